Source: an optimization exercise on an open RTL-to-GDS flow (aim: small area). Production flows keep margins and buffers that such runs may drop.
The RTL was checked by simulation tests, not by an equivalence proof against the original design.
The runs stand in the order in which they began. Some may have run side by side, so a run need not build on the results above it, and the first need not be the original design.
Not every run is shown, and edits may drop behaviour that the tests do not exercise.
No activity file was given, so power comes from the tool's default toggle rates. The flow treats the clock pin as an ideal source, which a real chip does not have.

===== config.mk =====
export PLATFORM = sky130hd
export DESIGN_NAME = piezo_phase_monitor
export DESIGN_NICKNAME = piezo_phase_monitor
export VERILOG_FILES = /design/flow/design.v
export SDC_FILE = /design/flow/constraint.sdc
export NUM_CORES = 4
export LEC_CHECK = 0
export CAP_MARGIN = 20
export CORE_MARGIN = 2
export CORE_UTILIZATION = 35
export SLEW_MARGIN = 20

===== constraint.sdc =====
create_clock -name core_clock -period 10.0 [get_ports {clk}]
set_input_delay 2.0000 -clock core_clock [delete_from_list [all_inputs] [get_ports {clk}]]
set_output_delay 2.0000 -clock core_clock [all_outputs]
set_load 0.01 [all_outputs]

===== design.v =====
package piezo_mon_pkg;
    localparam logic [6:0] ADDR_PERIOD = 7'h60;
    localparam logic [6:0] ADDR_STATUS = 7'h61;
    localparam logic [6:0] ADDR_CTRL   = 7'h62;
    localparam int RD_VALID_BIT = 31;
    localparam int ST_FRAME_LSB = 16;
    localparam int ST_STATE_LSB = 1;
    localparam int ST_LOST_BIT  = 0;
    localparam int CTRL_EN_BIT  = 0;
    localparam int CTRL_CLR_BIT = 1;
    typedef enum logic [1:0] {
        IDLE     = 2'd0,
        WAIT_REF = 2'd1,
        MEASURE  = 2'd2
    } mon_state_t;
endpackage
module piezo_mon_channel #(
    parameter int CNT_W = 16
) (
    input  logic             clk,
    input  logic             reset,
    input  logic             piezo_in,
    input  logic [CNT_W-1:0] cnt,
    input  logic             ref_rise,
    input  logic             armed,
    input  logic             clear,
    input  logic             publish,
    output logic [CNT_W-1:0] phase_pub,
    output logic             valid_pub
);
    logic [2:0]       sync_q, sync_d;
    logic             rise_q, rise_d;
    logic             seen_q, seen_d;
    logic             valid_q, valid_d;
    logic [CNT_W-1:0] cap_q, cap_d;
    logic [CNT_W-1:0] phase_q, phase_d;
    always_comb begin
        sync_d  = {sync_q[1:0], piezo_in};
        rise_d  = sync_q[1] & ~sync_q[2];
        seen_d  = seen_q;
        cap_d   = cap_q;
        phase_d = phase_q;
        valid_d = valid_q;
        if (publish) begin
            phase_d = cap_q;
            valid_d = seen_q;
        end
        if (clear) begin
            seen_d = 1'b0;
        end else if (ref_rise) begin
            seen_d = rise_q;
            if (rise_q) cap_d = '0;
        end else if (armed && rise_q && !seen_q) begin
            seen_d = 1'b1;
            cap_d  = cnt;
        end
    end
    always_ff @(posedge clk or posedge reset) begin
        if (reset) begin
            sync_q  <= '0;
            rise_q  <= 1'b0;
            seen_q  <= 1'b0;
            valid_q <= 1'b0;
            cap_q   <= '0;
            phase_q <= '0;
        end else begin
            sync_q  <= sync_d;
            rise_q  <= rise_d;
            seen_q  <= seen_d;
            valid_q <= valid_d;
            cap_q   <= cap_d;
            phase_q <= phase_d;
        end
    end
    assign phase_pub = phase_q;
    assign valid_pub = valid_q;
endmodule
module piezo_phase_monitor #(
    parameter int NUM_CH = 89,
    parameter int CNT_W  = 16
) (
    input  logic              clk,
    input  logic              reset,
    input  logic [NUM_CH-1:0] piezo_in,
    input  logic              ref_in,
    input  logic [6:0]        avs_address,
    input  logic              avs_read,
    output logic [31:0]       avs_readdata,
    input  logic              avs_write,
    input  logic [31:0]       avs_writedata,
    output logic              frame_done
);
    localparam logic [CNT_W-1:0] CNT_MAX = '1;
    piezo_mon_pkg::mon_state_t       state_q, state_d;
    logic [2:0]       ref_sync_q, ref_sync_d;
    logic             ref_rise_q, ref_rise_d;
    logic [CNT_W-1:0] cnt_q, cnt_d;
    logic             hold_q, hold_d;
    logic             enable_q, enable_d;
    logic             ref_lost_q, ref_lost_d;
    logic [15:0]      frame_cnt_q, frame_cnt_d;
    logic [CNT_W-1:0] period_q, period_d;
    logic             frame_done_q, frame_done_d;
    logic [31:0]      rdata_q, rdata_d;
    logic             armed, stopped, sat, clear, publish, ctrl_wr;
    logic [CNT_W-1:0] win_cnt;
    logic [CNT_W-1:0] phase_pub [NUM_CH];
    logic [NUM_CH-1:0] valid_pub;
    logic             wdata_unused;
    assign wdata_unused = ^avs_writedata[31:2];
    always_comb begin
        state_d = state_q;
        if (!enable_q) begin
            state_d = piezo_mon_pkg::IDLE;
        end else begin
            case (state_q)
                piezo_mon_pkg::IDLE:     state_d = piezo_mon_pkg::WAIT_REF;
                piezo_mon_pkg::WAIT_REF: if (ref_rise_q) state_d = piezo_mon_pkg::MEASURE;
                piezo_mon_pkg::MEASURE:  if (sat) state_d = piezo_mon_pkg::WAIT_REF;
                default:  state_d = piezo_mon_pkg::IDLE;
            endcase
        end
    end
    always_comb begin
        armed   = (state_q == piezo_mon_pkg::MEASURE);
        stopped = !enable_q || (state_q == piezo_mon_pkg::IDLE);
        sat     = armed && !ref_rise_q && (cnt_q == CNT_MAX);
        clear   = stopped || sat;
        publish = armed && enable_q && ref_rise_q;
        win_cnt = ref_rise_q ? '0 : cnt_q + CNT_W'(1);
    end
    always_comb begin
        ref_sync_d   = {ref_sync_q[1:0], ref_in};
        ref_rise_d   = ref_sync_q[1] & ~ref_sync_q[2];
        cnt_d        = cnt_q + CNT_W'(1);
        hold_d       = hold_q;
        if (stopped || ref_rise_q) begin
            cnt_d  = '0;
            hold_d = 1'b0;
        end else if (sat) begin
            cnt_d  = '0;
            hold_d = 1'b1;
        end else if (hold_q) begin
            cnt_d  = '0;
        end
        ctrl_wr      = avs_write && (avs_address == piezo_mon_pkg::ADDR_CTRL);
        enable_d     = ctrl_wr ? avs_writedata[piezo_mon_pkg::CTRL_EN_BIT] : enable_q;
        ref_lost_d   = ref_lost_q | sat;
        frame_cnt_d  = frame_cnt_q + 16'(publish);
        if (ctrl_wr && avs_writedata[piezo_mon_pkg::CTRL_CLR_BIT]) begin
            ref_lost_d  = 1'b0;
            frame_cnt_d = '0;
        end
        period_d     = publish ? cnt_q + CNT_W'(1) : period_q;
        frame_done_d = publish;
    end
    always_comb begin
        rdata_d = rdata_q;
        if (avs_read) begin
            rdata_d = '0;
            if (avs_address < 7'(NUM_CH)) begin
                rdata_d[piezo_mon_pkg::RD_VALID_BIT] = valid_pub[avs_address];
                rdata_d[CNT_W-1:0]    = phase_pub[avs_address];
            end else if (avs_address == piezo_mon_pkg::ADDR_PERIOD) begin
                rdata_d[CNT_W-1:0] = period_q;
            end else if (avs_address == piezo_mon_pkg::ADDR_STATUS) begin
                rdata_d[piezo_mon_pkg::ST_FRAME_LSB +: 16] = frame_cnt_q;
                rdata_d[piezo_mon_pkg::ST_STATE_LSB +: 2]  = state_q;
                rdata_d[piezo_mon_pkg::ST_LOST_BIT]        = ref_lost_q;
            end else if (avs_address == piezo_mon_pkg::ADDR_CTRL) begin
                rdata_d[piezo_mon_pkg::CTRL_EN_BIT] = enable_q;
            end
        end
    end
    always_ff @(posedge clk or posedge reset) begin
        if (reset) begin
            state_q      <= piezo_mon_pkg::IDLE;
            ref_sync_q   <= '0;
            ref_rise_q   <= 1'b0;
            cnt_q        <= '0;
            hold_q       <= 1'b0;
            enable_q     <= 1'b0;
            ref_lost_q   <= 1'b0;
            frame_cnt_q  <= '0;
            period_q     <= '0;
            frame_done_q <= 1'b0;
            rdata_q      <= '0;
        end else begin
            state_q      <= state_d;
            ref_sync_q   <= ref_sync_d;
            ref_rise_q   <= ref_rise_d;
            cnt_q        <= cnt_d;
            hold_q       <= hold_d;
            enable_q     <= enable_d;
            ref_lost_q   <= ref_lost_d;
            frame_cnt_q  <= frame_cnt_d;
            period_q     <= period_d;
            frame_done_q <= frame_done_d;
            rdata_q      <= rdata_d;
        end
    end
    for (genvar i = 0; i < NUM_CH; i++) begin : g_ch
        piezo_mon_channel #(.CNT_W(CNT_W)) u_ch (
            .clk       (clk),
            .reset     (reset),
            .piezo_in  (piezo_in[i]),
            .cnt       (win_cnt),
            .ref_rise  (ref_rise_q),
            .armed     (armed),
            .clear     (clear),
            .publish   (publish),
            .phase_pub (phase_pub[i]),
            .valid_pub (valid_pub[i])
        );
    end
    assign avs_readdata = rdata_q;
    assign frame_done   = frame_done_q;
endmodule

===== run.sh =====
#!/bin/bash
# synth_recipe.tcl (not shown) runs the flow's synth.tcl, then flattens the netlist and writes it again
# the make line also repeats each setting of config.mk as NAME=value (left out here)
make -C /OpenROAD-flow-scripts/flow DESIGN_CONFIG=/design/flow/config.mk WORK_HOME=/design/flow/orfs CLKGATE_MAP_FILE= SYNTH_SCRIPT=/design/flow/synth_recipe.tcl finish

==> results_dict.tcl, run 1 <==
set metrics [dict create \
    status "complete, no violations" \
    grt_use_total_pct 27.6 \
    dp_hpwl_microns 348000 \
    synth_edf_count 0 \
    worst_path_max_delay_cell "nor4_1" \
    grt_overflow 0 \
    max_stage_delay_ns 1.00 \
    cp.arrival_ns 7.15 \
    crit_top_cell "buf_4" \
    fin_crit_sh_pct 62.8 \
    synth.distinct_cells 84 \
    yosysTopAreaCell "dfrtp_1" \
    end_kind "register" \
    synth-simple-area-share_pct 15.7 \
    tns_ns 0 \
    fmax_ghz 0.159 \
    synth_ff_type "dfrtp_1" \
    totalWireLength_microns 557000 \
    initial_core_util_pct 35.2 \
    syn_avg_cell_area_sq_um 11.2 \
    critical_path_class "input port to register" \
    clk_latency_ns 1.03 \
    port_buffers 135 \
    drtIter0Drc 15200 \
    p_leak_uw 0.0813 \
    synth_compound_gate_area_share_pct 5.81 \
    syn2layout_area_growth_pct 16.2 \
    vias_per_cell 5.64 \
    worstPathRequired_ns 10.87 \
    final_nets 12500 \
    grt_setup_unrepaired "false" \
    cts_setup_buffers 0 \
    hp-class "register to register" \
    die_w_microns 629 \
    synth_seq_area_share_pct 63.5 \
    cts_made_buffers 379 \
    power_density_nw_per_um2 187 \
    synth_xor_area_share_pct 0.192 \
    grt_max_degree 185 \
    htree_levels 5 \
    cap_violations 0 \
    holdBufCountCts 0 \
    final_common_cell "nand2_1" \
    async_flop_share_pct 100 \
    cts_resized 0 \
    vias 101000 \
    setup-violations-final 0 \
    synth_comb_area_leader "simple AND/OR/NAND/NOR gates" \
    dieArea_sq_um 396000 \
    worstMarginPinSlew_ns 1.25 \
    layout_common_cells "nand2_1 (4634), dfrtp_1 (3471), mux2_2 (1433)" \
    ys.warnings.count 3 \
    hold_violations 0 \
    fp.dieH_microns 629 \
    drv_slew 0 \
    antenna_found_initial 59 \
    cts_root_buf "clkbuf_16" \
    routabilityCongestion 1.01 \
    clkSinkCount 3472 \
    synthCells 12300 \
    irDropWorstVdd_v 0.000175 \
    first_pass_iters 7 \
    grt_pass1_wl_microns 772000 \
    tritoncts "built" \
    worst_clock_skew_ns 0.0751 \
    grt_pass1_vias 95300 \
    final_core_util_pct 40.9 \
    min_period_ns 6.28 \
    synthAdderAreaFrac_pct 0.0274 \
    path_max_fanout 27 \
    yosys-top-cells-area "dfrtp_1 (63%), nand2_1 (13%), mux2_2 (12%)" \
    placementRows 229 \
    path_cells "buf_2, buf_4, or3_2, buf_4, nor2_1, buf_4, a22oi_1, nand4_1, nor4_1, and3_1, a21oi_1" \
    ioPinCount 166 \
    muxShareOfSynthArea_pct 12.4 \
    clock_path_buffers 4 \
    synth-seq-cells 3472 \
    slew-limit-headroom_pct 15.7 \
    startpoint_type "input port" \
    ant_nets 0 \
    clk_pin_slew_ns 0.06 \
    yosysTopAreaCellShare_pct 63.5 \
    layout-drive-gt1-share_pct 21.2 \
    synth_area_sq_um 137000 \
    drc 0 \
    core_sq_um 389000 \
    post_drt_wl_per_cell_microns 31.1 \
]
## per-stage QoR
step	setup WS [ns]	total power [uW]	hold WS (ns)	cell area (sq um)	cells
after global routing	4.12	30400	0.323	159000	17900
after CTS	4.23	29800	0.330	159000	17900
after floorplan	-40.35	14900	0.331	137000	12300
after detailed placement	3.21	15200	0.335	146000	17200
after global placement	3.23	15200	0.333	146000	17200
final	3.72	29700	0.334	159000	17900
## cell usage after synthesis (all sizes together), types with 4 or more instances
master   instances
a2111oi         11
a211oi           7
a21o            89
a21oi           54
a221oi          47
a222oi          38
a22o            84
a22oi          471
a31oi           22
a32oi           20
a41oi            7
and3            39
and4             7
and4b            4
buf            241
clkbuf         552
dfrtp         3472
inv              8
mux2          1433
mux2i           16
mux4            27
nand2         4634
nand2b           8
nand3           62
nand4           54
nand4b           5
nand4bb          6
nor2           348
nor2b          103
nor3            38
nor3b           11
nor4            39
nor4b            5
nor4bb           5
o2111ai          4
o211ai          14
o21ai          122
o221ai           4
o22a             4
o22ai           55
or3              8
or4             15
or4b             4
xnor2            9
xor2            21
## path summary, 6_finish.rpt
| kind | startpoint | to | slack [ns] | depth (start not counted) |
|---|---|---|---|---|
| worst min-delay path | g_ch[46].u_ch.sync_q[0] | g_ch[46].u_ch.sync_q[1] | 0.33 | 0 |
| worst min register to register | g_ch[46].u_ch.sync_q[0] | g_ch[46].u_ch.sync_q[1] | 0.33 | 0 |
| max in group asynchronous | reset | g_ch[34].u_ch.phase_q[14] | 6.25 | 5 |
| min in group asynchronous | reset | g_ch[64].u_ch.phase_q[0] | 1.96 | 3 |
| worst max-delay path | avs_address[6] | rdata_q[0] | 3.72 | 11 |
| worst max register to register | state_q[1] | g_ch[23].u_ch.valid_q | 5.34 | 8 |
## area by class of cell
class	count	area, sq um
Antenna cell	30	75.1
Clock buffer	552	11300
Clock inverter	138	1760
Fill cell	37300	230000
Inverter	9	45.0
Multi-Input combinational cell	8000	47700
Sequential cell	3472	86900
Tap cell	5197	6500
Timing Repair Buffer	520	4780
## metal layers
metal  vias to the layer above  part of all wire (%)  wire [microns]  global-route usage, %
met5                         -                 0.027             149                      0
met4                        24                   8.2           45900                   19.0
met3                      1531                    12           65300                   7.91
met2                      6035                    42          235000                   39.7
met1                     52300                    38          211000                   35.9
li1                      41100                     -               -                      -
## flip-flops by register name, summed over array words and instances, names as in the netlist
name               flops
g_ch.u_ch.cap_q     1424
g_ch.u_ch.phase_q   1424
g_ch.u_ch.sync_q     267
g_ch.u_ch.rise_q      89
g_ch.u_ch.seen_q      89
g_ch.u_ch.valid_q     89
rdata_q               32
cnt_q                 16
frame_cnt_q           16
period_q              16
ref_sync_q             3
state_q                2
enable_q               1
frame_done_q           1
hold_q                 1
ref_lost_q             1
ref_rise_q             1
## cell families after synthesis
| logic type | after synthesis |
|---|---|
| AOI/OAI and AO/OA | 1081 |
| xor gates and xnor gates | 30 |
| adders and majority gates | 3 |
| buffers and inverters | 802 |
| DFF | 3472 |
| muxes | 1476 |
| and+or+nand+nor | 5410 |
## where the power goes
group / internal (uW) / switching (uW)
Combinational: 143 / 614
Clock: 8600 / 6110
Sequential: 14100 / 55.0
## worst max-delay path: cells and delay by family
kind	cells	cell delay [ns]
AOI/OAI and AO/OA	2	0.48
buffers and inverters	4	1.70
and+or+nand+nor	5	2.84
==> inputs of run 2 (changes only) <==
==> design.v (replaced) <==
package piezo_mon_pkg;
    localparam logic [6:0] ADDR_PERIOD = 7'h60;
    localparam logic [6:0] ADDR_STATUS = 7'h61;
    localparam logic [6:0] ADDR_CTRL   = 7'h62;
    localparam int RD_VALID_BIT = 31;
    localparam int ST_FRAME_LSB = 16;
    localparam int ST_STATE_LSB = 1;
    localparam int ST_LOST_BIT  = 0;
    localparam int CTRL_EN_BIT  = 0;
    localparam int CTRL_CLR_BIT = 1;
    typedef enum logic [1:0] {
        IDLE     = 2'd0,
        WAIT_REF = 2'd1,
        MEASURE  = 2'd2
    } mon_state_t;
endpackage
module piezo_mon_channel #(
    parameter int CNT_W = 16
) (
    input  logic             clk,
    input  logic             reset,
    input  logic             piezo_in,
    input  logic [CNT_W-1:0] cnt1,       
    input  logic             g_ref,      
    input  logic             g_arm,      
    input  logic             g_keep,     
    input  logic             pub,        
    input  logic             pub_n,      
    output logic [CNT_W-1:0] phase_pub,
    output logic             valid_pub,
    output logic             pub_init
);
    logic             s0_q;
    logic             s1_q, s2_q, rise_q;
    logic             seen_q;
    logic             cap_init_q, valid_q, pub_init_q;
    logic [CNT_W-1:0] cap_q, phase_q;
    logic             ld_cnt, ld_any, hold;
    always_comb begin
        ld_cnt = g_arm & rise_q & ~seen_q;
        ld_any = rise_q & (g_ref | (g_arm & ~seen_q));
        hold   = ~ld_any;
    end
    always_ff @(posedge clk or posedge reset) begin
        if (reset) begin
            s0_q       <= 1'b0;
            cap_init_q <= 1'b0;
            valid_q    <= 1'b0;
            pub_init_q <= 1'b0;
        end else begin
            s0_q       <= piezo_in;
            cap_init_q <= cap_init_q | ld_any;
            valid_q    <= (pub & seen_q) | (pub_n & valid_q);
            pub_init_q <= (pub & cap_init_q) | (pub_n & pub_init_q);
        end
    end
    always_ff @(posedge clk) begin
        s1_q    <= s0_q;
        s2_q    <= s1_q;
        rise_q  <= s1_q & ~s2_q;
        seen_q  <= ld_any | (g_keep & seen_q);
        cap_q   <= ({CNT_W{ld_cnt}} & cnt1) | ({CNT_W{hold}} & cap_q);
        phase_q <= ({CNT_W{pub}} & cap_q) | ({CNT_W{pub_n}} & phase_q);
    end
    assign phase_pub = phase_q;
    assign valid_pub = valid_q;
    assign pub_init  = pub_init_q;
endmodule
module piezo_phase_monitor #(
    parameter int NUM_CH = 89,
    parameter int CNT_W  = 16
) (
    input  logic              clk,
    input  logic              reset,
    input  logic [NUM_CH-1:0] piezo_in,
    input  logic              ref_in,
    input  logic [6:0]        avs_address,
    input  logic              avs_read,
    output logic [31:0]       avs_readdata,
    input  logic              avs_write,
    input  logic [31:0]       avs_writedata,
    output logic              frame_done
);
    piezo_mon_pkg::mon_state_t state_q, state_d;
    logic             rs0_q;
    logic             rs1_q, rs2_q, ref_rise_q;
    logic [CNT_W-1:0] cnt1_q, cnt1_d;      
    logic             hold_q, hold_d;
    logic             enable_q, enable_d;
    logic             ref_lost_q, ref_lost_d;
    logic [15:0]      frame_cnt_q, frame_cnt_d;
    logic [CNT_W-1:0] period_q, period_d;
    logic             frame_done_q;
    logic             pub_q, pub_n_q, pub_next;
    logic [31:0]      rdata_q, rdata_d;
    logic             armed, stopped, sat, ctrl_wr, ref_rise_d;
    logic             g_ref, g_arm, g_keep;
    logic [CNT_W-1:0] phase_pub [NUM_CH];
    logic [NUM_CH-1:0] valid_pub, pub_init;
    always_comb begin
        armed   = (state_q == piezo_mon_pkg::MEASURE);
        stopped = !enable_q || (state_q == piezo_mon_pkg::IDLE);
        sat     = armed && !ref_rise_q && (cnt1_q == '0);
        g_ref   = ref_rise_q && !stopped;
        g_arm   = armed && enable_q && !ref_rise_q && !sat;
        g_keep  = !stopped && !sat && !ref_rise_q;
    end
    always_comb begin
        state_d = state_q;
        if (!enable_q) begin
            state_d = piezo_mon_pkg::IDLE;
        end else begin
            case (state_q)
                piezo_mon_pkg::IDLE:     state_d = piezo_mon_pkg::WAIT_REF;
                piezo_mon_pkg::WAIT_REF: if (ref_rise_q) state_d = piezo_mon_pkg::MEASURE;
                piezo_mon_pkg::MEASURE:  if (sat) state_d = piezo_mon_pkg::WAIT_REF;
                default:  state_d = piezo_mon_pkg::IDLE;
            endcase
        end
    end
    always_comb begin
        ref_rise_d = rs1_q & ~rs2_q;
        cnt1_d     = cnt1_q + CNT_W'(1);
        hold_d     = hold_q;
        if (stopped || ref_rise_q) begin
            cnt1_d = CNT_W'(1);
            hold_d = 1'b0;
        end else if (sat) begin
            cnt1_d = CNT_W'(1);
            hold_d = 1'b1;
        end else if (hold_q) begin
            cnt1_d = CNT_W'(1);
        end
        ctrl_wr     = avs_write && (avs_address == piezo_mon_pkg::ADDR_CTRL);
        enable_d    = ctrl_wr ? avs_writedata[piezo_mon_pkg::CTRL_EN_BIT] : enable_q;
        ref_lost_d  = ref_lost_q | sat;
        frame_cnt_d = frame_cnt_q + 16'(pub_q);
        if (ctrl_wr && avs_writedata[piezo_mon_pkg::CTRL_CLR_BIT]) begin
            ref_lost_d  = 1'b0;
            frame_cnt_d = '0;
        end
        period_d    = pub_q ? cnt1_q : period_q;
        pub_next    = (state_d == piezo_mon_pkg::MEASURE) && enable_d && ref_rise_d;
    end
    always_comb begin
        rdata_d = rdata_q;
        if (avs_read) begin
            rdata_d = '0;
            if (avs_address < 7'(NUM_CH)) begin
                rdata_d[piezo_mon_pkg::RD_VALID_BIT] = valid_pub[avs_address];
                rdata_d[CNT_W-1:0] = phase_pub[avs_address] & {CNT_W{pub_init[avs_address]}};
            end else if (avs_address == piezo_mon_pkg::ADDR_PERIOD) begin
                rdata_d[CNT_W-1:0] = period_q;
            end else if (avs_address == piezo_mon_pkg::ADDR_STATUS) begin
                rdata_d[piezo_mon_pkg::ST_FRAME_LSB +: 16] = frame_cnt_q;
                rdata_d[piezo_mon_pkg::ST_STATE_LSB +: 2]  = state_q;
                rdata_d[piezo_mon_pkg::ST_LOST_BIT]        = ref_lost_q;
            end else if (avs_address == piezo_mon_pkg::ADDR_CTRL) begin
                rdata_d[piezo_mon_pkg::CTRL_EN_BIT] = enable_q;
            end
        end
    end
    always_ff @(posedge clk or posedge reset) begin
        if (reset) begin
            state_q      <= piezo_mon_pkg::IDLE;
            rs0_q        <= 1'b0;
            enable_q     <= 1'b0;
            ref_lost_q   <= 1'b0;
            frame_cnt_q  <= '0;
            period_q     <= '0;
            frame_done_q <= 1'b0;
            pub_q        <= 1'b0;
            rdata_q      <= '0;
        end else begin
            state_q      <= state_d;
            rs0_q        <= ref_in;
            enable_q     <= enable_d;
            ref_lost_q   <= ref_lost_d;
            frame_cnt_q  <= frame_cnt_d;
            period_q     <= period_d;
            frame_done_q <= pub_q;
            pub_q        <= pub_next;
            rdata_q      <= rdata_d;
        end
    end
    always_ff @(posedge clk) begin
        rs1_q      <= rs0_q;
        rs2_q      <= rs1_q;
        ref_rise_q <= ref_rise_d;
        cnt1_q     <= cnt1_d;
        hold_q     <= hold_d;
        pub_n_q    <= ~pub_next;
    end
    for (genvar i = 0; i < NUM_CH; i++) begin : g_ch
        piezo_mon_channel #(.CNT_W(CNT_W)) u_ch (
            .clk       (clk),
            .reset     (reset),
            .piezo_in  (piezo_in[i]),
            .cnt1      (cnt1_q),
            .g_ref     (g_ref),
            .g_arm     (g_arm),
            .g_keep    (g_keep),
            .pub       (pub_q),
            .pub_n     (pub_n_q),
            .phase_pub (phase_pub[i]),
            .valid_pub (valid_pub[i]),
            .pub_init  (pub_init[i])
        );
    end
    assign avs_readdata = rdata_q;
    assign frame_done   = frame_done_q;
endmodule
==> run 2 against run 1 <==
  * Core utilization is 1.1 points higher
  * Worst setup slack lost 0.73 ns
  * Clock skew grew 0.016 ns
  * First-iteration DRC count up 4.5%
  * Critical path type unchanged
  * Largest cell class unchanged
==> results_dict.tcl, run 2 <==
set metrics [dict create \
    vias_per_cell 6.68 \
    dieArea_sq_um 349000 \
    htree_levels 5 \
    power_uw 31100 \
    critical_path_class "input port to register" \
    min_period_ns 7.01 \
    reg.largest.list "g_ch.u_ch.cap_q: 1424 flops, g_ch.u_ch.phase_q: 1424 flops" \
    clk_latency_ns 1.04 \
    tns_ns 0 \
    dp_hpwl_microns 443000 \
    synth_area_sq_um 121000 \
    p_leak_uw 0.0563 \
    ys.warnings.count 3 \
    synth-seq-cells 3652 \
    hold_violations 0 \
    hold_ws_ns 0.323 \
    cts_root_buf "clkbuf_16" \
    drv_slew 0 \
    initial_core_util_pct 35.2 \
    startpoint_type "input port" \
    path_max_fanout 17 \
    setup-violations-final 0 \
    yosys-top-cells-area "dfxtp_1 (54%), a22o_1 (23%), dfrtp_1 (8.9%)" \
    grt_setup_unrepaired "false" \
    worstMarginPinSlew_ns 1.42 \
    antenna_found_initial 95 \
    clock_path_buffers 4 \
    grt_pass1_vias 90700 \
    clk_pin_slew_ns 0.06 \
    cts_made_buffers 393 \
    synthCells 9800 \
    yosysTopAreaCellShare_pct 53.5 \
    yosysTopAreaCell "dfxtp_1" \
    reg2reg_slack_ns 5.07 \
    power_density_nw_per_um2 216 \
    fin_crit_sh_pct 70.1 \
    grt_overflow 0 \
    drtIter0Drc 15900 \
    synth.distinct_cells 92 \
    hp-class "register to register" \
    final_area_sq_um 144000 \
    fmax_ghz 0.143 \
    synth_seq_area_share_pct 62.4 \
    syn_avg_cell_area_sq_um 12.3 \
    synth_ff_type "dfxtp_1" \
    final_nets 10000 \
    async_flop_share_pct 11.7 \
    cp.arrival_ns 7.86 \
    ant_nets 0 \
    post_drt_wl_per_cell_microns 45.8 \
    routabilityCongestion 1.05 \
    cts_resized 0 \
    totalWireLength_microns 679000 \
    worstPathRequired_ns 10.85 \
    final_common_cell "dfxtp_1" \
    ioPinCount 166 \
    port_buffers 135 \
    synth_edf_count 0 \
    first_pass_iters 7 \
    layout_common_cells "dfxtp_1 (3208), a22o_1 (3112), a22oi_1 (460)" \
    grt_pass1_wl_microns 885000 \
    tritoncts "built" \
    placementRows 215 \
    cts_setup_buffers 0 \
    grt_use_total_pct 37.6 \
    fp.dieH_microns 591 \
    end_kind "register" \
    placed_area_sq_um 130000 \
    holdBufCountCts 0 \
    status "complete, no violations" \
    drc 0 \
    die_w_microns 591 \
    clkSinkCount 3652 \
    grt_max_degree 186 \
    cap_violations 0 \
    worst_clock_skew_ns 0.0907 \
    irDropWorstVdd_v 0.000163 \
    fillers 31500 \
    synth_common_cells "dfxtp_1 (3225), a22o_1 (3112), clkbuf_1 (800)" \
    layout-drive-gt1-share_pct 14.7 \
    syn2layout_area_growth_pct 19.4 \
    slew-limit-headroom_pct 5.03 \
    core_sq_um 343000 \
    yosysMostFrequentCell "dfxtp_1" \
    vias 98900 \
]
==> run 2: cell types whose count changed in the layout (fill, tap and decap cells not counted), sizes merged, moves of 28 or more <==
cell and delta:
nand2b +85, buf +91, clkbuf +28, nor2 -190, nor3b +80, a21oi +107
o21ai -87, dfrtp -3045, a22o +3028, dfxtp +3225, a21o -89, nand2 -4353
mux2 -1393
==> run 2: logic make-up (layout without fill, tap and decap cells) <==
kind of cell / Yosys count / count (layout) / share of synthesized area, %
other: 0 / 35 / 0
adder cells (fa/ha/maj): 4 / 4 / 0.0415
XOR/XNOR: 29 / 29 / 0.211
flip-flops: 3652 / 3652 / 62.4
multiplexers: 130 / 130 / 1.61
AND/OR/NAND/NOR: 1009 / 1009 / 4.57
buffers and inverters: 939 / 1354 / 3.10
AO/OA/AOI/OAI: 4037 / 4037 / 28.1
==> run 2: power by group <==
group	internal, uW	switching [uW]
Combinational	137	404
Sequential	14700	60.1
Clock	9240	6590
==> run 2: cell type report <==
type                       instances  area (sq um)  area share, %
antenna                           35          87.6         0.0608
inverter                          16          63.8         0.0443
multi-input combinational       5209         43400           30.2
sequential                      3652         75300           52.3
tap                             4557          5700           3.96
timing repair buffer             608          5320           3.69
clock buffer                     584         11600           8.06
clock inverter                   146          2500           1.74
==> run 2: final timing paths <==
| kind | start | endpoint | cells past startpoint |
|---|---|---|---|
| setup / recovery | avs_address[5] | rdata_q[2] | 11 |
| hold / removal | g_ch[44].u_ch.s0_q | g_ch[44].u_ch.s1_q | 0 |
| setup reg to reg | cnt1_q[1] | g_ch[22].u_ch.cap_q[12] | 13 |
| hold reg to reg | g_ch[44].u_ch.s0_q | g_ch[44].u_ch.s1_q | 0 |
| max in group asynchronous | reset | g_ch[33].u_ch.pub_init_q | 4 |
| min in group asynchronous | reset | g_ch[67].u_ch.s0_q | 3 |
==> run 2: per-layer routing <==
layer	routed length, microns	track usage, %	up-vias
li1	-	-	38200
met1	267000	49.7	51500
met2	273000	52.3	7529
met3	79900	10.8	1677
met4	58500	27.1	32
met5	235	0	-
==> run 2: worst max-delay path: stages <==
cell and delay [ns]:
buf_2 0.40, buf_4 0.38, or3b_2 0.87, nor2_1 0.50, buf_4 0.36, a22oi_1 0.49, nand4_1 0.36, nor4_1 1.11
nand3_1 0.19, a211oi_1 0.96, nor3_1 0.14
==> run 2: through the flow <==
| step | utilization [%] | worst slack, ns | cells |
|---|---|---|---|
| final | 42.0 | 2.99 | 14800 |
| after global routing | 42.0 | 3.42 | 14800 |
| after CTS | 41.9 | 3.53 | 14800 |
| after detailed placement | 37.8 | 2.48 | 14000 |
| after global placement | 37.7 | 2.50 | 14000 |
| after floorplan | - | 2.24 | 9800 |
==> inputs of run 3 (changes only) <==
--- a/design.v
+++ b/design.v
@@ -15,55 +15,10 @@
     } mon_state_t;
 endpackage
-module piezo_mon_channel #(
-    parameter int CNT_W = 16
-) (
-    input  logic             clk,
-    input  logic             reset,
-    input  logic             piezo_in,
-    input  logic [CNT_W-1:0] cnt1,       
-    input  logic             g_ref,      
-    input  logic             g_arm,      
-    input  logic             g_keep,     
-    input  logic             pub,        
-    input  logic             pub_n,      
-    output logic [CNT_W-1:0] phase_pub,
-    output logic             valid_pub,
-    output logic             pub_init
+module piezo_mon_rd_aoi3 (
+    input  logic [2:0] sel,
+    input  logic [2:0] d,
+    output logic       y_n
 );
-    logic             s0_q;
-    logic             s1_q, s2_q, rise_q;
-    logic             seen_q;
-    logic             cap_init_q, valid_q, pub_init_q;
-    logic [CNT_W-1:0] cap_q, phase_q;
-    logic             ld_cnt, ld_any, hold;
-    always_comb begin
-        ld_cnt = g_arm & rise_q & ~seen_q;
-        ld_any = rise_q & (g_ref | (g_arm & ~seen_q));
-        hold   = ~ld_any;
-    end
-    always_ff @(posedge clk or posedge reset) begin
-        if (reset) begin
-            s0_q       <= 1'b0;
-            cap_init_q <= 1'b0;
-            valid_q    <= 1'b0;
-            pub_init_q <= 1'b0;
-        end else begin
-            s0_q       <= piezo_in;
-            cap_init_q <= cap_init_q | ld_any;
-            valid_q    <= (pub & seen_q) | (pub_n & valid_q);
-            pub_init_q <= (pub & cap_init_q) | (pub_n & pub_init_q);
-        end
-    end
-    always_ff @(posedge clk) begin
-        s1_q    <= s0_q;
-        s2_q    <= s1_q;
-        rise_q  <= s1_q & ~s2_q;
-        seen_q  <= ld_any | (g_keep & seen_q);
-        cap_q   <= ({CNT_W{ld_cnt}} & cnt1) | ({CNT_W{hold}} & cap_q);
-        phase_q <= ({CNT_W{pub}} & cap_q) | ({CNT_W{pub_n}} & phase_q);
-    end
-    assign phase_pub = phase_q;
-    assign valid_pub = valid_q;
-    assign pub_init  = pub_init_q;
+    assign y_n = ~((sel[0] & d[0]) | (sel[1] & d[1]) | (sel[2] & d[2]));
 endmodule
 module piezo_phase_monitor #(
@@ -93,9 +48,10 @@
     logic             frame_done_q;
     logic             pub_q, pub_n_q, pub_next;
+    logic             init_q;      
     logic [31:0]      rdata_q, rdata_d;
     logic             armed, stopped, sat, ctrl_wr, ref_rise_d;
     logic             g_ref, g_arm, g_keep;
     logic [CNT_W-1:0] phase_pub [NUM_CH];
-    logic [NUM_CH-1:0] valid_pub, pub_init;
+    logic [NUM_CH-1:0] valid_pub;
     always_comb begin
         armed   = (state_q == piezo_mon_pkg::MEASURE);
@@ -143,4 +99,36 @@
         pub_next    = (state_d == piezo_mon_pkg::MEASURE) && enable_d && ref_rise_d;
     end
+    localparam int NUM_GRP = (NUM_CH + 2) / 3;
+    logic [7:0]           a_lo;
+    logic [15:0]          a_hi;
+    logic [3*NUM_GRP-1:0] ch_sel;
+    logic [CNT_W:0]       grp_n [NUM_GRP];
+    logic [CNT_W:0]       ch_rd;
+    always_comb begin
+        for (int j = 0; j < 8; j++)  a_lo[j] = (avs_address[2:0] == 3'(j));
+        for (int k = 0; k < 16; k++) a_hi[k] = (avs_address[6:3] == 4'(k));
+        ch_sel = '0;
+        for (int i = 0; i < NUM_CH; i++) ch_sel[i] = a_hi[i/8] & a_lo[i%8];
+    end
+    for (genvar g = 0; g < NUM_GRP; g++) begin : g_rd
+        for (genvar b = 0; b <= CNT_W; b++) begin : g_bit
+            logic [2:0] dd;
+            for (genvar k = 0; k < 3; k++) begin : g_in
+                if (3*g+k >= NUM_CH) begin : g_none
+                    assign dd[k] = 1'b0;
+                end else if (b == CNT_W) begin : g_valid
+                    assign dd[k] = valid_pub[3*g+k];
+                end else begin : g_phase
+                    assign dd[k] = phase_pub[3*g+k][b];
+                end
+            end
+            piezo_mon_rd_aoi3 u_aoi (.sel(ch_sel[3*g +: 3]), .d(dd), .y_n(grp_n[g][b]));
+        end
+    end
+    always_comb begin
+        ch_rd = '1;
+        for (int g = 0; g < NUM_GRP; g++) ch_rd = ch_rd & grp_n[g];
+        ch_rd = ~ch_rd;
+    end
     always_comb begin
         rdata_d = rdata_q;
@@ -148,6 +136,6 @@
             rdata_d = '0;
             if (avs_address < 7'(NUM_CH)) begin
-                rdata_d[piezo_mon_pkg::RD_VALID_BIT] = valid_pub[avs_address];
-                rdata_d[CNT_W-1:0] = phase_pub[avs_address] & {CNT_W{pub_init[avs_address]}};
+                rdata_d[piezo_mon_pkg::RD_VALID_BIT] = ch_rd[CNT_W] & init_q;
+                rdata_d[CNT_W-1:0] = ch_rd[CNT_W-1:0] & {CNT_W{init_q}};
             end else if (avs_address == piezo_mon_pkg::ADDR_PERIOD) begin
                 rdata_d[CNT_W-1:0] = period_q;
@@ -171,4 +159,6 @@
             frame_done_q <= 1'b0;
             pub_q        <= 1'b0;
+            pub_n_q      <= 1'b0;
+            init_q       <= 1'b0;
             rdata_q      <= '0;
         end else begin
@@ -181,4 +171,6 @@
             frame_done_q <= pub_q;
             pub_q        <= pub_next;
+            pub_n_q      <= ~pub_next;
+            init_q       <= 1'b1;
             rdata_q      <= rdata_d;
         end
@@ -190,21 +182,31 @@
         cnt1_q     <= cnt1_d;
         hold_q     <= hold_d;
-        pub_n_q    <= ~pub_next;
     end
     for (genvar i = 0; i < NUM_CH; i++) begin : g_ch
-        piezo_mon_channel #(.CNT_W(CNT_W)) u_ch (
-            .clk       (clk),
-            .reset     (reset),
-            .piezo_in  (piezo_in[i]),
-            .cnt1      (cnt1_q),
-            .g_ref     (g_ref),
-            .g_arm     (g_arm),
-            .g_keep    (g_keep),
-            .pub       (pub_q),
-            .pub_n     (pub_n_q),
-            .phase_pub (phase_pub[i]),
-            .valid_pub (valid_pub[i]),
-            .pub_init  (pub_init[i])
-        );
+        logic             s0_q;
+        logic             s1_q, s2_q, rise_q;
+        logic             seen_q, valid_q;
+        logic [CNT_W-1:0] cap_q, phase_q;
+        logic             ld_cnt, ld_any, hold;
+        always_comb begin
+            ld_cnt = g_arm & rise_q & ~seen_q;
+            ld_any = ~init_q | (rise_q & (g_ref | (g_arm & ~seen_q)));
+            hold   = ~ld_any;
+        end
+        always_ff @(posedge clk or posedge reset) begin
+            if (reset) s0_q <= 1'b0;
+            else       s0_q <= piezo_in[i];
+        end
+        always_ff @(posedge clk) begin
+            s1_q    <= s0_q;
+            s2_q    <= s1_q;
+            rise_q  <= s1_q & ~s2_q;
+            seen_q  <= ld_any | (g_keep & seen_q);
+            cap_q   <= ({CNT_W{ld_cnt}} & cnt1_q) | ({CNT_W{hold}} & cap_q);
+            phase_q <= ({CNT_W{pub_q}} & cap_q) | ({CNT_W{pub_n_q}} & phase_q);
+            valid_q <= (pub_q & seen_q) | (pub_n_q & valid_q);
+        end
+        assign phase_pub[i] = phase_q;
+        assign valid_pub[i] = valid_q;
     end
     assign avs_readdata = rdata_q;
--- a/config.mk
+++ b/config.mk
@@ -6,6 +6,11 @@
 export NUM_CORES = 4
 export LEC_CHECK = 0
-export CAP_MARGIN = 20
+export CAP_MARGIN = 10
 export CORE_MARGIN = 2
-export CORE_UTILIZATION = 35
-export SLEW_MARGIN = 20
+export CORE_UTILIZATION = 50
+export CTS_BUF_LIST = sky130_fd_sc_hd__clkbuf_8
+export CTS_CLUSTER_DIAMETER = 60
+export CTS_CLUSTER_SIZE = 16
+export SLEW_MARGIN = 10
+export SYNTH_HIERARCHICAL = 1
+export SYNTH_MINIMUM_KEEP_SIZE = 0
==> run 3 against run 2 <==
  * Clock skew is 0.018 ns lower
  * Worst hold slack better by 0.017 ns
  * Via count is 17% lower
  * Synthesized cell count is 8.2% lower
  * Sequential power is 5% lower
  * Count of clock-buffer cells in the layout is 288 lower
  * Global-route usage is 7.5 points lower
  * Die area is 34% lower
  * Worst setup slack better by 0.94 ns
  * Final area is 16% lower
  * Cell count is 19% lower
  * Critical endpoint is now rdata_q[31]
  * Largest power group is now sequential cells
==> results_dict.tcl, run 3 <==
set metrics [dict create \
    status "complete, no violations" \
    power_uw 21900 \
    grt_use_total_pct 30.1 \
    clock_path_buffers 4 \
    setup-violations-final 0 \
    die_w_microns 480 \
    core_sq_um 225000 \
    syn_avg_cell_area_sq_um 12.6 \
    htree_levels 5 \
    fin_crit_sh_pct 60.7 \
    final_nets 9021 \
    worst_slack_ns 3.93 \
    drtIter0Drc 11100 \
    synth_common_cells "dfxtp_1 (3313), a22o_1 (2936), clkbuf_1 (620)" \
    syn2layout_area_growth_pct 7.16 \
    ant_nets 0 \
    hold_violations 0 \
    initial_core_util_pct 50.4 \
    cap_violations 0 \
    cts_resized 0 \
    clk_latency_ns 1.09 \
    first_pass_iters 9 \
    drc 0 \
    tns_ns 0 \
    power_density_nw_per_um2 180 \
    antenna_found_initial 11 \
    placementRows 174 \
    port_buffers 135 \
    layout_common_cells "dfxtp_1 (3312), a22o_1 (2936), a222oi_1 (510)" \
    grt_max_degree 207 \
    worstPathRequired_ns 10.98 \
    yosysTopAreaCell "dfxtp_1" \
    yosys-top-cells-area "dfxtp_1 (58%), a22o_1 (23%), a222oi_1 (4.5%)" \
    synth_edf_count 0 \
    clk_pin_slew_ns 0.10 \
    yosysTopAreaCellShare_pct 58.4 \
    ys.warnings.count 10 \
    fmax_ghz 0.165 \
    hp-class "register to register" \
    routabilityCongestion 0.877 \
    synth_area_sq_um 114000 \
    grt_setup_unrepaired "false" \
    final_common_cell "dfxtp_1" \
    totalWireLength_microns 362000 \
    grt_pass1_wl_microns 532000 \
    synth_seq_area_share_pct 62.0 \
    cts_made_buffers 274 \
    synthCells 8995 \
    cts_setup_buffers 0 \
    ioPinCount 166 \
    startpoint_type "input port" \
    vias_per_cell 6.84 \
    yosysMostFrequentCell "dfxtp_1" \
    end_kind "register" \
    fillers 18800 \
    cp.arrival_ns 7.05 \
    layout-drive-gt1-share_pct 7.99 \
    multi_input_area_sq_um 39300 \
    place_ws_ns 2.98 \
    synth.distinct_cells 54 \
    async_flop_share_pct 4.66 \
    final_core_util_pct 54.0 \
    clkSinkCount 3475 \
    p_leak_uw 0.0457 \
    vias 81900 \
    synth-seq-cells 3475 \
    tritoncts "built" \
    slew-limit-headroom_pct 12.8 \
    holdBufCountCts 0 \
    fp.dieH_microns 480 \
    min_period_ns 6.07 \
    synth_ff_type "dfxtp_1" \
    worst_clock_skew_ns 0.0730 \
    path_max_fanout 17 \
    irDropWorstVdd_v 0.000127 \
    cts_root_buf "clkbuf_8" \
    worstMarginPinSlew_ns 1.31 \
    post_drt_wl_per_cell_microns 30.2 \
    grt_pass1_vias 78300 \
    dp_hpwl_microns 210000 \
    grt_overflow 0 \
    regArea_sq_um 70400 \
    critical_path_class "input port to register" \
    reg.largest.list "g_ch.cap_q: 1424 flops, g_ch.phase_q: 1424 flops" \
    drv_slew 0 \
    dieArea_sq_um 231000 \
]
[run 3: final cells by class]
cell class,count,share of cell area (%)
Antenna cell,18,0.0370
Clock buffer,296,3.35
Clock inverter,65,0.308
Inverter,100,0.315
Multi-Input combinational cell,4651,32.3
Sequential cell,3475,57.9
Tap cell,2992,3.08
Timing Repair Buffer,382,2.70
[run 3: worst max-delay path: stages]
cell and delay, ns:
clkdlybuf4s50_1 0.70, nand3b_1 0.86, buf_4 0.42, nor2_1 0.08, buf_4 0.24, a222oi_1 0.84
nand4_1 0.55, nor4_1 0.53, buf_4 0.21, a21oi_1 0.23, a221o_1 0.35
[run 3: worst paths after layout]
kind | depth (start not counted) | to | startpoint | slack [ns]
worst min-delay path | 0 | g_ch[80].s2_q | g_ch[80].s1_q | 0.34
min in group asynchronous | 2 | g_ch[12].s0_q | reset | 1.37
worst max-delay path | 11 | rdata_q[31] | avs_address[1] | 3.93
max in group asynchronous | 4 | g_ch[59].s0_q | reset | 6.56
worst max register to register | 7 | g_ch[58].cap_q[12] | enable_q | 4.54
worst min register to register | 0 | g_ch[80].s2_q | g_ch[80].s1_q | 0.34
[run 3: Yosys stat by module (local to each module, per instance)]
module | cells | area [sq um]
piezo_mon_rd_aoi3 | 1 | 10.0
piezo_phase_monitor | 8485 | 108000
[run 3: report_power, final]
group          leakage (uW)  internal [uW]  switching, uW  total (uW)
logic                0.0144            154            421         575
clock network       0.00246           2780           4510        7290
registers            0.0288          13900           94.8       14000
total                0.0457          16900           5030       21900
[run 3: cells by family (layout without fill, tap and decap cells)]
kind of cell,Yosys count,count (layout),share of synthesized area [%]
AOI/OAI and AO/OA,3867,3867,30.8
DFF,3475,3475,62.0
buffers and inverters,902,843,3.65
and+or+nand+nor,700,700,3.09
xor gates and xnor gates,26,26,0.201
muxes,19,19,0.186
adders and majority gates,4,4,0.0441
other,2,53,0.00662
[run 3: metal layers]
layer	vias to the layer above	GRT usage, %	share of wire [%]
met1	41800	43.4	44
met5	-	0	0.013
met4	8	13.5	4.8
li1	35500	-	-
met3	703	5.44	8.6
met2	3912	44.0	43
[run 3: stage by stage]
stage,instance area [sq um],std cells,hold WS (ns)
6_report,122000,12000,0.340
2_1_floorplan,114000,9028,0.324
4_1_cts,122000,12000,0.344
3_3_place_gp,117000,11600,0.325
5_1_grt,122000,12000,0.349
3_5_place_dp,117000,11600,0.327
==> inputs of run 4 (changes only) <==
--- a/design.v
+++ b/design.v
@@ -21,4 +21,11 @@
 );
     assign y_n = ~((sel[0] & d[0]) | (sel[1] & d[1]) | (sel[2] & d[2]));
+endmodule
+module piezo_mon_rd_aoi2 (
+    input  logic [1:0] sel,
+    input  logic [1:0] d,
+    output logic       y_n
+);
+    assign y_n = ~((sel[0] & d[0]) | (sel[1] & d[1]));
 endmodule
 module piezo_phase_monitor #(
@@ -112,10 +119,9 @@
     end
     for (genvar g = 0; g < NUM_GRP; g++) begin : g_rd
+        localparam int N = (NUM_CH - 3*g < 3) ? NUM_CH - 3*g : 3;
         for (genvar b = 0; b <= CNT_W; b++) begin : g_bit
-            logic [2:0] dd;
-            for (genvar k = 0; k < 3; k++) begin : g_in
-                if (3*g+k >= NUM_CH) begin : g_none
-                    assign dd[k] = 1'b0;
-                end else if (b == CNT_W) begin : g_valid
+            logic [N-1:0] dd;
+            for (genvar k = 0; k < N; k++) begin : g_in
+                if (b == CNT_W) begin : g_valid
                     assign dd[k] = valid_pub[3*g+k];
                 end else begin : g_phase
@@ -123,5 +129,11 @@
                 end
             end
-            piezo_mon_rd_aoi3 u_aoi (.sel(ch_sel[3*g +: 3]), .d(dd), .y_n(grp_n[g][b]));
+            if (N == 3) begin : g_3
+                piezo_mon_rd_aoi3 u_aoi (.sel(ch_sel[3*g +: 3]), .d(dd), .y_n(grp_n[g][b]));
+            end else if (N == 2) begin : g_2
+                piezo_mon_rd_aoi2 u_aoi (.sel(ch_sel[3*g +: 2]), .d(dd), .y_n(grp_n[g][b]));
+            end else begin : g_1
+                assign grp_n[g][b] = ~(ch_sel[3*g] & dd[0]);
+            end
         end
     end
--- a/config.mk
+++ b/config.mk
@@ -8,8 +8,8 @@
 export CAP_MARGIN = 10
 export CORE_MARGIN = 2
-export CORE_UTILIZATION = 50
+export CORE_UTILIZATION = 65
 export CTS_BUF_LIST = sky130_fd_sc_hd__clkbuf_8
 export CTS_CLUSTER_DIAMETER = 60
-export CTS_CLUSTER_SIZE = 16
+export CTS_CLUSTER_SIZE = 18
 export SLEW_MARGIN = 10
 export SYNTH_HIERARCHICAL = 1
==> run 4 against run 3 <==
  * Synthesized area about the same
  * Count of clock-buffer cells in the layout down 68
  * Register-to-register slack better by 0.15 ns
  * Global-route usage up 6.4 points
  * Core utilization up 15 points
  * Non-clock buffer count up 11
  * Sequential share of layout area up 0.81 points
  * Synthesized cell count about the same
  * Critical endpoint unchanged
  * Largest power group unchanged
==> results_dict.tcl, run 4 <==
set metrics [dict create \
    worstMarginPinSlew_ns 1.36 \
    grt_setup_unrepaired "false" \
    ys.warnings.count 10 \
    p_leak_uw 0.0452 \
    yosys-top-cells-area "dfxtp_1 (58%), a22o_1 (23%), a222oi_1 (4.3%)" \
    hp-start "g_ch[57].s1_q" \
    layout_common_cells "dfxtp_1 (3312), a22o_1 (2936), a222oi_1 (493)" \
    path_max_fanout 17 \
    hold_violations 0 \
    p_sw_uw 4700 \
    clkSinkCount 3475 \
    totalWireLength_microns 339000 \
    clockPowerShare_pct 31.0 \
    ioPinCount 166 \
    worstPathRequired_ns 10.88 \
    fmax_ghz 0.156 \
    first_pass_iters 10 \
    die_w_microns 422 \
    routabilityCongestion 0.904 \
    tritoncts "built" \
    swShare_pct 22.3 \
    slew-limit-headroom_pct 8.46 \
    fin_crit_sh_pct 64.1 \
    synth_seq_area_share_pct 62.0 \
    port_buffers 135 \
    final_nets 8940 \
    synth_edf_count 0 \
    grt_use_total_pct 36.6 \
    synth.distinct_cells 55 \
    fillers 12700 \
    vias 81800 \
    vias_per_cell 7.29 \
    clk_pin_slew_ns 0.11 \
    min_period_ns 6.41 \
    fp.dieH_microns 422 \
    synth_area_sq_um 114000 \
    dieArea_sq_um 178000 \
    synth_ff_type "dfxtp_1" \
    rr_startpoint "state_q[1]" \
    worst_clock_skew_ns 0.0497 \
    antenna_found_initial 11 \
    combPwrFrac_pct 2.5 \
    cts_made_buffers 216 \
    drv_slew 0 \
    post_drt_wl_per_cell_microns 30.2 \
    holdBufCountCts 0 \
    placementRows 153 \
    drc 0 \
    core_sq_um 174000 \
    synth_common_cells "dfxtp_1 (3313), a22o_1 (2936), clkbuf_1 (620)" \
    end_kind "register" \
    grt_max_degree 220 \
    setup-violations-final 0 \
    startpoint "avs_address[0]" \
    layout-drive-gt1-share_pct 7.31 \
    grt_overflow 0 \
    reg.largest.list "g_ch.cap_q: 1424 flops, g_ch.phase_q: 1424 flops" \
    clock_path_buffers 3 \
    power_density_nw_per_um2 176 \
    yosysMostFrequentCell "dfxtp_1" \
    final_common_cell "dfxtp_1" \
    cap_violations 0 \
    cp.arrival_ns 7.30 \
    grt_pass1_vias 78000 \
    internal_power_uw 16400 \
    status "complete, no violations" \
    irDropWorstVdd_v 0.000155 \
    dp_hpwl_microns 198000 \
    synthCells 8994 \
    startpoint_type "input port" \
    cts_setup_buffers 0 \
    multi_input_area_sq_um 39200 \
    yosysTopAreaCellShare_pct 58.4 \
    hp-class "register to register" \
    initial_core_util_pct 65.4 \
    drtIter0Drc 11900 \
    ant_nets 0 \
    syn2layout_area_growth_pct 5.64 \
    final_core_util_pct 69.1 \
    cts_resized 0 \
    cts_root_buf "clkbuf_8" \
    yosysTopAreaCell "dfxtp_1" \
    tns_ns 0 \
    htree_levels 4 \
    grt_pass1_wl_microns 505000 \
    syn_avg_cell_area_sq_um 12.6 \
    critical_path_class "input port to register" \
    hold_ws_ns 0.333 \
    p_seq_share_pct 66.5 \
    regArea_sq_um 70400 \
    async_flop_share_pct 4.66 \
    synth-seq-cells 3475 \
    clk_latency_ns 1.02 \
]
run 4: cell count changes in the layout (fill, tap and decap cells not counted), sizes merged:
cell	change
clkinv	-2
diode	-14
clkbuf	-68
a22oi	+17
buf	+11
bufinv	+6
conb	-34
inv	+6
a222oi	-17
run 4: metal layers:
layer  share of wire [%]  track usage, %  vias to the layer above
met5              0.0068               0                        -
met2                  44            54.4                     4554
li1                    -               -                    35300
met4                 4.8            16.3                        4
met1                  41            51.8                    41300
met3                 9.9            7.05                      686
run 4: cell families after synthesis:
family	Yosys count	synth area share, %
AOI/OAI and AO/OA	3867	30.9
xor gates and xnor gates	26	0.201
adders and majority gates	4	0.0441
buffers and inverters	902	3.65
DFF	3475	62.0
muxes	19	0.186
other	1	0.00330
and+or+nand+nor	700	3.09
run 4: modules after synthesis (local to each module, per instance):
module,flip-flops and latches,cells inside
piezo_mon_rd_aoi3,0,1
piezo_phase_monitor,3475,8484
piezo_mon_rd_aoi2,0,1
run 4: per-stage QoR:
stage	instances	worst slack, ns	total power (uW)	instance area [sq um]
floorplan	8994	3.62	14600	114000
CTS	11200	3.90	21100	120000
global placement	10900	2.79	14800	116000
global route	11200	3.72	21700	120000
detailed placement	10900	2.80	14900	116000
finish	11200	3.59	21100	120000
run 4: final timing paths:
path | end | slack (ns) | depth (start not counted)
max | rdata_q[31] | 3.59 | 10
max in group asynchronous | state_q[0] | 7.19 | 3
min in group asynchronous | g_ch[11].s0_q | 1.45 | 2
min | g_ch[57].s2_q | 0.33 | 0
max reg2reg | g_ch[32].cap_q[2] | 4.69 | 7
min reg2reg | g_ch[57].s2_q | 0.33 | 0
run 4: cell type report:
type	instances	share of cell area [%]
diodes	4	0.00834
clock buffers	228	2.62
clock inverters	75	0.462
inverters	100	0.319
multi-input cells	4617	32.7
flip-flops and latches	3475	58.7
well taps	2325	2.42
repair buffers	393	2.83
run 4: power by group through the flow:
stage               Clock (uW)  Combinational, uW  Sequential, uW
floorplan                    0                311           14300
global placement             0                503           14300
detailed placement           0                510           14300
CTS                       6600                512           14000
global route              7100                547           14000
finish                    6540                525           14000
run 4: critical path, stage by stage:
cell             delay [ns]
clkdlybuf4s50_1        0.84
nand3b_1               0.77
buf_4                  0.42
nor2_1                 0.09
buf_4                  0.23
a222oi_1               0.60
nand4_1                0.49
nor4_1                 0.96
a21oi_1                0.50
a221o_1                0.37
==> inputs of run 5 (changes only) <==
--- a/design.v
+++ b/design.v
@@ -197,11 +197,12 @@
     for (genvar i = 0; i < NUM_CH; i++) begin : g_ch
         logic             s0_q;
-        logic             s1_q, s2_q, rise_q;
+        logic             s1_q, s2_q, s3_q, rise;
         logic             seen_q, valid_q;
         logic [CNT_W-1:0] cap_q, phase_q;
         logic             ld_cnt, ld_any, hold;
         always_comb begin
-            ld_cnt = g_arm & rise_q & ~seen_q;
-            ld_any = ~init_q | (rise_q & (g_ref | (g_arm & ~seen_q)));
+            rise   = s2_q & ~s3_q;
+            ld_cnt = g_arm & rise & ~seen_q;
+            ld_any = ~init_q | (rise & (g_ref | (g_arm & ~seen_q)));
             hold   = ~ld_any;
         end
@@ -213,5 +214,5 @@
             s1_q    <= s0_q;
             s2_q    <= s1_q;
-            rise_q  <= s1_q & ~s2_q;
+            s3_q    <= s2_q;
             seen_q  <= ld_any | (g_keep & seen_q);
             cap_q   <= ({CNT_W{ld_cnt}} & cnt1_q) | ({CNT_W{hold}} & cap_q);
==> flow/run.sh (new file) <==
#!/bin/bash
set -euo pipefail
export CTS_ARGS="-sink_clustering_enable -repair_clock_nets -sink_clustering_size 18 -sink_clustering_max_diameter 60 -buf_list sky130_fd_sc_hd__clkbuf_8 -dont_use_dummy_load"
export BUFFER_PORTS_ARGS="-buffer_cell sky130_fd_sc_hd__buf_1"
bash standard.sh > standard.log 2>&1
==> standard.sh (new file) <==
#!/bin/bash
# synth_recipe.tcl (not shown) runs the flow's synth.tcl, then flattens the netlist and writes it again
# the make line also repeats each setting of config.mk as NAME=value (left out here)
make -C /OpenROAD-flow-scripts/flow DESIGN_CONFIG=/design/flow/config.mk WORK_HOME=/design/flow/orfs CLKGATE_MAP_FILE= SYNTH_SCRIPT=/design/flow/synth_recipe.tcl "${@:-finish}"
removed: run.sh
==> run 5 against run 4 <==
  * Core utilization decreased by 0.50 points
  * Still clean
  * Die area decreased by 0.54%
  * First-iteration DRC count decreased by 3.1%
  * Critical path depth unchanged
  * Sequential share of layout area increased by 0.94 points
  * Worst hold slack got worse by 0.0028 ns
==> results_dict.tcl, run 5 <==
set metrics [dict create \
    layout-drive-gt1-share_pct 7.04 \
    synth_edf_count 0 \
    tns_ns 0 \
    drc 0 \
    cts_resized 0 \
    worst_clock_skew_ns 0.0505 \
    synth_seq_area_share_pct 62.3 \
    p_seq_share_pct 68.2 \
    clock_path_buffers 3 \
    combPwrFrac_pct 2.4 \
    synth.distinct_cells 53 \
    cts_root_buf "clkbuf_8" \
    dp_hpwl_microns 191000 \
    initial_core_util_pct 65.6 \
    regArea_sq_um 70400 \
    final_nets 8993 \
    reg2reg_slack_ns 5.54 \
    vias 80100 \
    grt_max_degree 250 \
    startpoint_type "input port" \
    ant_nets 0 \
    routabilityCongestion 0.881 \
    ys.warnings.count 10 \
    cp.depth 10 \
    p_leak_uw 0.0443 \
    syn_avg_cell_area_sq_um 12.5 \
    dieArea_sq_um 177000 \
    synth-seq-cells 3475 \
    power_density_nw_per_um2 174 \
    hold_violations 0 \
    cts_made_buffers 215 \
    slew-limit-headroom_pct 13.0 \
    grt_use_met2_pct 51.4 \
    async_flop_share_pct 4.66 \
    holdBufCountCts 0 \
    fin_crit_sh_pct 62.2 \
    drv_slew 0 \
    internal_power_uw 16000 \
    clk_latency_ns 1.06 \
    synth_common_cells "dfxtp_1 (3313), a22o_1 (2952), clkbuf_1 (594)" \
    path_delay_family "simple AND/OR/NAND/NOR gates" \
    cts_setup_buffers 0 \
    antenna_found_initial 13 \
    yosysMostFrequentCell "dfxtp_1" \
    max_stage_delay_ns 1.04 \
    hp-class "register to register" \
    yosysTopAreaCellShare_pct 58.7 \
    hold_depth 0 \
    end_kind "register" \
    status "complete, no violations" \
    placed_area_sq_um 115000 \
    core_sq_um 172000 \
    crit_top_cell "buf_4" \
    path_max_fanout 17 \
    fmax_ghz 0.161 \
    layout_common_cells "dfxtp_1 (3313), a22o_1 (2952), a222oi_1 (493)" \
    setup-violations-final 0 \
    syn2layout_area_growth_pct 4.54 \
    yosysTopAreaCell "dfxtp_1" \
    final_core_util_pct 68.6 \
    multi_input_area_sq_um 39300 \
    met1_usage_pct 51.5 \
    final_area_sq_um 118000 \
    placementRows 152 \
    fp.dieH_microns 421 \
    grt_setup_unrepaired "false" \
    p_sw_uw 4560 \
    grt_use_total_pct 35.5 \
    drtIter0Drc 11500 \
    worstPathRequired_ns 10.91 \
    grt_busiest_layer "met1" \
    first_pass_iters 8 \
    worstMarginPinSlew_ns 1.30 \
    synthCells 9052 \
    grt_overflow 0 \
    swShare_pct 22.2 \
    critical_path_class "input port to register" \
    die_w_microns 421 \
    synth_area_sq_um 113000 \
    final_common_cell "dfxtp_1" \
    yosys-top-cells-area "dfxtp_1 (59%), a22o_1 (23%), a222oi_1 (4.4%)" \
    totalWireLength_microns 326000 \
    path_cells "buf_1, nand3b_1, buf_4, nor2_1, buf_4, a222oi_1, nand4_1, nor4_1, a21oi_1, a221o_1" \
    port_buffers 135 \
    post_drt_wl_per_cell_microns 29.2 \
    cap_violations 0 \
    tritoncts "built" \
    path_buf_inv 3 \
    grt_use_met3_pct 6.59 \
    cp.arrival_ns 7.14 \
    clkSinkCount 3475 \
    fillers 12700 \
    clockPowerShare_pct 29.4 \
    reg.largest.list "g_ch.cap_q: 1424 flops, g_ch.phase_q: 1424 flops" \
    ioPinCount 166 \
    clk_pin_slew_ns 0.10 \
    r2r_cells 6 \
    irDropWorstVdd_v 0.000152 \
    vias_per_cell 7.17 \
    htree_levels 4 \
    worst_path_max_delay_cell "nor4_1" \
    synth_ff_type "dfxtp_1" \
    grt_pass1_vias 75900 \
    min_period_ns 6.22 \
    grt_pass1_wl_microns 484000 \
]
## run 5: changes by cell type after synthesis, moves of 88 or more
cell / before / now
inv_1: 99 / 10
o211ai_1: 88 / 0
nand2b_1: 3 / 91
nor2_1: 218 / 308
nand2_1: 137 / 37
a21oi_1: 22 / 200
buf_2: 72 / 162
o21ai_0: 3 / 171
o2111ai_1: 90 / 1
nor2b_1: 97 / 8
## run 5: worst reg2reg max path: stages (launching register included)
cell and delay [ns]:
dfrtp_1 0.50, nand4bb_1 0.61, a41oi_4 0.42, buf_12 0.77, and2_4 0.78, buf_4 0.97
a22o_1 0.35
## run 5: final timing paths
path                                startpoint                end
worst min register to register    g_ch[6].s1_q       g_ch[6].s2_q
min in group asynchronous                reset             init_q
max in group asynchronous                reset              pub_q
worst min-delay path              g_ch[6].s1_q       g_ch[6].s2_q
worst max-delay path            avs_address[2]        rdata_q[31]
worst max register to register      state_q[0]  g_ch[22].cap_q[4]
## run 5: layout make-up
cell class | count | area share [%]
Clock buffer | 215 | 2.51
Tap cell | 2310 | 2.45
Timing Repair Buffer | 373 | 2.04
Multi-Input combinational cell | 4780 | 33.3
Inverter | 11 | 0.0413
Sequential cell | 3475 | 59.6
Antenna cell | 16 | 0.0339
## run 5: logic make-up (layout without fill, tap and decap cells)
kind of cell / Yosys count / count (layout) / share of synthesized area [%]
flip-flops: 3475 / 3475 / 62.3
AND/OR/NAND/NOR: 685 / 685 / 3.08
buffers and inverters: 797 / 599 / 2.98
AO/OA/AOI/OAI: 4045 / 4045 / 31.2
multiplexers: 19 / 19 / 0.187
adder cells (fa/ha/maj): 4 / 4 / 0.0443
other: 1 / 17 / 0.00332
XOR/XNOR: 26 / 26 / 0.202
## run 5: layer usage
| layer | wire, microns | vias to the layer above |
|---|---|---|
| li1 | - | 35200 |
| met1 | 140000 | 40500 |
| met2 | 140000 | 3914 |
| met3 | 30300 | 539 |
| met4 | 15100 | 2 |
| met5 | 12 | - |
## run 5: power by group through the flow
stage               clock network (uW)  registers (uW)  logic [uW]
detailed placement                   0           14300         478
floorplan                            0           14300         298
CTS                               6100           14000         479
global route                      6580           14000         514
finish                            6040           14000         486
global placement                     0           14300         467
## run 5: modules after synthesis (local to each module, per instance)
module	cells inside	area [sq um]	times used
piezo_mon_rd_aoi3	1	10.0	493
piezo_phase_monitor	8542	108000	1
piezo_mon_rd_aoi2	1	12.5	17
## run 5: stage by stage
stage / power (uW) / cells / hold WS, ns / worst slack [ns]
6_report: 20500 / 11200 / 0.331 / 3.78
5_1_grt: 21100 / 11200 / 0.337 / 4.05
4_1_cts: 20600 / 11200 / 0.327 / 4.12
3_5_place_dp: 14800 / 10900 / 0.312 / 3.01
3_3_place_gp: 14800 / 10900 / 0.311 / 3.05
2_1_floorplan: 14600 / 9052 / 0.310 / 3.62
==> inputs of run 6 (changes only) <==
==> flow/run.sh (replaced) <==
#!/bin/bash
set -euo pipefail
export CTS_ARGS="-sink_clustering_enable -repair_clock_nets -sink_clustering_size 18 -sink_clustering_max_diameter 60 -buf_list sky130_fd_sc_hd__clkbuf_8 -dont_use_dummy_load"
export BUFFER_PORTS_ARGS="-buffer_cell sky130_fd_sc_hd__buf_1"
export RECOVER_POWER=100
bash standard.sh > standard.log 2>&1
==> run 6 against run 5 <==
  * Largest cell class unchanged
  * Count of clock-buffer cells in the layout is the same
  * The layout now fails its checks (max-capacitance violations, max-slew violations)
  * Clock power barely moved
  * Sequential share of layout area grew 0.56 points
  * Worst setup slack worse by 1.7 ns
  * Wire length about the same
  * Largest power group unchanged
  * Sequential power is essentially flat
==> results_dict.tcl, run 6 <==
set metrics [dict create \
    status "finished with violations" \
    so_faults "max-capacitance violations, max-slew violations" \
    tns_ns 0 \
    placed_cells 10900 \
    worstPathRequired_ns 10.95 \
    placed_area_sq_um 115000 \
    cts_setup_buffers 0 \
    htree_levels 4 \
    power_uw 20500 \
    die_w_microns 421 \
    worst_path_max_delay_cell "and2_1" \
    first_pass_iters 10 \
    end_kind "register" \
    yosysMostFrequentCell "dfxtp_1" \
    port_buffers 135 \
    rr_startpoint "state_q[0]" \
    holdBufCountCts 0 \
    synth.distinct_cells 53 \
    swShare_pct 22.1 \
    ant_nets 0 \
    core_sq_um 172000 \
    totalWireLength_microns 326000 \
    fin_cells 11200 \
    vias 80100 \
    synth_area_sq_um 113000 \
    dieArea_sq_um 177000 \
    p_seq_uw 14000 \
    power_leader "sequential cells" \
    grt_pass1_wl_microns 484000 \
    setup-violations-final 0 \
    grt_max_degree 250 \
    synth_compound_gate_area_share_pct 31.2 \
    cts_resized 0 \
    fillers 12800 \
    hold_violations 0 \
    final_area_sq_um 117000 \
    hold_depth 0 \
    cts_made_buffers 215 \
    worst_clock_skew_ns 0.0501 \
    fin_crit_sh_pct 79.5 \
    clk_pin_slew_ns 0.11 \
    final_common_cell "dfxtp_1" \
    critPathCapture "g_ch[27].cap_q[7]" \
    yosysTopAreaCellShare_pct 58.7 \
    clkSinkCount 3475 \
    synth_comb_area_leader "compound AO/OA/AOI/OAI gates" \
    clk_latency_ns 1.04 \
    clockPowerShare_pct 29.5 \
    layout_common_cells "dfxtp_1 (3313), a22o_1 (2952), a222oi_1 (493)" \
    routabilityCongestion 0.881 \
    post_drt_wl_per_cell_microns 29.2 \
    grt_overflow 0 \
    min_to "g_ch[6].s2_q" \
    yosys-top-cells-area "dfxtp_1 (59%), a22o_1 (23%), a222oi_1 (4.4%)" \
    reg.largest.list "g_ch.cap_q: 1424 flops, g_ch.phase_q: 1424 flops" \
    cp.arrival_ns 8.90 \
    hp-class "register to register" \
    path_cells "nand4bb_1, a41oi_4, clkbuf_2, and2_1, buf_4, a22o_1" \
    layout-drive-gt1-share_pct 5.74 \
    antenna_found_initial 14 \
    slew-limit-headroom_pct -225 \
    muxShareOfSynthArea_pct 0.187 \
    startpoint_type "register" \
    synth-seq-cells 3475 \
    startpoint "state_q[0]" \
    worstMarginPinSlew_ns 4.88 \
    p_clk_uw 6040 \
    vias_per_cell 7.16 \
    initial_core_util_pct 65.6 \
    final_nets 8993 \
    synthCells 9052 \
    path_max_fanout 114 \
    r2r_cells 6 \
    cts_root_buf "clkbuf_8" \
    synth_edf_count 0 \
    grt_use_total_pct 35.5 \
    syn2layout_area_growth_pct 3.55 \
    wl_met3_microns 30300 \
    drt-met1-wl_microns 140000 \
    irDropWorstVdd_v 0.000151 \
    cap_violations 108 \
    internal_power_uw 16000 \
    reg2reg_to "g_ch[27].cap_q[7]" \
    multi_input_area_sq_um 38300 \
    placementRows 152 \
    drtIter0Drc 11500 \
    tritoncts "built" \
    critical_path_class "register to register" \
    combPwrFrac_pct 2.2 \
    drv_slew 3181 \
    ys.warnings.count 10 \
    met2WireLength_microns 140000 \
    p_leak_uw 0.0440 \
    cp.depth 6 \
    grt_setup_unrepaired "false" \
    p_seq_share_pct 68.3 \
    powerComb_uw 452 \
    min_period_ns 7.95 \
    synthAdderAreaFrac_pct 0.0443 \
    synth_ff_type "dfxtp_1" \
    fp.dieH_microns 421 \
    synth_xor_area_share_pct 0.202 \
    fmax_ghz 0.126 \
    synth-simple-area-share_pct 3.08 \
    synth_common_cells "dfxtp_1 (3313), a22o_1 (2952), clkbuf_1 (594)" \
    ioPinCount 166 \
    max_stage_delay_ns 2.80 \
    hp-start "g_ch[6].s1_q" \
    grt_pass1_vias 75900 \
    async_flop_share_pct 4.66 \
    clock_path_buffers 3 \
    yosysTopAreaCell "dfxtp_1" \
    dp_hpwl_microns 191000 \
    regArea_sq_um 70400 \
    synth_seq_area_share_pct 62.3 \
    power_density_nw_per_um2 175 \
    reg2reg_slack_ns 2.05 \
    path_buf_inv 2 \
    top_layer "met5" \
    p_sw_uw 4540 \
    drc 0 \
    syn_avg_cell_area_sq_um 12.5 \
    path_delay_family "simple AND/OR/NAND/NOR gates" \
]
==> run 6: cell count changes in the layout (fill, tap and decap cells not counted), moves of 10 or more <==
cell	delta
o21ai_1	-10
a21oi_1	+89
o21ai_0	+10
clkbuf_1	+31
a21oi_4	-82
buf_1	-19
buf_4	-16
==> run 6: power groups by stage <==
stage          Sequential (uW)  Combinational [uW]  Clock, uW
2_1_floorplan            14300                 298          0
3_3_place_gp             14300                 467          0
3_5_place_dp             14300                 478          0
4_1_cts                  14000                 479       6100
==> run 6: metrics by stage <==
stage               hold slack, ns  setup WS, ns  util (%)
detailed placement           0.312          3.01      66.8
global route                 0.337          2.04      67.9
global placement             0.311          3.05      66.8
CTS                          0.327          4.12      68.6
floorplan                    0.310          3.62         -
finish                       0.328          2.05      67.9
==> run 6: how the worst min path moves through the flow <==
stage               endpoint  slack [ns]  cells past startpoint
2_1_floorplan   g_ch[0].s2_q        0.31                      0
3_3_place_gp   g_ch[52].s2_q        0.31                      0
3_5_place_dp   g_ch[19].s2_q        0.31                      0
4_1_cts         g_ch[1].s1_q        0.33                      0
==> run 6: area by class of cell <==
cell class              instances  area share [%]
repair buffers                373            1.97
flip-flops and latches       3475            60.2
inverters                      11          0.0364
diodes                         14          0.0300
multi-input cells            4780            32.8
well taps                    2310            2.47
clock buffers                 215            2.53
==> run 6: per-layer routing <==
layer	GRT usage [%]	vias up
met3	6.59	553
met2	51.4	3905
li1	-	35200
met5	0	-
met1	51.5	40400
met4	16.5	2
==> run 6: Yosys stat by module, one instance, submodules excluded <==
module / cell area (sq um) / cells / flops+latches
piezo_mon_rd_aoi2: 12.5 / 1 / 0
piezo_mon_rd_aoi3: 10.0 / 1 / 0
piezo_phase_monitor: 108000 / 8542 / 3475
==> run 6: kinds of logic (layout without fill, tap and decap cells) <==
group | count (synthesis) | count (layout)
xor+xnor | 26 | 26
other cells | 1 | 15
buf+inv | 797 | 599
flops | 3475 | 3475
mux | 19 | 19
simple gates | 685 | 685
fa+ha+maj | 4 | 4
compound gates | 4045 | 4045
==> inputs of run 7 (changes only) <==
--- a/design.v
+++ b/design.v
@@ -15,4 +15,22 @@
     } mon_state_t;
 endpackage
+module piezo_mon_ctl (
+    input  logic s2,
+    input  logic s3,
+    input  logic seen,
+    input  logic g_ref,
+    input  logic g_arm,
+    input  logic g_keep,
+    input  logic g_init,
+    output logic fresh,
+    output logic hold,
+    output logic seen_d
+);
+    logic rise;
+    assign rise   = s2 & ~s3;
+    assign fresh  = rise & ~seen;
+    assign hold   = ~(~g_init | (rise & g_ref) | (fresh & g_arm));
+    assign seen_d = ~hold | (g_keep & seen);
+endmodule
 module piezo_mon_rd_aoi3 (
     input  logic [2:0] sel,
@@ -59,4 +77,5 @@
     logic             armed, stopped, sat, ctrl_wr, ref_rise_d;
     logic             g_ref, g_arm, g_keep;
+    logic [CNT_W-1:0] cnt1_arm;            
     logic [CNT_W-1:0] phase_pub [NUM_CH];
     logic [NUM_CH-1:0] valid_pub;
@@ -68,4 +87,5 @@
         g_arm   = armed && enable_q && !ref_rise_q && !sat;
         g_keep  = !stopped && !sat && !ref_rise_q;
+        cnt1_arm = cnt1_q & {CNT_W{g_arm}};
     end
     always_comb begin
@@ -197,14 +217,20 @@
     for (genvar i = 0; i < NUM_CH; i++) begin : g_ch
         logic             s0_q;
-        logic             s1_q, s2_q, s3_q, rise;
+        logic             s1_q, s2_q, s3_q;
         logic             seen_q, valid_q;
         logic [CNT_W-1:0] cap_q, phase_q;
-        logic             ld_cnt, ld_any, hold;
-        always_comb begin
-            rise   = s2_q & ~s3_q;
-            ld_cnt = g_arm & rise & ~seen_q;
-            ld_any = ~init_q | (rise & (g_ref | (g_arm & ~seen_q)));
-            hold   = ~ld_any;
-        end
+        logic             fresh, hold, seen_d;
+        piezo_mon_ctl u_ctl (
+            .s2     (s2_q),
+            .s3     (s3_q),
+            .seen   (seen_q),
+            .g_ref  (g_ref),
+            .g_arm  (g_arm),
+            .g_keep (g_keep),
+            .g_init (init_q),
+            .fresh  (fresh),
+            .hold   (hold),
+            .seen_d (seen_d)
+        );
         always_ff @(posedge clk or posedge reset) begin
             if (reset) s0_q <= 1'b0;
@@ -215,6 +241,6 @@
             s2_q    <= s1_q;
             s3_q    <= s2_q;
-            seen_q  <= ld_any | (g_keep & seen_q);
-            cap_q   <= ({CNT_W{ld_cnt}} & cnt1_q) | ({CNT_W{hold}} & cap_q);
+            seen_q  <= seen_d;
+            cap_q   <= ({CNT_W{fresh}} & cnt1_arm) | ({CNT_W{hold}} & cap_q);
             phase_q <= ({CNT_W{pub_q}} & cap_q) | ({CNT_W{pub_n_q}} & phase_q);
             valid_q <= (pub_q & seen_q) | (pub_n_q & valid_q);
==> flow/run.sh (replaced) <==
#!/bin/bash
set -euo pipefail
export CTS_ARGS="-sink_clustering_enable -repair_clock_nets -sink_clustering_size 18 -sink_clustering_max_diameter 60 -buf_list sky130_fd_sc_hd__clkbuf_8 -dont_use_dummy_load"
export BUFFER_PORTS_ARGS="-buffer_cell sky130_fd_sc_hd__buf_1"
bash standard.sh > standard.log 2>&1
==> run 7 against run 6 <==
  * Now clean on timing, DRC and antenna
  * Register-to-register slack improved by 3.4 ns
  * Critical endpoint is now rdata_q[9]
  * Non-clock buffer count decreased by 79
  * Power decreased by 0.40%
  * Synthesized cell count is 0.89% lower
  * First-iteration DRC count decreased by 4.2%
  * Flip-flop and latch count stayed put
  * Worst hold slack better by 0.0028 ns
  * Sequential power about the same
  * Largest power group unchanged
==> results_dict.tcl, run 7 <==
set metrics [dict create \
    port_buffers 135 \
    synth_seq_area_share_pct 62.5 \
    path_cells "buf_1, nor2_1, nand2_1, buf_4, nor2_2, buf_4, a222oi_1, nand4_1, nor4_1, a21oi_1, a221o_1" \
    worst_clock_skew_ns 0.0515 \
    ys.warnings.count 10 \
    clk_latency_ns 1.05 \
    clock_path_buffers 3 \
    fp.dieH_microns 420 \
    combPwrFrac_pct 2.0 \
    swShare_pct 21.9 \
    hp-class "register to register" \
    min_period_ns 5.74 \
    met2WireLength_microns 141000 \
    grt_pass1_vias 74900 \
    dp_hpwl_microns 191000 \
    internal_power_uw 15900 \
    top_layer "met5" \
    cts_root_buf "clkbuf_8" \
    synth_area_sq_um 113000 \
    max_stage_delay_ns 0.91 \
    synth_edf_count 0 \
    post_drt_wl_per_cell_microns 29.4 \
    cts_made_buffers 214 \
    irDropWorstVdd_v 0.000149 \
    hold_violations 0 \
    yosysTopAreaCell "dfxtp_1" \
    yosysMostFrequentCell "dfxtp_1" \
    p_leak_uw 0.0445 \
    ioPinCount 166 \
    synth-seq-cells 3475 \
    grt_pass1_wl_microns 479000 \
    slew-limit-headroom_pct 13.7 \
    yosysTopAreaCellShare_pct 58.9 \
    holdBufCountCts 0 \
    path_max_fanout 17 \
    p_sw_uw 4470 \
    totalWireLength_microns 321000 \
    htree_levels 4 \
    wl_met3_microns 29400 \
    placementRows 152 \
    final_nets 8735 \
    vias 78400 \
    layout_common_cells "dfxtp_1 (3313), a22o_1 (2952), a222oi_1 (493)" \
    status "complete, no violations" \
    fin_crit_sh_pct 57.4 \
    synth_ff_type "dfxtp_1" \
    vias_per_cell 7.18 \
    worstMarginPinSlew_ns 1.29 \
    grt_setup_unrepaired "false" \
    final_area_sq_um 117000 \
    yosys-top-cells-area "dfxtp_1 (59%), a22o_1 (23%), a222oi_1 (4.4%)" \
    initial_core_util_pct 65.5 \
    first_pass_iters 12 \
    synth.distinct_cells 59 \
    hold_ws_ns 0.331 \
    startpoint_type "input port" \
    startpoint "avs_address[1]" \
    setup-violations-final 0 \
    reg.largest.list "g_ch.cap_q: 1424 flops, g_ch.phase_q: 1424 flops" \
    grt_use_total_pct 35.2 \
    worstPathRequired_ns 10.93 \
    p_seq_share_pct 68.7 \
    power_uw 20400 \
    crit_top_cell "buf_4" \
    clockPowerShare_pct 29.4 \
    grt_max_degree 226 \
    tns_ns 0 \
    worst_path_max_delay_cell "nand2_1" \
    core_sq_um 172000 \
    rr_startpoint "enable_q" \
    tritoncts "built" \
    drtIter0Drc 11000 \
    synth_common_cells "dfxtp_1 (3313), a22o_1 (2952), clkbuf_1 (560)" \
    cts_setup_buffers 0 \
    cp.arrival_ns 6.67 \
    fmax_ghz 0.174 \
    critical_path_class "input port to register" \
    end_kind "register" \
    placed_area_sq_um 114000 \
    routabilityCongestion 0.943 \
    clk_pin_slew_ns 0.11 \
    cap_violations 0 \
    grt_overflow 0 \
    ant_nets 0 \
    antenna_found_initial 17 \
    final_common_cell "dfxtp_1" \
    drt-met1-wl_microns 134000 \
    layout-drive-gt1-share_pct 7.27 \
    dieArea_sq_um 177000 \
    hp-start "g_ch[57].s0_q" \
    power_density_nw_per_um2 175 \
    syn2layout_area_growth_pct 3.73 \
    syn_avg_cell_area_sq_um 12.6 \
    async_flop_share_pct 4.66 \
    die_w_microns 420 \
    clkSinkCount 3475 \
    drv_slew 0 \
    drc 0 \
    cts_resized 0 \
    synthCells 8971 \
]
==> run 7: cell count changes in the layout (fill, tap and decap cells not counted), moves of 90 or more <==
cell / before / now
a21oi_1: 289 / 21
nor2_1: 294 / 114
o21ai_0: 181 / 5
nand2_1: 36 / 126
==> run 7: per-layer routing <==
layer | GRT usage [%] | up-vias
li1 | - | 34200
met1 | 49.7 | 39700
met2 | 52.7 | 3883
met3 | 6.01 | 632
met4 | 16.9 | 4
met5 | 0 | -
==> run 7: power by group through the flow <==
stage / Combinational [uW] / Sequential, uW / Clock, uW
after floorplan: 260 / 14300 / 0
after global placement: 395 / 14300 / 0
after detailed placement: 401 / 14300 / 0
after CTS: 401 / 14000 / 6070
after global routing: 428 / 14000 / 6570
final: 407 / 14000 / 5990
==> run 7: logic make-up after synthesis <==
group,Yosys count,synth area share (%)
AOI/OAI and AO/OA,3603,28.5
DFF,3475,62.5
and+or+nand+nor,951,5.34
buffers and inverters,894,3.25
xor gates and xnor gates,26,0.202
muxes,17,0.169
adders and majority gates,4,0.0444
other,1,0.00333
==> run 7: final timing paths <==
| path | end | slack [ns] | cells after the start |
|---|---|---|---|
| worst max-delay path | rdata_q[9] | 4.26 | 11 |
| worst min-delay path | g_ch[57].s1_q | 0.33 | 0 |
| worst max register to register | g_ch[56].cap_q[14] | 5.43 | 7 |
| worst min register to register | g_ch[57].s1_q | 0.33 | 0 |
| max in group asynchronous | g_ch[56].s0_q | 7.51 | 3 |
| min in group asynchronous | g_ch[25].s0_q | 1.01 | 2 |
==> run 7: per-module statistics from Yosys, one instance, submodules excluded <==
| module | flops+latches | times used |
|---|---|---|
| piezo_mon_ctl | 0 | 89 |
| piezo_phase_monitor | 3475 | 1 |
| piezo_mon_rd_aoi2 | 0 | 17 |
| piezo_mon_rd_aoi3 | 0 | 493 |
==> run 7: final cells by class <==
class	count	area, sq um
Antenna cell	13	32.5
Clock buffer	214	2950
Fill cell	12700	55000
Inverter	11	48.8
Multi-Input combinational cell	4602	38800
Sequential cell	3475	70400
Tap cell	2310	2890
Timing Repair Buffer	294	1810
==> run 7: stage by stage <==
step / utilization [%] / worst slack [ns] / instances
2_1_floorplan: - / 2.52 / 8971
6_report: 68.0 / 4.26 / 10900
4_1_cts: 67.9 / 4.40 / 10900
5_1_grt: 68.0 / 4.17 / 10900
3_5_place_dp: 66.2 / 3.25 / 10700
3_3_place_gp: 66.2 / 3.27 / 10700
==> run 7: critical path, delay by kind of cell <==
family	cells	cell delay [ns]
buf+inv	3	0.94
compound gates	3	1.18
simple gates	5	2.51
==> inputs of run 8 (changes only) <==
--- a/design.v
+++ b/design.v
@@ -123,5 +123,6 @@
             frame_cnt_d = '0;
         end
-        period_d    = pub_q ? cnt1_q : period_q;
+        if (!init_q) frame_cnt_d = '0;
+        period_d    = ({CNT_W{pub_q}} & cnt1_q) | ({CNT_W{pub_n_q & init_q}} & period_q);
         pub_next    = (state_d == piezo_mon_pkg::MEASURE) && enable_d && ref_rise_d;
     end
@@ -171,7 +172,7 @@
                 rdata_d[CNT_W-1:0] = ch_rd[CNT_W-1:0] & {CNT_W{init_q}};
             end else if (avs_address == piezo_mon_pkg::ADDR_PERIOD) begin
-                rdata_d[CNT_W-1:0] = period_q;
+                rdata_d[CNT_W-1:0] = period_q & {CNT_W{init_q}};
             end else if (avs_address == piezo_mon_pkg::ADDR_STATUS) begin
-                rdata_d[piezo_mon_pkg::ST_FRAME_LSB +: 16] = frame_cnt_q;
+                rdata_d[piezo_mon_pkg::ST_FRAME_LSB +: 16] = frame_cnt_q & {16{init_q}};
                 rdata_d[piezo_mon_pkg::ST_STATE_LSB +: 2]  = state_q;
                 rdata_d[piezo_mon_pkg::ST_LOST_BIT]        = ref_lost_q;
@@ -187,6 +188,4 @@
             enable_q     <= 1'b0;
             ref_lost_q   <= 1'b0;
-            frame_cnt_q  <= '0;
-            period_q     <= '0;
             frame_done_q <= 1'b0;
             pub_q        <= 1'b0;
@@ -199,6 +198,4 @@
             enable_q     <= enable_d;
             ref_lost_q   <= ref_lost_d;
-            frame_cnt_q  <= frame_cnt_d;
-            period_q     <= period_d;
             frame_done_q <= pub_q;
             pub_q        <= pub_next;
@@ -209,4 +206,6 @@
     end
     always_ff @(posedge clk) begin
+        frame_cnt_q <= frame_cnt_d;
+        period_q    <= period_d;
         rs1_q      <= rs0_q;
         rs2_q      <= rs1_q;
==> run 8 against run 7 <==
  * Non-clock buffer count increased by 16
  * First-iteration DRC count increased by 2.0%
  * Via count decreased by 0.38%
  * Critical endpoint is now rdata_q[6]
  * Largest power group unchanged
==> results_dict.tcl, run 8 <==
set metrics [dict create \
    grt_overflow 0 \
    drc 0 \
    first_pass_iters 9 \
    cp.depth 10 \
    fmax_ghz 0.179 \
    worstPathRequired_ns 10.90 \
    irDropWorstVdd_v 0.000138 \
    power_density_nw_per_um2 175 \
    placementRows 152 \
    p_seq_share_pct 68.6 \
    routabilityCongestion 0.958 \
    min_to "g_ch[75].s2_q" \
    final_common_cell "dfxtp_1" \
    reg.largest.list "g_ch.cap_q: 1424 flops, g_ch.phase_q: 1424 flops" \
    synth_seq_area_share_pct 62.3 \
    hold_ws_ns 0.302 \
    fp.dieH_microns 420 \
    grt_pass1_wl_microns 477000 \
    vias_per_cell 7.15 \
    async_flop_share_pct 3.74 \
    grt_max_degree 215 \
    holdBufCountCts 0 \
    p_sw_uw 4470 \
    post_drt_wl_per_cell_microns 29.3 \
    hp-start "g_ch[75].s1_q" \
    ys.warnings.count 10 \
    yosysMostFrequentCell "dfxtp_1" \
    final_area_sq_um 117000 \
    syn_avg_cell_area_sq_um 12.6 \
    path_delay_family "simple AND/OR/NAND/NOR gates" \
    clk_latency_ns 1.03 \
    startpoint_type "input port" \
    initial_core_util_pct 65.5 \
    core_sq_um 172000 \
    port_buffers 135 \
    fin_crit_sh_pct 55.9 \
    synth_edf_count 0 \
    dp_hpwl_microns 189000 \
    internal_power_uw 15900 \
    drtIter0Drc 11200 \
    cts_resized 0 \
    htree_levels 4 \
    cap_violations 0 \
    tritoncts "built" \
    path_buf_inv 2 \
    clock_path_buffers 3 \
    grt_pass1_vias 74700 \
    final_nets 8750 \
    dieArea_sq_um 177000 \
    reg2reg_to "g_ch[23].seen_q" \
    yosysTopAreaCell "dfxtp_1" \
    clkSinkCount 3475 \
    final_core_util_pct 68.0 \
    path_max_fanout 17 \
    path_cells "buf_1, nor2b_1, nand2_2, nor2_1, buf_4, a222oi_1, nand4_1, nor4_1, a21oi_1, a221o_1" \
    worst_path_max_delay_cell "nor4_1" \
    r2r_cells 10 \
    synth_common_cells "dfxtp_1 (3345), a22o_1 (2968), clkbuf_1 (525)" \
    min_period_ns 5.59 \
    ant_nets 0 \
    slew-limit-headroom_pct 7.60 \
    worstMarginPinSlew_ns 1.39 \
    layout-drive-gt1-share_pct 7.26 \
    rr_startpoint "cnt1_q[0]" \
    swShare_pct 21.9 \
    ioPinCount 166 \
    hold_depth 0 \
    tns_ns 0 \
    synth_area_sq_um 113000 \
    synth-seq-cells 3475 \
    grt_setup_unrepaired "false" \
    placed_area_sq_um 114000 \
    end_kind "register" \
    critical_path_class "input port to register" \
    vias 78100 \
    hp-class "register to register" \
    layout_common_cells "dfxtp_1 (3345), a22o_1 (2968), a222oi_1 (493)" \
    setup-violations-final 0 \
    syn2layout_area_growth_pct 3.73 \
    drv_slew 0 \
    synth_ff_type "dfxtp_1" \
    yosysTopAreaCellShare_pct 59.4 \
    status "complete, no violations" \
    die_w_microns 420 \
    yosys-top-cells-area "dfxtp_1 (59%), a22o_1 (23%), a222oi_1 (4.4%)" \
    totalWireLength_microns 320000 \
    synthCells 8964 \
    synth.distinct_cells 52 \
    fillers 12800 \
    cp.arrival_ns 6.49 \
    worst_clock_skew_ns 0.0503 \
    max_stage_delay_ns 1.26 \
    reg2reg_slack_ns 5.76 \
    cts_made_buffers 215 \
    clockPowerShare_pct 29.4 \
    grt_use_total_pct 35.2 \
    cts_setup_buffers 0 \
    p_leak_uw 0.0443 \
    hold_violations 0 \
    antenna_found_initial 26 \
    combPwrFrac_pct 2.0 \
    cts_root_buf "clkbuf_8" \
    clk_pin_slew_ns 0.11 \
]
==> run 8: kinds of logic after synthesis <==
group | Yosys count | synth area share, %
AOI/OAI and AO/OA | 3623 | 28.7
xor gates and xnor gates | 26 | 0.202
adders and majority gates | 4 | 0.0444
buffers and inverters | 888 | 3.36
DFF | 3475 | 62.3
muxes | 1 | 0.00999
other | 1 | 0.00333
and+or+nand+nor | 946 | 5.38
==> run 8: power by group through the flow <==
| stage | registers [uW] | logic, uW | clock network, uW |
|---|---|---|---|
| global placement | 14300 | 389 | 0 |
| detailed placement | 14300 | 395 | 0 |
| CTS | 14000 | 395 | 6090 |
| global route | 14000 | 420 | 6600 |
| floorplan | 14300 | 251 | 0 |
| finish | 14000 | 401 | 6010 |
==> run 8: worst max-delay path by stage <==
stage	to	start
2_1_floorplan	enable_q	reset
3_3_place_gp	rdata_q[31]	avs_address[2]
3_5_place_dp	rdata_q[6]	avs_address[2]
4_1_cts	rdata_q[31]	avs_address[2]
5_1_grt	rdata_q[31]	avs_address[2]
6_report	rdata_q[6]	avs_address[0]
==> run 8: per-stage QoR <==
stage | instances | worst slack (ns) | power [uW]
detailed placement | 10700 | 3.71 | 14700
floorplan | 8964 | 4.53 | 14600
finish | 10900 | 4.41 | 20400
global placement | 10700 | 3.71 | 14700
global route | 10900 | 4.64 | 21000
CTS | 10900 | 4.81 | 20500
==> run 8: worst reg2reg max path: cells and delay by family, from the launching register on <==
kind	cells	cell delay [ns]
adder cells (fa/ha/maj)	1	0.22
AND/OR/NAND/NOR	6	2.06
flip-flops	1	0.43
buffers and inverters	3	1.45
==> run 8: layout make-up <==
class | instances | area (sq um) | area share (%)
inverter | 10 | 45.0 | 0.0385
clock buffer | 215 | 2960 | 2.53
timing repair buffer | 310 | 1930 | 1.65
antenna | 11 | 27.5 | 0.0236
tap | 2310 | 2890 | 2.47
sequential | 3475 | 70200 | 60.1
multi-input combinational | 4601 | 38800 | 33.2
==> run 8: metal layers <==
metal  track usage, %  share of wire, %  vias up
li1                 -                 -    34200
met1             49.6                42    39500
met2             51.9                44     3823
met3             6.92               9.5      646
met4             16.7               4.9       10
met5                0             0.029        -
==> run 8: per-module statistics from Yosys (local to each module, per instance) <==
module	copies in the design	area (sq um)	flops+latches
piezo_mon_ctl	89	51.3	0
piezo_mon_rd_aoi2	17	12.5	0
piezo_mon_rd_aoi3	493	10.0	0
piezo_phase_monitor	1	103000	3475
==> inputs of run 9 (changes only) <==
--- a/design.v
+++ b/design.v
@@ -23,5 +23,5 @@
     input  logic g_keep,
     input  logic g_init,
-    output logic fresh,
+    output logic load,
     output logic hold,
     output logic seen_d
@@ -29,7 +29,7 @@
     logic rise;
     assign rise   = s2 & ~s3;
-    assign fresh  = rise & ~seen;
-    assign hold   = ~(~g_init | (rise & g_ref) | (fresh & g_arm));
-    assign seen_d = ~hold | (g_keep & seen);
+    assign load   = ~g_init | (rise & g_ref) | (rise & ~seen & g_arm);
+    assign hold   = ~load;
+    assign seen_d = load | (g_keep & seen);
 endmodule
 module piezo_mon_rd_aoi3 (
@@ -219,5 +219,5 @@
         logic             seen_q, valid_q;
         logic [CNT_W-1:0] cap_q, phase_q;
-        logic             fresh, hold, seen_d;
+        logic             load, hold, seen_d;
         piezo_mon_ctl u_ctl (
             .s2     (s2_q),
@@ -228,5 +228,5 @@
             .g_keep (g_keep),
             .g_init (init_q),
-            .fresh  (fresh),
+            .load   (load),
             .hold   (hold),
             .seen_d (seen_d)
@@ -241,5 +241,5 @@
             s3_q    <= s2_q;
             seen_q  <= seen_d;
-            cap_q   <= ({CNT_W{fresh}} & cnt1_arm) | ({CNT_W{hold}} & cap_q);
+            cap_q   <= ({CNT_W{load}} & cnt1_arm) | ({CNT_W{hold}} & cap_q);
             phase_q <= ({CNT_W{pub_q}} & cap_q) | ({CNT_W{pub_n_q}} & phase_q);
             valid_q <= (pub_q & seen_q) | (pub_n_q & valid_q);
==> run 9 against run 8 <==
  * Wire length shrank 1.2%
  * Synthesized cell count did not move
  * Still clean
  * Count of clock-buffer cells in the layout did not move
  * Synthesized area fell by 0.89%
  * Cell count shrank 0.66%
  * Sequential power about the same
  * Clock power about the same
  * Final area fell by 0.89%
  * Flip-flop and latch count did not move
  * Combinational power down 1%
  * Critical endpoint is now rdata_q[31]
  * Register-to-register slack lost 0.41 ns
  * Critical path depth fell by 1
==> results_dict.tcl, run 9 <==
set metrics [dict create \
    drc 0 \
    hold_ws_ns 0.308 \
    final_common_cell "dfxtp_1" \
    clock_path_buffers 3 \
    yosys-top-cells-area "dfxtp_1 (60%), a22o_1 (23%), a222oi_1 (4.4%)" \
    grt_pass1_vias 73800 \
    yosysTopAreaCell "dfxtp_1" \
    async_flop_share_pct 3.74 \
    first_pass_iters 9 \
    fin_crit_sh_pct 63.4 \
    layout_common_cells "dfxtp_1 (3345), a22o_1 (2968), a222oi_1 (493)" \
    startpoint_type "input port" \
    synth_area_sq_um 112000 \
    cts_resized 0 \
    port_buffers 135 \
    wl_met3_microns 29300 \
    synth-seq-cells 3475 \
    drtIter0Drc 10800 \
    synth_ff_type "dfxtp_1" \
    synth_common_cells "dfxtp_1 (3345), a22o_1 (2968), clkbuf_1 (526)" \
    worstPathRequired_ns 10.90 \
    ant_nets 0 \
    cts_root_buf "clkbuf_8" \
    worstMarginPinSlew_ns 1.34 \
    synth_seq_area_share_pct 62.9 \
    vias 77900 \
    cp.arrival_ns 7.24 \
    dieArea_sq_um 175000 \
    p_leak_uw 0.0439 \
    status "complete, no violations" \
    synthCells 8964 \
    cap_violations 0 \
    reg.largest.list "g_ch.cap_q: 1424 flops, g_ch.phase_q: 1424 flops" \
    ys.warnings.count 10 \
    clk_latency_ns 1.04 \
    vias_per_cell 7.17 \
    slew-limit-headroom_pct 9.69 \
    fmax_ghz 0.158 \
    clkSinkCount 3475 \
    critical_path_class "input port to register" \
    ioPinCount 166 \
    path_max_fanout 17 \
    core_sq_um 171000 \
    drv_slew 0 \
    grt_use_total_pct 34.8 \
    yosysMostFrequentCell "dfxtp_1" \
    yosysTopAreaCellShare_pct 60.0 \
    cts_made_buffers 215 \
    initial_core_util_pct 65.2 \
    clk_pin_slew_ns 0.10 \
    tns_ns 0 \
    drt-met1-wl_microns 135000 \
    antenna_found_initial 17 \
    grt_setup_unrepaired "false" \
    cts_setup_buffers 0 \
    final_nets 8752 \
    fp.dieH_microns 418 \
    tritoncts "built" \
    top_layer "met5" \
    worst_clock_skew_ns 0.0745 \
    fin_cells 10900 \
    synth.distinct_cells 51 \
    hold_violations 0 \
    holdBufCountCts 0 \
    die_w_microns 418 \
    grt_pass1_wl_microns 472000 \
    placementRows 152 \
    layout-drive-gt1-share_pct 6.27 \
    synth_edf_count 0 \
    post_drt_wl_per_cell_microns 29.1 \
    routabilityCongestion 0.976 \
    grt_overflow 0 \
    dp_hpwl_microns 190000 \
    power_density_nw_per_um2 176 \
    hp-class "register to register" \
    irDropWorstVdd_v 0.000142 \
    met2WireLength_microns 139000 \
    totalWireLength_microns 316000 \
    placed_area_sq_um 113000 \
    end_kind "register" \
    htree_levels 4 \
    grt_max_degree 237 \
    placed_cells 10600 \
    syn2layout_area_growth_pct 3.73 \
    syn_avg_cell_area_sq_um 12.5 \
    min_period_ns 6.34 \
    setup-violations-final 0 \
    final_area_sq_um 116000 \
]
run 9: cell types whose count changed in the layout (fill, tap and decap cells not counted), moves of 5 or more:
cell     before  now
nor4_2        1    9
and2b_1      90    1
nor2_1      120  125
nor2_2        6    1
nand2_1     129  218
nor2b_1      97  186
nor4_1       43   35
nor2b_4      89    0
run 9: path summary, 6_finish.rpt:
kind | startpoint | to | slack, ns | depth (start not counted)
min in group asynchronous | reset | g_ch[7].s0_q | 1.12 | 2
max in group asynchronous | reset | g_ch[65].s0_q | 7.51 | 3
worst min-delay path | g_ch[63].s0_q | g_ch[63].s1_q | 0.31 | 0
worst min register to register | g_ch[63].s0_q | g_ch[63].s1_q | 0.31 | 0
worst max register to register | enable_q | g_ch[47].cap_q[10] | 5.35 | 8
worst max-delay path | avs_address[2] | rdata_q[31] | 3.66 | 9
run 9: cell type report:
cell class	instances	area [sq um]
well taps	2233	2790
multi-input cells	4601	37800
inverters	10	45.0
flip-flops and latches	3475	70200
clock buffers	215	2960
fillers	12600	55300
diodes	14	35.0
repair buffers	312	1940
run 9: cells by family (layout without fill, tap and decap cells):
kind of cell	count (synthesis)	after routing	synth area share, %
XOR/XNOR	26	26	0.204
multiplexers	1	1	0.0101
AND/OR/NAND/NOR	946	946	4.53
flip-flops	3475	3475	62.9
adder cells (fa/ha/maj)	4	4	0.0448
buffers and inverters	888	537	3.39
other	1	15	0.00336
AO/OA/AOI/OAI	3623	3623	28.9
run 9: per-module statistics from Yosys, one instance, submodules excluded:
module	area (sq um)	copies in the design	flops+latches
piezo_phase_monitor	103000	1	3475
piezo_mon_ctl	40.0	89	0
piezo_mon_rd_aoi2	12.5	17	0
piezo_mon_rd_aoi3	10.0	493	0
run 9: through the flow:
stage | setup slack (ns) | util (%) | total power, uW
floorplan | 4.53 | - | 14500
global placement | 3.17 | 65.9 | 14700
detailed placement | 3.14 | 65.9 | 14700
CTS | 4.26 | 67.6 | 20400
global route | 3.99 | 67.7 | 21000
finish | 3.66 | 67.7 | 20400
run 9: power by group:
| part | leakage, uW | internal, uW | total [uW] | switching, uW |
|---|---|---|---|---|
| registers | 0.0287 | 13900 | 14000 | 47.0 |
| logic | 0.0137 | 52.0 | 395 | 343 |
| clock network | 0.00155 | 1930 | 5990 | 4060 |
| total | 0.0439 | 15900 | 20400 | 4450 |
run 9: critical path, cell delays in order:
cell	delay, ns
buf_1	0.39
nand3b_1	0.56
nor2_1	0.30
buf_4	0.30
a222oi_1	0.97
nand4_1	0.55
nor4_1	1.24
a21oi_1	0.51
a221o_1	0.38
run 9: per-layer routing:
layer  global-route usage, %  vias up
met3                    6.27      535
li1                        -    34200
met1                    50.2    39500
met5                       0        -
met2                    51.8     3664
met4                    14.3        2
==> inputs of run 10 (changes only) <==
--- a/config.mk
+++ b/config.mk
@@ -8,5 +8,5 @@
 export CAP_MARGIN = 10
 export CORE_MARGIN = 2
-export CORE_UTILIZATION = 65
+export CORE_UTILIZATION = 75
 export CTS_BUF_LIST = sky130_fd_sc_hd__clkbuf_8
 export CTS_CLUSTER_DIAMETER = 60
==> run 10 against run 9 <==
  * Clock skew down 0.00079 ns
  * First-iteration DRC count up 11%
  * Cell count down 3.0%
  * Worst setup slack better by 0.26 ns
  * Worst hold slack better by 0.022 ns
  * Global-route usage up 4.1 points
  * Register-to-register slack better by 0.03 ns
  * Wire length down 3.2%
  * Flip-flop and latch count unchanged
  * Count of clock-buffer cells in the layout down 3
  * Sequential power about the same
  * Die area down 13%
==> results_dict.tcl, run 10 <==
set metrics [dict create \
    port_buffers 135 \
    cts_made_buffers 212 \
    synth.distinct_cells 51 \
    synth-seq-cells 3475 \
    worst_path_max_delay_cell "nor4_1" \
    regArea_sq_um 70200 \
    slew-limit-headroom_pct 14.7 \
    synth_common_cells "dfxtp_1 (3345), a22o_1 (2968), clkbuf_1 (526)" \
    critical_path_class "input port to register" \
    dp_hpwl_microns 184000 \
    synth_seq_area_share_pct 62.9 \
    fp.dieH_microns 390 \
    synthCells 8964 \
    grt_pass1_wl_microns 463000 \
    core_sq_um 148000 \
    cap_violations 0 \
    tritoncts "built" \
    reg.largest.list "g_ch.cap_q: 1424 flops, g_ch.phase_q: 1424 flops" \
    drc 0 \
    grt_setup_unrepaired "false" \
    final_area_sq_um 115000 \
    tns_ns 0 \
    clk_latency_ns 1.00 \
    vias_per_cell 7.50 \
    grt_pass1_vias 75800 \
    fin_crit_sh_pct 60.8 \
    async_flop_share_pct 3.74 \
    cts_root_buf "clkbuf_8" \
    drv_slew 0 \
    p_leak_uw 0.0438 \
    end_kind "register" \
    reg2reg_slack_ns 5.38 \
    irDropWorstVdd_v 0.000164 \
    final_common_cell "dfxtp_1" \
    synth_area_sq_um 112000 \
    initial_core_util_pct 75.5 \
    grt_use_total_pct 39.0 \
    yosysMostFrequentCell "dfxtp_1" \
    syn2layout_area_growth_pct 3.21 \
    grt_overflow 0 \
    power_density_nw_per_um2 176 \
    grt_max_degree 227 \
    path_cells "buf_1, nor2b_1, nand2_1, buf_4, nor2_1, buf_4, a222oi_1, nand4_1, nor4_1, a21oi_1, a221o_1" \
    path_delay_family "simple AND/OR/NAND/NOR gates" \
    hold_violations 0 \
    vias 79100 \
    placementRows 141 \
    synth_ff_type "dfxtp_1" \
    synth_edf_count 0 \
    drtIter0Drc 11900 \
    path_max_fanout 17 \
    yosys-top-cells-area "dfxtp_1 (60%), a22o_1 (23%), a222oi_1 (4.4%)" \
    post_drt_wl_per_cell_microns 29.1 \
    totalWireLength_microns 306000 \
    status "complete, no violations" \
    final_nets 8738 \
    placed_area_sq_um 112000 \
    ant_nets 0 \
    fillers 9395 \
    startpoint_type "input port" \
    cts_resized 0 \
    min_period_ns 6.08 \
    layout-drive-gt1-share_pct 6.04 \
    clock_path_buffers 3 \
    max_stage_delay_ns 1.09 \
    clkSinkCount 3475 \
    multi_input_area_sq_um 37800 \
    cts_setup_buffers 0 \
    first_pass_iters 10 \
    cp.arrival_ns 6.91 \
    yosysTopAreaCell "dfxtp_1" \
    clk_pin_slew_ns 0.11 \
    hp-class "register to register" \
    syn_avg_cell_area_sq_um 12.5 \
    fmax_ghz 0.164 \
    htree_levels 4 \
    layout_common_cells "dfxtp_1 (3345), a22o_1 (2968), a222oi_1 (493)" \
    dieArea_sq_um 152000 \
    crit_top_cell "buf_4" \
    worstMarginPinSlew_ns 1.28 \
    worst_clock_skew_ns 0.0737 \
    worstPathRequired_ns 10.83 \
    hold_ws_ns 0.330 \
    holdBufCountCts 0 \
    routabilityCongestion 0.939 \
    antenna_found_initial 10 \
    yosysTopAreaCellShare_pct 60.0 \
    setup-violations-final 0 \
    ioPinCount 166 \
    die_w_microns 390 \
    path_buf_inv 3 \
    ys.warnings.count 10 \
]
==> run 10: cell counts after synthesis <==
Identical to the previous run, type by type.
==> run 10: worst reg2reg max path, stage by stage (launching register included) <==
cell and delay, ns:
dfrtp_1 0.46, and2b_1 0.32, nand2_2 0.53, nor2_4 0.90, buf_4 0.99, nor2b_1 0.38, o21ai_2 0.10, and2_1 0.49
a22o_1 0.36
==> run 10: routing by layer <==
layer | GRT usage [%] | part of all wire [%]
met5 | 0 | 0.015
met4 | 15.2 | 4.1
met3 | 9.34 | 12
met2 | 56.9 | 43
met1 | 56.2 | 41
==> run 10: kinds of logic (layout without fill, tap and decap cells) <==
family                   count (synthesis)  after routing  share of synthesized area [%]
XOR/XNOR                                26             26                          0.204
other                                    1             11                        0.00336
AO/OA/AOI/OAI                         3623           3623                           28.9
AND/OR/NAND/NOR                        946            946                           4.53
adder cells (fa/ha/maj)                  4              4                         0.0448
buffers and inverters                  888            523                           3.39
multiplexers                             1              1                         0.0101
flip-flops                            3475           3475                           62.9
==> run 10: final timing paths <==
kind | start | to | cells past startpoint
max | avs_address[1] | rdata_q[0] | 11
max reg2reg | state_q[0] | g_ch[53].cap_q[3] | 8
min | g_ch[1].s1_q | g_ch[1].s2_q | 0
min reg2reg | g_ch[1].s1_q | g_ch[1].s2_q | 0
min in group asynchronous | reset | g_ch[10].s0_q | 2
max in group asynchronous | reset | g_ch[61].s0_q | 4
==> run 10: final cells by class <==
cell class,instances,share of cell area [%]
timing repair buffer,301,1.61
tap,1930,2.10
sequential,3475,60.9
antenna,10,0.0217
inverter,10,0.0369
clock buffer,212,2.53
multi-input combinational,4601,32.8
==> run 10: per-module statistics from Yosys, one instance, submodules excluded <==
| module | flops+latches | cells | cell area [sq um] | times used |
|---|---|---|---|---|
| piezo_phase_monitor | 3475 | 7831 | 103000 | 1 |
| piezo_mon_ctl | 0 | 7 | 40.0 | 89 |
| piezo_mon_rd_aoi2 | 0 | 1 | 12.5 | 17 |
| piezo_mon_rd_aoi3 | 0 | 1 | 10.0 | 493 |
==> run 10: power by group <==
group          internal [uW]  switching, uW  total, uW
Clock                   1900           4020       5920
Combinational           51.9            343        395
Sequential             13900           48.8      14000
Total                  15900           4410      20300
==> run 10: metrics by stage <==
step / total power [uW] / cells / utilization [%] / setup WS (ns)
after floorplan: 14500 / 8964 / - / 4.53
after detailed placement: 14700 / 10300 / 76.0 / 3.30
final: 20300 / 10500 / 78.0 / 3.92
after global placement: 14700 / 10300 / 76.0 / 3.43
after global routing: 20800 / 10500 / 78.0 / 4.17
after CTS: 20300 / 10500 / 77.9 / 4.31
==> inputs of run 11 (changes only) <==
--- a/config.mk
+++ b/config.mk
@@ -6,11 +6,11 @@
 export NUM_CORES = 4
 export LEC_CHECK = 0
-export CAP_MARGIN = 10
+export CAP_MARGIN = 0
 export CORE_MARGIN = 2
-export CORE_UTILIZATION = 75
+export CORE_UTILIZATION = 65
 export CTS_BUF_LIST = sky130_fd_sc_hd__clkbuf_8
 export CTS_CLUSTER_DIAMETER = 60
 export CTS_CLUSTER_SIZE = 18
-export SLEW_MARGIN = 10
+export SLEW_MARGIN = 0
 export SYNTH_HIERARCHICAL = 1
 export SYNTH_MINIMUM_KEEP_SIZE = 0
==> run 11 against run 10 <==
  * Still clean
  * Clock skew decreased by 0.0039 ns
  * Worst setup slack got worse by 0.26 ns
  * Sequential share of layout area decreased by 0.29 points
  * Non-clock buffer count increased by 10
  * Die area increased by 15%
  * Combinational power about the same
  * Synthesized area unchanged
  * Critical endpoint is now rdata_q[31]
  * Highest routed layer unchanged
==> results_dict.tcl, run 11 <==
set metrics [dict create \
    min_to "g_ch[63].s1_q" \
    clock_path_buffers 3 \
    antenna_found_initial 17 \
    grt_max_degree 237 \
    slew-limit-headroom_pct 8.03 \
    placed_cells 10600 \
    placed_area_sq_um 113000 \
    layout-drive-gt1-share_pct 6.26 \
    htree_levels 4 \
    yosysTopAreaCell "dfxtp_1" \
    die_w_microns 418 \
    power_density_nw_per_um2 176 \
    synth_edf_count 0 \
    worstPathRequired_ns 10.90 \
    core_sq_um 171000 \
    synth-seq-cells 3475 \
    grt_pass1_vias 73800 \
    grt_setup_unrepaired "false" \
    path_cells "buf_1, nand3b_1, nor2_1, buf_4, a222oi_1, nand4_1, nor4_1, a21oi_1, a221o_1" \
    yosysMostFrequentCell "dfxtp_1" \
    startpoint_type "input port" \
    clk_pin_slew_ns 0.10 \
    holdBufCountCts 0 \
    p_sw_uw 4440 \
    synth_area_sq_um 112000 \
    synth.distinct_cells 51 \
    cp.arrival_ns 7.24 \
    max_stage_delay_ns 1.25 \
    worstMarginPinSlew_ns 1.38 \
    p_leak_uw 0.0439 \
    clockPowerShare_pct 29.4 \
    ant_nets 0 \
    final_area_sq_um 116000 \
    grt_pass1_wl_microns 472000 \
    fin_cells 10900 \
    cts_setup_buffers 0 \
    grt_use_total_pct 34.8 \
    yosys-top-cells-area "dfxtp_1 (60%), a22o_1 (23%), a222oi_1 (4.4%)" \
    routabilityCongestion 0.976 \
    async_flop_share_pct 3.74 \
    synthCells 8964 \
    cts_root_buf "clkbuf_8" \
    power_uw 20400 \
    rr_startpoint "enable_q" \
    critical_path_class "input port to register" \
    fin_crit_sh_pct 63.4 \
    synth_common_cells "dfxtp_1 (3345), a22o_1 (2968), clkbuf_1 (526)" \
    combPwrFrac_pct 1.9 \
    final_common_cell "dfxtp_1" \
    drc 0 \
    status "complete, no violations" \
    layout_common_cells "dfxtp_1 (3345), a22o_1 (2968), a222oi_1 (493)" \
    cts_made_buffers 215 \
    internal_power_uw 15900 \
    dieArea_sq_um 175000 \
    irDropWorstVdd_v 0.000143 \
    yosysTopAreaCellShare_pct 60.0 \
    path_delay_family "simple AND/OR/NAND/NOR gates" \
    reg2reg_slack_ns 5.35 \
    ys.warnings.count 10 \
    path_max_fanout 17 \
    r2r_cells 8 \
    end_kind "register" \
    p_seq_share_pct 68.7 \
    fp.dieH_microns 418 \
    clk_latency_ns 1.04 \
    path_buf_inv 2 \
    initial_core_util_pct 65.2 \
    hp-class "register to register" \
    final_nets 8751 \
    syn2layout_area_growth_pct 3.71 \
    synth_seq_area_share_pct 62.9 \
    first_pass_iters 10 \
    tns_ns 0 \
    fmax_ghz 0.158 \
    placementRows 152 \
    worst_path_max_delay_cell "nor4_1" \
    hold_violations 0 \
    synth_ff_type "dfxtp_1" \
    cts_resized 0 \
    grt_overflow 0 \
    hp-start "g_ch[63].s0_q" \
    vias 77800 \
    clkSinkCount 3475 \
    ioPinCount 166 \
    syn_avg_cell_area_sq_um 12.5 \
    min_period_ns 6.34 \
    worst_clock_skew_ns 0.0699 \
    totalWireLength_microns 316000 \
    setup-violations-final 0 \
    drtIter0Drc 11100 \
    port_buffers 135 \
    reg2reg_to "g_ch[47].cap_q[10]" \
    cap_violations 0 \
    dp_hpwl_microns 190000 \
    fillers 12600 \
    reg.largest.list "g_ch.cap_q: 1424 flops, g_ch.phase_q: 1424 flops" \
    swShare_pct 21.8 \
    tritoncts "built" \
    hold_depth 0 \
    drv_slew 0 \
    post_drt_wl_per_cell_microns 29.1 \
    vias_per_cell 7.16 \
]
## run 11: changes by cell type in the layout (fill, tap and decap cells not counted), sizes merged
cell / previous run / this run
buf: 301 / 311
clkbuf: 212 / 215
diode: 10 / 13
## run 11: cells by family after synthesis
group                      share of synthesized area, %
xor gates and xnor gates                          0.204
DFF                                                62.9
other                                           0.00336
adders and majority gates                        0.0448
and+or+nand+nor                                    4.53
AOI/OAI and AO/OA                                  28.9
buffers and inverters                              3.39
muxes                                            0.0101
## run 11: worst register-to-register path, stage by stage, from the launching register on
cell	delay [ns]
dfrtp_1	0.51
nor2b_1	0.27
nand2_2	0.50
nor2_4	1.01
buf_4	0.99
nor2b_1	0.36
o21ai_2	0.09
and2_1	0.48
a22o_1	0.37
## run 11: layout make-up
| class | count | area (sq um) | area share, % |
|---|---|---|---|
| Inverter | 10 | 45.0 | 0.0389 |
| Timing Repair Buffer | 311 | 1930 | 1.66 |
| Antenna cell | 13 | 32.5 | 0.0281 |
| Clock buffer | 215 | 2960 | 2.55 |
| Tap cell | 2233 | 2790 | 2.41 |
| Multi-Input combinational cell | 4601 | 37800 | 32.7 |
| Sequential cell | 3475 | 70200 | 60.6 |
## run 11: per-module statistics from Yosys (local to each module, per instance)
module	area, sq um	flip-flops and latches
piezo_phase_monitor	103000	3475
piezo_mon_ctl	40.0	0
piezo_mon_rd_aoi3	10.0	0
piezo_mon_rd_aoi2	12.5	0
## run 11: metal layers
layer / track usage [%] / part of all wire [%] / wire length [microns]
met2: 51.8 / 44 / 139000
met3: 6.27 / 9.3 / 29300
met5: 0 / 0.0038 / 12
met1: 50.2 / 43 / 135000
met4: 14.3 / 4.3 / 13400
## run 11: power groups by stage
stage	registers [uW]	logic (uW)	clock network, uW
3_5_place_dp	14300	388	0
3_3_place_gp	14300	383	0
4_1_cts	14000	389	6070
2_1_floorplan	14300	253	0
5_1_grt	14000	415	6570
6_report	14000	394	5980
## run 11: worst max-delay path by stage
stage                        start           to  slack, ns  cells after the start
finish              avs_address[2]  rdata_q[31]       3.66                      9
global route        avs_address[2]  rdata_q[31]       3.99                      9
CTS                 avs_address[2]  rdata_q[31]       4.26                      9
detailed placement  avs_address[2]  rdata_q[31]       3.14                      9
global placement    avs_address[2]  rdata_q[31]       3.17                      9
floorplan                    reset     enable_q       4.53                      1
## run 11: through the flow
stage	util, %	hold slack (ns)	worst slack [ns]
after floorplan	-	0.310	4.53
after global placement	65.9	0.310	3.17
after detailed placement	65.9	0.312	3.14
after CTS	67.6	0.312	4.26
after global routing	67.7	0.317	3.99
final	67.7	0.305	3.66
==> inputs of run 12 (changes only) <==
==> flow/run.sh (replaced) <==
#!/bin/bash
set -euo pipefail
export CTS_ARGS="-sink_clustering_enable -repair_clock_nets -sink_clustering_size 30 -sink_clustering_max_diameter 90 -buf_list sky130_fd_sc_hd__clkbuf_16 -dont_use_dummy_load"
export BUFFER_PORTS_ARGS="-buffer_cell sky130_fd_sc_hd__buf_1"
bash standard.sh > standard.log 2>&1
==> config.mk (replaced) <==
export PLATFORM = sky130hd
export DESIGN_NAME = piezo_phase_monitor
export DESIGN_NICKNAME = piezo_phase_monitor
export VERILOG_FILES = /design/flow/design.v
export SDC_FILE = /design/flow/constraint.sdc
export NUM_CORES = 4
export LEC_CHECK = 0
export CAP_MARGIN = 10
export CORE_MARGIN = 2
export CORE_UTILIZATION = 65
export CTS_BUF_LIST = sky130_fd_sc_hd__clkbuf_16
export CTS_CLUSTER_DIAMETER = 90
export CTS_CLUSTER_SIZE = 30
export SLEW_MARGIN = 10
export SYNTH_HIERARCHICAL = 1
export SYNTH_MINIMUM_KEEP_SIZE = 0
==> run 12 against run 11 <==
  * Register-to-register slack got worse by 0.05 ns
  * Die area did not move
  * Worst setup slack got worse by 0.16 ns
  * Largest cell class unchanged
  * Worst hold slack improved by 0.0038 ns
  * First-iteration DRC count rose by 0.21%
  * Still clean on timing, DRC and antenna
  * Critical endpoint unchanged
  * Count of clock-buffer cells in the layout fell by 79
  * Highest routed layer is now met4
  * Critical path type unchanged
  * Fmax decreased by 2.5%
  * Synthesized cell count stayed put
  * Power increased by 2.5%
==> results_dict.tcl, run 12 <==
set metrics [dict create \
    status "complete, no violations" \
    cts_made_buffers 136 \
    port_buffers 135 \
    synth-seq-cells 3475 \
    fin_crit_sh_pct 65.0 \
    synth_area_sq_um 112000 \
    htree_levels 4 \
    setup-violations-final 0 \
    post_drt_wl_per_cell_microns 29.2 \
    cts_root_buf "clkbuf_16" \
    clk_latency_ns 0.84 \
    final_nets 8672 \
    final_common_cell "dfxtp_1" \
    async_flop_share_pct 3.74 \
    yosysTopAreaCell "dfxtp_1" \
    worst_path_max_delay_cell "nor4_1" \
    worst_clock_skew_ns 0.0585 \
    ant_nets 0 \
    cap_violations 0 \
    power_density_nw_per_um2 180 \
    hold_depth 0 \
    tns_ns 0 \
    critical_path_class "input port to register" \
    fp.dieH_microns 418 \
    path_max_fanout 17 \
    first_pass_iters 10 \
    max_stage_delay_ns 1.23 \
    clkSinkCount 3475 \
    vias 77500 \
    path_delay_family "simple AND/OR/NAND/NOR gates" \
    drc 0 \
    hold_violations 0 \
    synthCells 8964 \
    totalWireLength_microns 315000 \
    placed_cells 10600 \
    core_sq_um 171000 \
    layout-drive-gt1-share_pct 5.39 \
    synth_edf_count 0 \
    hp-class "register to register" \
    clk_pin_slew_ns 0.10 \
    initial_core_util_pct 65.2 \
    irDropWorstVdd_v 0.000199 \
    die_w_microns 418 \
    path_cells "buf_1, nand3b_1, nor2_1, buf_4, a222oi_1, nand4_1, nor4_1, a21oi_1, a221o_1" \
    path_buf_inv 2 \
    startpoint_type "input port" \
    syn_avg_cell_area_sq_um 12.5 \
    dp_hpwl_microns 190000 \
    final_area_sq_um 116000 \
    layout_common_cells "dfxtp_1 (3345), a22o_1 (2968), a222oi_1 (493)" \
    synth_common_cells "dfxtp_1 (3345), a22o_1 (2968), clkbuf_1 (526)" \
    slew-limit-headroom_pct 9.94 \
    synth.distinct_cells 51 \
    cts_setup_buffers 0 \
    routabilityCongestion 0.976 \
    p_seq_share_pct 67.0 \
    grt_overflow 0 \
    yosysTopAreaCellShare_pct 60.0 \
    p_leak_uw 0.0440 \
    internal_power_uw 16500 \
    p_sw_uw 4420 \
    min_period_ns 6.50 \
    end_kind "register" \
    worstMarginPinSlew_ns 1.34 \
    tritoncts "built" \
    cts_resized 0 \
    ioPinCount 166 \
    worstPathRequired_ns 10.71 \
    cp.depth 9 \
    yosys-top-cells-area "dfxtp_1 (60%), a22o_1 (23%), a222oi_1 (4.4%)" \
    vias_per_cell 7.19 \
    cp.arrival_ns 7.21 \
    drtIter0Drc 11100 \
    r2r_cells 8 \
    clock_path_buffers 3 \
    yosysMostFrequentCell "dfxtp_1" \
    antenna_found_initial 15 \
    placementRows 152 \
    fin_cells 10800 \
    grt_pass1_wl_microns 470000 \
    combPwrFrac_pct 1.9 \
    grt_max_degree 237 \
    drv_slew 0 \
    swShare_pct 21.2 \
    ys.warnings.count 10 \
    grt_pass1_vias 73200 \
    synth_ff_type "dfxtp_1" \
    grt_setup_unrepaired "false" \
    placed_area_sq_um 113000 \
    reg.largest.list "g_ch.cap_q: 1424 flops, g_ch.phase_q: 1424 flops" \
    synth_seq_area_share_pct 62.9 \
    fmax_ghz 0.154 \
    grt_use_total_pct 34.7 \
    clockPowerShare_pct 31.1 \
    syn2layout_area_growth_pct 4.10 \
    power_uw 20900 \
    dieArea_sq_um 175000 \
    holdBufCountCts 0 \
]
==> run 12: metrics by stage <==
stage / utilization, % / setup slack (ns) / hold WS (ns)
floorplan: - / 4.53 / 0.310
global placement: 65.9 / 3.17 / 0.310
detailed placement: 65.9 / 3.14 / 0.312
CTS: 67.9 / 4.04 / 0.313
global route: 67.9 / 3.69 / 0.320
finish: 67.9 / 3.50 / 0.309
==> run 12: per-layer routing <==
| metal | track usage (%) | vias to the layer above | routed length, microns |
|---|---|---|---|
| li1 | - | 34100 | - |
| met1 | 50.3 | 39300 | 136000 |
| met2 | 51.5 | 3603 | 138000 |
| met3 | 6.14 | 483 | 28800 |
| met4 | 13.9 | 0 | 12800 |
| met5 | 0 | - | 0 |
==> run 12: final cells by class <==
cell class / instances / area [sq um]
multi-input combinational: 4601 / 37800
tap: 2233 / 2790
sequential: 3475 / 70200
inverter: 10 / 45.0
timing repair buffer: 311 / 1930
fill: 12500 / 54900
clock buffer: 136 / 3400
antenna: 10 / 25.0
==> run 12: per-module statistics from Yosys, one instance, submodules excluded <==
module               cell area, sq um  copies in the design  cells inside  flip-flops and latches
piezo_mon_ctl                    40.0                    89             7                       0
piezo_phase_monitor            103000                     1          7831                    3475
piezo_mon_rd_aoi3                10.0                   493             1                       0
piezo_mon_rd_aoi2                12.5                    17             1                       0
==> run 12: logic make-up after synthesis <==
| group | after synthesis | share of synthesized area (%) |
|---|---|---|
| DFF | 3475 | 62.9 |
| buffers and inverters | 888 | 3.39 |
| AOI/OAI and AO/OA | 3623 | 28.9 |
| muxes | 1 | 0.0101 |
| adders and majority gates | 4 | 0.0448 |
| xor gates and xnor gates | 26 | 0.204 |
| and+or+nand+nor | 946 | 4.53 |
| other | 1 | 0.00336 |
==> run 12: worst paths after layout <==
check,start,end,slack (ns)
max in group asynchronous,reset,init_q,7.30
worst min-delay path,g_ch[75].s2_q,g_ch[75].s3_q,0.31
worst min register to register,g_ch[75].s2_q,g_ch[75].s3_q,0.31
worst max-delay path,avs_address[2],rdata_q[31],3.50
worst max register to register,enable_q,g_ch[47].cap_q[2],5.30
min in group asynchronous,reset,g_ch[7].s0_q,1.32
==> run 12: power by group through the flow <==
| stage | logic, uW | clock network (uW) | registers [uW] |
|---|---|---|---|
| floorplan | 253 | 0 | 14300 |
| global placement | 383 | 0 | 14300 |
| detailed placement | 388 | 0 | 14300 |
| CTS | 389 | 6580 | 14000 |
| global route | 416 | 7060 | 14000 |
| finish | 395 | 6490 | 14000 |
==> run 12: worst reg2reg max path: cells and delay by family, from the launching register on <==
kind | cells | cell delay (ns)
flops | 1 | 0.52
buf+inv | 1 | 1.00
compound gates | 2 | 0.46
simple gates | 5 | 2.65

==> port drivers added, routing unchanged <==
Ports are ideal in the flow. The routed layouts listed here were re-timed in OpenROAD. Step 1 assumes that a clkbuf_16 drives the clock port and a buf_2 every other input. Step 2, shift: input delay + t, output delay - t, t = (earliest + latest rising clock arrival at the registers) / 2. This alone moves slack from input paths to output paths. Slacks: ideal ports / drivers / drivers and shift; pairs: ideal ports / drivers.
run | t, ns | slack for setup (ns) | hold slack, ns
run 1 | 1.086 | 3.718 / 3.787 / 2.702 | 0.334 / 0.334 / 0.334
run 2 | 1.101 | 2.990 / 3.080 / 1.979 | 0.323 / 0.323 / 0.323
run 3 | 1.159 | 3.933 / 3.902 / 2.743 | 0.340 / 0.340 / 0.340
run 4 | 1.091 | 3.586 / 3.649 / 2.559 | 0.333 / 0.333 / 0.333
run 5 | 1.122 | 3.778 / 3.758 / 2.636 | 0.331 / 0.331 / 0.331
run 6 | 1.099 | 2.047 / 2.047 / 2.047 | 0.328 / 0.328 / 0.328
run 7 | 1.112 | 4.265 / 4.205 / 3.093 | 0.331 / 0.331 / 0.331
run 8 | 1.079 | 4.405 / 4.280 / 3.201 | 0.302 / 0.302 / 0.302
run 9 | 1.090 | 3.660 / 3.599 / 2.509 | 0.308 / 0.308 / 0.308
run 10 | 1.053 | 3.918 / 3.749 / 2.696 | 0.330 / 0.330 / 0.330
run 11 | 1.094 | 3.661 / 3.597 / 2.503 | 0.305 / 0.305 / 0.305
run 12 | 0.909 | 3.500 / 3.450 / 2.541 | 0.309 / 0.309 / 0.309
For run 10, which loses most, drivers alone change the setup slack by -0.169 ns; drivers and shift together by -1.222 ns.
